What follows belongs to an exercise in optimizing a design on an open flow for a short achievable clock period and few clock cycles; a production flow would make more cautious choices.
Function was checked by simulation only, so behaviour that the tests miss may differ from the original.
Runs are listed by start time; runs that overlapped did not see each other's results, and the first one shown may already differ from the original design.
Some runs may be left out. An edit can pass the tests and still lose a function that they never use.
The clock cells of runs 6 to 11 come from the design's own scripts or RTL, not from TritonCTS.
The clock port is modelled as an ideal driver, which makes a skipped or thinned clock tree look cheaper than it is; a real chip needs a root buffer or a tree.
Power is estimated from default activity; no workload was simulated.

### design/flow/design.v
`timescale 1ns/100ps
module exec_unit
#(
	parameter int K       = 0,
	parameter int SLICE_W = 4
)
(
	input  logic                        clk,
	input  logic                        rst_n,
	input  logic                        in_valid,
	input  logic [8-1:0]    in_sel_a,
	input  logic [8-1:0]    in_sel_b,
	input  logic [8-1:0]    in_sel_d,
	input  logic [$clog2(8)-1:0]       in_rd,
	input  logic                        in_sub,
	input  logic [3:0]                  in_fn,
	input  logic                        in_cin,
	input  logic [16-1:0]      in_imm,
	input  logic [16-1:0]      in_res,
	output logic                        out_valid,
	output logic [8-1:0]    out_sel_a,
	output logic [8-1:0]    out_sel_b,
	output logic [8-1:0]    out_sel_d,
	output logic [$clog2(8)-1:0]       out_rd,
	output logic                        out_sub,
	output logic [3:0]                  out_fn,
	output logic                        out_cin,
	output logic [16-1:0]      out_imm,
	output logic [16-1:0]      out_res
);
	localparam int NUM_REGS = 8;
	localparam int DATA_W   = 16;
	logic [SLICE_W-1:0] arf [NUM_REGS];
	logic [SLICE_W-1:0] a;
	logic [SLICE_W-1:0] b;
	logic [SLICE_W:0]   sum;
	logic [SLICE_W-1:0] res;
	always_comb
	begin
		a = '0;
		b = in_imm[K*SLICE_W +: SLICE_W];
		for (int i = 0; i < NUM_REGS; i++)
		begin
			a = a | (arf[i] & {SLICE_W{in_sel_a[i]}});
			b = b | (arf[i] & {SLICE_W{in_sel_b[i]}});
		end
		b   = b ^ {SLICE_W{in_sub}};
		sum = {1'b0, a} + {1'b0, b} + {{SLICE_W{1'b0}}, in_cin};
		res = ({SLICE_W{in_fn[0]}} & sum[SLICE_W-1:0])
		    | ({SLICE_W{in_fn[1]}} & (a & b))
		    | ({SLICE_W{in_fn[2]}}  & (a | b))
		    | ({SLICE_W{in_fn[3]}} & (a ^ b));
	end
	always_ff @(posedge clk)
	begin
		for (int i = 0; i < NUM_REGS; i++)
		begin
			if (!rst_n)
				arf[i] <= SLICE_W'(DATA_W'(i) >> (K * SLICE_W));
			else if (in_valid && in_sel_d[i])
				arf[i] <= res;
		end
	end
	always_ff @(posedge clk)
	begin
		out_valid <= rst_n & in_valid;
		out_sel_a <= in_sel_a;
		out_sel_b <= in_sel_b;
		out_sel_d <= in_sel_d;
		out_rd    <= in_rd;
		out_sub   <= in_sub;
		out_fn    <= in_fn;
		out_cin   <= sum[SLICE_W];
		out_imm   <= in_imm;
		out_res   <= in_res;
		out_res[K*SLICE_W +: SLICE_W] <= res;
	end
endmodule
`timescale 1ns/100ps
module ooo_core
(
	input  logic                   clk,
	input  logic                   rst_n,
	input  logic                   issue,
	input  logic [3:0]             op,
	input  logic [$clog2(8)-1:0]  rs1,
	input  logic [$clog2(8)-1:0]  rs2,
	input  logic [$clog2(8)-1:0]  rd,
	input  logic [16-1:0] imm,
	output logic                   dispatch_stall,
	output logic                   commit_valid,
	output logic [$clog2(8)-1:0]  commit_rd,
	output logic [16-1:0] commit_data
);
	localparam int NUM_REGS = 8;
	localparam int DATA_W   = 16;
	localparam int REG_W    = $clog2(8);
	localparam int SLICE_W  = 4;
	localparam int NSLICE   = DATA_W / SLICE_W;
	assign dispatch_stall = 1'b0;
	logic              f_valid;
	logic [3:0]        f_op;
	logic [REG_W-1:0]  f_rs1;
	logic [REG_W-1:0]  f_rs2;
	logic [REG_W-1:0]  f_rd;
	logic [DATA_W-1:0] f_imm;
	always_ff @(posedge clk)
	begin
		f_valid <= rst_n & issue;
		f_op    <= op;
		f_rs1   <= rs1;
		f_rs2   <= rs2;
		f_rd    <= rd;
		f_imm   <= imm;
	end
	logic                use_a;
	logic                use_rs2;
	logic                use_imm;
	logic                sub;
	logic [3:0]          fn;
	always_comb
	begin
		use_a   = f_op <= 4'd5;
		use_rs2 = f_op <= 4'd4;
		use_imm = f_op == 4'd5 || f_op == 4'd6;
		sub     = f_op == 4'd1;
		fn      = '0;
		case (f_op)
			4'd2: fn[1] = 1'b1;
			4'd3:  fn[2]  = 1'b1;
			4'd4: fn[3] = 1'b1;
			default: fn[0] = 1'b1;
		endcase
	end
	logic                d_valid;
	logic [NUM_REGS-1:0] d_sel_a;
	logic [NUM_REGS-1:0] d_sel_b;
	logic [NUM_REGS-1:0] d_sel_d;
	logic [REG_W-1:0]    d_rd;
	logic                d_sub;
	logic [3:0]          d_fn;
	logic [DATA_W-1:0]   d_imm;
	always_ff @(posedge clk)
	begin
		d_valid <= rst_n & f_valid;
		for (int i = 0; i < NUM_REGS; i++)
		begin
			d_sel_a[i] <= use_a   && f_rs1 == REG_W'(i);
			d_sel_b[i] <= use_rs2 && f_rs2 == REG_W'(i);
			d_sel_d[i] <= f_rd == REG_W'(i);
		end
		d_rd  <= f_rd;
		d_sub <= sub;
		d_fn  <= fn;
		d_imm <= use_imm ? f_imm : '0;
	end
	logic [NSLICE:0]                    e_valid;
	logic [NSLICE:0][NUM_REGS-1:0]      e_sel_a;
	logic [NSLICE:0][NUM_REGS-1:0]      e_sel_b;
	logic [NSLICE:0][NUM_REGS-1:0]      e_sel_d;
	logic [NSLICE:0][REG_W-1:0]         e_rd;
	logic [NSLICE:0]                    e_sub;
	logic [NSLICE:0][3:0]               e_fn;
	logic [NSLICE:0]                    e_cin;
	logic [NSLICE:0][DATA_W-1:0]        e_imm;
	logic [NSLICE:0][DATA_W-1:0]        e_res;
	assign e_valid[0] = d_valid;
	assign e_sel_a[0] = d_sel_a;
	assign e_sel_b[0] = d_sel_b;
	assign e_sel_d[0] = d_sel_d;
	assign e_rd[0]    = d_rd;
	assign e_sub[0]   = d_sub;
	assign e_fn[0]    = d_fn;
	assign e_cin[0]   = d_sub;
	assign e_imm[0]   = d_imm;
	assign e_res[0]   = '0;
	for (genvar k = 0; k < NSLICE; k++)
	begin : g_slice
		exec_unit #(.K(k), .SLICE_W(SLICE_W)) u_exec
		(
			.clk       (clk),
			.rst_n     (rst_n),
			.in_valid  (e_valid[k]),
			.in_sel_a  (e_sel_a[k]),
			.in_sel_b  (e_sel_b[k]),
			.in_sel_d  (e_sel_d[k]),
			.in_rd     (e_rd[k]),
			.in_sub    (e_sub[k]),
			.in_fn     (e_fn[k]),
			.in_cin    (e_cin[k]),
			.in_imm    (e_imm[k]),
			.in_res    (e_res[k]),
			.out_valid (e_valid[k+1]),
			.out_sel_a (e_sel_a[k+1]),
			.out_sel_b (e_sel_b[k+1]),
			.out_sel_d (e_sel_d[k+1]),
			.out_rd    (e_rd[k+1]),
			.out_sub   (e_sub[k+1]),
			.out_fn    (e_fn[k+1]),
			.out_cin   (e_cin[k+1]),
			.out_imm   (e_imm[k+1]),
			.out_res   (e_res[k+1])
		);
	end
	assign commit_valid = e_valid[NSLICE];
	assign commit_rd    = e_rd[NSLICE];
	assign commit_data  = e_res[NSLICE];
endmodule
### design/flow/run.sh
#!/bin/bash
# synth_recipe.tcl (not shown) runs the flow's synth.tcl, then flattens the netlist and writes it again
# the make line also repeats each setting of config.mk as NAME=value (left out here)
make -C /OpenROAD-flow-scripts/flow DESIGN_CONFIG=/design/flow/config.mk WORK_HOME=/design/flow/orfs CLKGATE_MAP_FILE= SYNTH_SCRIPT=/design/flow/synth_recipe.tcl finish
### design/flow/config.mk
export PLATFORM = sky130hd
export DESIGN_NAME = ooo_core
export DESIGN_NICKNAME = ooo_core
export VERILOG_FILES = /design/flow/design.v
export SDC_FILE = /design/flow/constraint.sdc
export NUM_CORES = 4
export LEC_CHECK = 0
export CAP_MARGIN = 20
export CORE_MARGIN = 2
export CORE_UTILIZATION = 40
export PLACE_DENSITY = 0.6
export SLEW_MARGIN = 20
### design/flow/constraint.sdc
create_clock -name core_clock -period 14.0 [get_ports {clk}]
set_input_delay 2.8000 -clock core_clock [delete_from_list [all_inputs] [get_ports {clk}]]
set_output_delay 2.8000 -clock core_clock [all_outputs]
set_load 0.01 [all_outputs]
==> impl_metrics.toml, run 1 <==
[logic_synthesis]
synth_most_common_cell = "dfxtp_1"
synthCells = 1181
ys_seq_area_frac = 0.5958
yosys_warnings = 9
synth_top_area_share = 0.5958
synthTopCellsByArea = "dfxtp_1, a211oi_1, a22oi_1"
synth_flop_cell = "dfxtp_1"
yosys-top-cells-count = "dfxtp_1, nor2_1, a211oi_1"
syn_area_um2 = 12670
synth.ff_latch_count = 377
synthDistinctLibCells = 44
async_reset_ff_frac = 0
synth_nets = 1252
synth_edf_count = 0
yosysTopAreaCell = "dfxtp_1"
avgSynthCellArea_um2 = 10.73

[global_route]
met3_usage = 0.03008
grt_first_pass_wirelength_um = 46290
grt_start_max_net_pins = 76
antenna_found_initial = 0
grt_busiest_layer = "met2"
grt-ovfl-total = 0
met2_usage = 0.3197
use_met1 = 0.2004
grt_pass1_vias = 8627
grt_usage = 0.1755

[placement]
place_ws_ps = 8010
place.gp.congestion = 0.9046
hpwl_um = 21010
port_buffers = 51
dp_cells = 1573

[worst_setup_path]
critPathTopFamily = "buffers and inverters"
cp-end-kind = "flop"
rr_endpoint = "g_slice[2].u_exec.arf[7][2]"
r2r_slack_ps = 10570
critPathMaxFanout = 75
crit_start = "rst_n"
reg2reg_from = "g_slice[1].u_exec.out_sel_b[1]"
crit_path_cell_trace = "clkdlybuf4s50_1, inv_2, buf_4, a21oi_1, o31ai_2, o31ai_1"
worstPathRequired_ps = 14380
worst-setup-path-type = "input port to flop"
crit_buf_inv = 3
slowest_stage = "clkdlybuf4s50_1"
worstRegToRegCells = 10
cp.arrival_ps = 5850
start_kind = "input port"
worst_path_largest_cell_delay_ps = 960

[sta]
layout_worst_path_cycle_share = 0.3909
maxSlewViolCount = 0
finalSetupViolCount = 0
fin_crit_ps = 5473
timing.setup.tns_ps = 0
fmax_ghz = 0.1827
tightestPinTransition_ps = 1051
fin_ws_ps = 8527
skew_ps = 14.99
finalHoldViolations = 0
rsz0062_at_grt = "no"
relSlewSlack = 0.2975

[power]
powerDensity_nw_per_um2 = 155.3
peakVddDrop_mv = 0.08219
p_leak_nw = 5.518

[floorplan]
dieWidth_um = 182.0
ios = 53
rows = 65
dieArea_um2 = 33110
core_area_um2 = 31390
start_util = 0.4035
die_y_um = 182.0

[cts]
cts_sinks = 377
cts_tree = "done"
cts_hold_buffers = 0
path_clk_slew_ps = 60
cts_buffer_depth = 3
clock_latency_ps = 520
numCtsBuffers = 39
htree_levels = 2
cts_resized = 0
cts_setup_buffers = 0
cts-root-buf = "clkbuf_16"

[final_layout]
antennaDiodeCount = 0
area_growth_pct = 16.38
final_nets = 1283
drive_above_1_share = 0.06532
stdcell_count = 1642

[min_path]
hp-class = "flop to flop"
hold_end = "g_slice[2].u_exec.out_imm[12]"
hp-start = "g_slice[1].u_exec.out_imm[12]"
hold-path-cell-count = 0

[route]
wl_um = 29040
ant_nets = 0
drtIter0Drc = 717
firstDrtPassIters = 5
drcViolationCount = 0
wl_per_cell_um = 17.68
routed_via_density = 5.378
num_vias = 8830

[run]
maxCapViolCount = 0

[status]
status = "timing/DRC/antenna clean"
[routing by layer]
layer  share of wire  wire length (um)  vias up
met5               0                 0        -
met4           0.041              1186        0
met3           0.042              1215       98
met2            0.51             14710      268
met1            0.41             11930     4166
li1                -                 -     4298
[kinds of logic (layout without fill, tap and decap cells)]
logic type      Yosys count  count (layout)  synth area share
compound gates          331             331            0.1955
xor+xnor                 22              22           0.01521
fa+ha+maj                39              39           0.04267
buf+inv                 132             191           0.04513
flops                   377             377            0.5958
mux                       1               1         0.0007902
other cells               1               1         0.0002960
simple gates            278             278            0.1047
[how the worst max path moves through the flow]
| stage | endpoint | depth (start not counted) |
|---|---|---|
| 2_1_floorplan | g_slice[1].u_exec.arf[0][3] | 5 |
| 3_3_place_gp | g_slice[0].u_exec.arf[3][3] | 6 |
| 3_5_place_dp | g_slice[0].u_exec.arf[2][3] | 6 |
| 4_1_cts | g_slice[0].u_exec.arf[2][3] | 6 |
| 5_1_grt | g_slice[0].u_exec.arf[1][3] | 6 |
| 6_report | g_slice[0].u_exec.arf[2][3] | 6 |
[cell type report]
| cell class | count | area, um2 |
|---|---|---|
| multi-input combinational | 672 | 4549 |
| clock buffer | 54 | 1125 |
| tap | 402 | 503.0 |
| sequential | 377 | 7547 |
| inverter | 62 | 232.7 |
| timing repair buffer | 60 | 578.1 |
| clock inverter | 15 | 207.7 |
| fill | 2872 | 16650 |
[sequential cells by signal, indices dropped and copies added (netlist names), 4 cells and up]
| signal | count |
|---|---|
| g_slice.u_exec.out_sel_b | 24 |
| d_imm | 16 |
| g_slice.u_exec.out_fn | 12 |
| g_slice.u_exec.out_sel_d | 24 |
| d_sel_d | 8 |
| g_slice.u_exec.out_res | 40 |
| f_op | 4 |
| g_slice.u_exec.arf | 128 |
| g_slice.u_exec.out_rd | 12 |
| g_slice.u_exec.out_valid | 4 |
| d_sel_a | 8 |
| g_slice.u_exec.out_sel_a | 24 |
| g_slice.u_exec.out_imm | 24 |
| d_fn | 4 |
| f_imm | 16 |
| d_sel_b | 8 |
[where the power goes]
part	internal (mW)	switching [mW]	leakage, nW
Combinational	0.0427	0.0547	1.79
Clock	0.653	0.402	0.649
Sequential	1.11	0.0243	3.08
[cell usage in the layout (no fill, tap or decap), types with 3 or more instances in the layout]
| master | n |
|---|---|
| a22oi_1 | 99 |
| clkinv_2 | 7 |
| dfxtp_1 | 377 |
| o31ai_1 | 8 |
| and3_1 | 4 |
| a221oi_2 | 3 |
| buf_4 | 9 |
| clkdlybuf4s50_1 | 51 |
| a21o_1 | 7 |
| xnor2_1 | 22 |
| o211ai_1 | 13 |
| fa_1 | 7 |
| nor3b_1 | 3 |
| o21ai_0 | 18 |
| clkbuf_16 | 41 |
| nand3_1 | 26 |
| nand4_1 | 16 |
| nand2b_1 | 8 |
| bufinv_16 | 5 |
| inv_1 | 61 |
| clkbuf_8 | 5 |
| and2_1 | 47 |
| nor2_1 | 119 |
| a211oi_1 | 114 |
| a311oi_1 | 9 |
| nor3_1 | 5 |
| clkinvlp_4 | 3 |
| clkbuf_1 | 8 |
| a222oi_1 | 18 |
| a21oi_1 | 27 |
| ha_1 | 32 |
| a221oi_1 | 8 |
| nand2_1 | 42 |
[per-stage QoR]
stage          instance area (um2)  power [mW]  hold WS, ps  utilization
2_1_floorplan                12670       1.216        309.6            -
4_1_cts                      14740       2.315        322.4       0.4696
6_report                     14740       2.290        323.4       0.4696
3_3_place_gp                 13410       1.257        310.5       0.4272
5_1_grt                      14740       2.377        329.4       0.4696
3_5_place_dp                 13410       1.260        312.1       0.4272
Testbench counts, summed over its fixed seeds: cycles 24,048.
==> run 2, diff against run 1 <==
--- a/design/flow/design.v
+++ b/design/flow/design.v
@@ -8,3 +8,4 @@
 	input  logic                        clk,
-	input  logic                        rst_n,
+	input  logic                        rst_q,
+	input  logic                        last_rst,
 	input  logic                        in_valid,
@@ -57,3 +58,3 @@
 		begin
-			if (!rst_n)
+			if (!rst_q)
 				arf[i] <= SLICE_W'(DATA_W'(i) >> (K * SLICE_W));
@@ -65,3 +66,3 @@
 	begin
-		out_valid <= rst_n & in_valid;
+		out_valid <= rst_q & (K < 16 / SLICE_W - 1 || last_rst) & in_valid;
 		out_sel_a <= in_sel_a;
@@ -100,17 +101,5 @@
 	assign dispatch_stall = 1'b0;
-	logic              f_valid;
-	logic [3:0]        f_op;
-	logic [REG_W-1:0]  f_rs1;
-	logic [REG_W-1:0]  f_rs2;
-	logic [REG_W-1:0]  f_rd;
-	logic [DATA_W-1:0] f_imm;
+	logic rst_q;
 	always_ff @(posedge clk)
-	begin
-		f_valid <= rst_n & issue;
-		f_op    <= op;
-		f_rs1   <= rs1;
-		f_rs2   <= rs2;
-		f_rd    <= rd;
-		f_imm   <= imm;
-	end
+		rst_q <= rst_n;
 	logic                use_a;
@@ -122,8 +111,8 @@
 	begin
-		use_a   = f_op <= 4'd5;
-		use_rs2 = f_op <= 4'd4;
-		use_imm = f_op == 4'd5 || f_op == 4'd6;
-		sub     = f_op == 4'd1;
+		use_a   = op <= 4'd5;
+		use_rs2 = op <= 4'd4;
+		use_imm = op == 4'd5 || op == 4'd6;
+		sub     = op == 4'd1;
 		fn      = '0;
-		case (f_op)
+		case (op)
 			4'd2: fn[1] = 1'b1;
@@ -144,13 +133,13 @@
 	begin
-		d_valid <= rst_n & f_valid;
+		d_valid <= rst_n & issue;
 		for (int i = 0; i < NUM_REGS; i++)
 		begin
-			d_sel_a[i] <= use_a   && f_rs1 == REG_W'(i);
-			d_sel_b[i] <= use_rs2 && f_rs2 == REG_W'(i);
-			d_sel_d[i] <= f_rd == REG_W'(i);
+			d_sel_a[i] <= use_a   && rs1 == REG_W'(i);
+			d_sel_b[i] <= use_rs2 && rs2 == REG_W'(i);
+			d_sel_d[i] <= rd == REG_W'(i);
 		end
-		d_rd  <= f_rd;
+		d_rd  <= rd;
 		d_sub <= sub;
 		d_fn  <= fn;
-		d_imm <= use_imm ? f_imm : '0;
+		d_imm <= use_imm ? imm : '0;
 	end
@@ -181,3 +170,4 @@
 			.clk       (clk),
-			.rst_n     (rst_n),
+			.rst_q     (rst_q),
+			.last_rst  (rst_n),
 			.in_valid  (e_valid[k]),
==> design/flow/flow/run.sh (new file) <==
#!/bin/bash
set -euo pipefail
bash standard.sh SETUP_SLACK_MARGIN=${MARGIN:-10.7} finish > standard_flow.log 2>&1
==> design/flow/standard.sh (new file) <==
#!/bin/bash
# synth_recipe.tcl (not shown) runs the flow's synth.tcl, then flattens the netlist and writes it again
# the make line also repeats each setting of config.mk as NAME=value (left out here)
make -C /OpenROAD-flow-scripts/flow DESIGN_CONFIG=/design/flow/config.mk WORK_HOME=/design/flow/orfs CLKGATE_MAP_FILE= SYNTH_SCRIPT=/design/flow/synth_recipe.tcl "${@:-finish}"
--- a/design/flow/config.mk
+++ b/design/flow/config.mk
@@ -7,2 +7,3 @@
 export LEC_CHECK = 0
+export ABC_CLOCK_PERIOD_IN_PS = 3000
 export CAP_MARGIN = 20
removed: design/flow/run.sh
==> run 2 against run 1 <==
- critical path depth fell by 5
- hold slack got worse by 1.7 ps
- still clean on timing, DRC and antenna
- die area fell by 3.7%
- critical endpoint is now commit_data[14]
- sequential power fell by 8%
==> impl_metrics.toml, run 2 <==
[logic_synthesis]
yosys-top-cells-count = "dfxtp_1, nor2_1, a211oi_1"
synthTopCellsByArea = "dfxtp_1, a211oi_1, a22oi_1"
syn_area_um2 = 12190
yosysTopAreaCell = "dfxtp_1"
synth_edf_count = 0
avgSynthCellArea_um2 = 10.55
synth_flop_cell = "dfxtp_1"
synthCells = 1156
synthDistinctLibCells = 46
synth_most_common_cell = "dfxtp_1"
ys_seq_area_frac = 0.5714
async_reset_ff_frac = 0
yosys_warnings = 9
synth.ff_latch_count = 348
synth_top_area_share = 0.5714
synth_nets = 1227

[sta]
skew_ps = 10.55
maxSlewViolCount = 0
timing.setup.tns_ps = 0
tightestPinTransition_ps = 1000
fmax_ghz = 0.2678
fin_ws_ps = 10270
relSlewSlack = 0.3331
finalSetupViolCount = 0
rsz0062_at_grt = "yes"
layout_worst_path_cycle_share = 0.2667
finalHoldViolations = 0
fin_crit_ps = 3733

[route]
num_vias = 8459
ant_nets = 0
firstDrtPassIters = 5
routed_via_density = 5.293
wl_um = 28580
wl_per_cell_um = 17.88
drcViolationCount = 0
drtIter0Drc = 489

[floorplan]
ios = 53
dieWidth_um = 178.6
start_util = 0.4092
rows = 63
die_y_um = 178.6
dieArea_um2 = 31890
core_area_um2 = 29800

[worst_setup_path]
worstRegToRegCells = 9
crit_path_cell_trace = "buf_2"
crit_buf_inv = 1
critPathTopFamily = "flip-flops"
cp-end-kind = "output port"
critPathMaxFanout = 1
slowest_stage = "dfxtp_2"
r2r_slack_ps = 10900
cp.arrival_ps = 930
worstPathRequired_ps = 11200
worst-setup-path-type = "flop to output port"
rr_endpoint = "g_slice[2].u_exec.arf[6][1]"
reg2reg_from = "g_slice[1].u_exec.out_sel_b[1]"
start_kind = "flop"
worst_path_largest_cell_delay_ps = 310

[final_layout]
seq_area_um2 = 6975
drive_above_1_share = 0.1109
antennaDiodeCount = 0
regMostFlops = "g_slice.u_exec.arf"
area_growth_pct = 16.93
layout_common_cells = "dfxtp_1, nor2_1, a211oi_1"
multiInputGateArea_um2 = 4793
largest_reg_flops = 128
final_nets = 1257
largestRegisters = "g_slice.u_exec.arf x128, g_slice.u_exec.out_res x40"
final_common_cell = "dfxtp_1"
n_fill_cell = 2769

[power]
peakVddDrop_mv = 0.06870
powerDensity_nw_per_um2 = 147.8
p_leak_nw = 5.353

[placement]
place_ws_ps = 9813
place.gp.congestion = 0.8864
port_buffers = 51
hpwl_um = 20610

[min_path]
hp-start = "g_slice[2].u_exec.out_rd[0]"
hold-path-cell-count = 0
hp-class = "flop to flop"
hold_end = "g_slice[3].u_exec.out_rd[0]"

[global_route]
grt_start_max_net_pins = 94
grt_first_pass_wirelength_um = 45930
grt_pass1_vias = 8264
grt-ovfl-total = 0
antenna_found_initial = 0
grt_usage = 0.1848

[cts]
htree_levels = 2
cts_sinks = 348
cts_hold_buffers = 0
numCtsBuffers = 36
cts_tree = "done"
clock_latency_ps = 510
cts-root-buf = "clkbuf_16"
path_clk_slew_ps = 60
cts_buffer_depth = 3

[run]
maxCapViolCount = 0

[status]
status = "timing/DRC/antenna clean"
[run 2: metrics by stage]
step / cells / hold slack, ps / instance area, um2 / utilization / power, mW
floorplan: 1156 / 309.6 / 12240 / - / 1.136
finish: 1598 / 321.7 / 14260 / 0.4785 / 2.107
global placement: 1530 / 309.9 / 12910 / 0.4333 / 1.177
detailed placement: 1530 / 312.1 / 12910 / 0.4333 / 1.179
CTS: 1592 / 321.6 / 14070 / 0.4721 / 2.123
global route: 1598 / 326.0 / 14260 / 0.4785 / 2.186
[run 2: final cells by class]
class	instances	area share
flip-flops and latches	348	0.4893
clock inverters	7	0.007723
multi-input cells	678	0.3362
inverters	61	0.01606
well taps	390	0.03423
clock buffers	53	0.07477
repair buffers	61	0.04177
[run 2: where the power goes]
| part | total (mW) | switching, mW | internal, mW |
|---|---|---|---|
| Sequential | 1.05 | 0.0242 | 1.03 |
| Clock | 0.944 | 0.364 | 0.579 |
| Combinational | 0.111 | 0.0634 | 0.0476 |
[run 2: worst max-delay path by stage]
stage	startpoint	to	slack [ps]	cells after the start
3_3_place_gp	op[1]	d_sel_b[0]	9840	5
4_1_cts	g_slice[3].u_exec.out_res[12]	commit_data[12]	10240	1
3_5_place_dp	op[1]	d_sel_b[0]	9810	5
5_1_grt	g_slice[3].u_exec.out_res[5]	commit_data[5]	10230	1
2_1_floorplan	op[1]	d_sel_b[0]	10550	4
6_report	g_slice[3].u_exec.out_res[14]	commit_data[14]	10270	1
[run 2: cells by family after synthesis]
family,after synthesis,share of synthesized area
buffers and inverters,130,0.04628
AOI/OAI and AO/OA,322,0.2083
xor gates and xnor gates,22,0.01580
other,1,0.0003076
muxes,1,0.0008210
and+or+nand+nor,293,0.1128
DFF,348,0.5714
adders and majority gates,39,0.04433
[run 2: what timing repair did]
| action | CTS | global route |
|---|---|---|
| cloned | 0 | 0 |
| setup endpoints to repair | 99 | 110 |
| gates resized for setup | 98 | 24 |
| setup buffers | 2 | 6 |
| pin swaps | 1 | 8 |
[run 2: layer usage]
layer	share of wire	global-route usage
met5	0	0
met4	0.030	0.06944
met3	0.039	0.02515
met1	0.41	0.2209
met2	0.52	0.3354
Testbench counts for the RTL of run 2, summed over its fixed seeds: cycles 24,040.
==> run 3, diff against run 2 <==
==> design/flow/run.sh (new file) <==
#!/bin/bash
# synth_recipe.tcl (not shown) runs the flow's synth.tcl, then flattens the netlist and writes it again
# the make line also repeats each setting of config.mk as NAME=value (left out here)
make -C /OpenROAD-flow-scripts/flow DESIGN_CONFIG=/design/flow/config.mk WORK_HOME=/design/flow/orfs CLKGATE_MAP_FILE= SYNTH_SCRIPT=/design/flow/synth_recipe.tcl finish
--- a/design/flow/config.mk
+++ b/design/flow/config.mk
@@ -12,2 +12,3 @@
 export PLACE_DENSITY = 0.6
+export SETUP_SLACK_MARGIN = 5
 export SLEW_MARGIN = 20
removed: design/flow/flow/run.sh
removed: design/flow/standard.sh
==> run 3 against run 2 <==
- die area unchanged
- still clean
- cell area is 1.6% lower
- power decreased by 1.3%
- maximum frequency is 10% lower
- cell count fell by 0.44%
- hold slack worse by 2.1 ps
- critical path type unchanged
- highest routed layer unchanged
- largest cell class unchanged
- critical endpoint is now commit_data[2]
==> impl_metrics.toml, run 3 <==
[status]
status = "timing/DRC/antenna clean"

[logic_synthesis]
synthTopCellsByArea = "dfxtp_1, a211oi_1, a22oi_1"
yosysTopAreaCell = "dfxtp_1"
synth_flop_cell = "dfxtp_1"
ys_seq_area_frac = 0.5714
synth_top_area_share = 0.5714
synthCells = 1156
async_reset_ff_frac = 0
synthDistinctLibCells = 46
synth_nets = 1227
syn_area_um2 = 12190
yosys_warnings = 9
avgSynthCellArea_um2 = 10.55
synth.ff_latch_count = 348
yosys-top-cells-count = "dfxtp_1, nor2_1, a211oi_1"
synth_most_common_cell = "dfxtp_1"
synth_edf_count = 0

[final_layout]
n_fill_cell = 2783
fin_util = 0.4710
antennaDiodeCount = 0
largestRegisters = "g_slice.u_exec.arf x128, g_slice.u_exec.out_res x40"
seq_area_um2 = 6967
design_area_um2 = 14030
multiInputGateArea_um2 = 4664
stdcell_count = 1591
final_common_cell = "dfxtp_1"
largest_reg_flops = 128
final_nets = 1248
layout_common_cells = "dfxtp_1, nor2_1, a211oi_1"
regMostFlops = "g_slice.u_exec.arf"
drive_above_1_share = 0.07327
area_growth_pct = 15.10

[route]
wl_per_cell_um = 17.71
firstDrtPassIters = 9
routed_via_density = 5.344
drtIter0Drc = 562
num_vias = 8503
drcViolationCount = 0
wl_um = 28170
ant_nets = 0

[global_route]
grt_busiest_layer = "met2"
grt-ovfl-total = 0
grt_start_max_net_pins = 101
met2_usage = 0.3353
grt_first_pass_wirelength_um = 45440
grt_usage = 0.1819
antenna_found_initial = 0
grt_pass1_vias = 8489
use_met1 = 0.2079
met3_usage = 0.02941

[worst_setup_path]
cp.arrival_ps = 1360
slowest_stage = "clkdlybuf4s50_1"
worst-setup-path-type = "flop to output port"
worstPathRequired_ps = 11200
cp-end-kind = "output port"
worstRegToRegCells = 10
crit_buf_inv = 1
r2r_slack_ps = 10580
worst_path_largest_cell_delay_ps = 520
critPathMaxFanout = 1
crit_path_cell_trace = "clkdlybuf4s50_1"
critPathTopFamily = "buffers and inverters"
start_kind = "flop"
rr_endpoint = "g_slice[1].u_exec.arf[7][2]"
reg2reg_from = "g_slice[0].u_exec.out_sel_b[2]"

[power]
peakVddDrop_mv = 0.09675
p_leak_nw = 5.209
powerDensity_nw_per_um2 = 148.3

[placement]
port_buffers = 51
dp_cells = 1530
hpwl_um = 20620
place.gp.congestion = 0.8770
placed_area_um2 = 12870

[floorplan]
rows = 63
dieWidth_um = 178.6
die_y_um = 178.6
ios = 53
dieArea_um2 = 31890
start_util = 0.4092
core_area_um2 = 29800

[sta]
skew_ps = 22.49
relSlewSlack = 0.2769
maxSlewViolCount = 0
tightestPinTransition_ps = 1085
fmax_ghz = 0.2406
layout_worst_path_cycle_share = 0.2969
finalSetupViolCount = 0
rsz0062_at_grt = "no"
finalHoldViolations = 0
timing.setup.tns_ps = 0
fin_crit_ps = 4156

[cts]
path_clk_slew_ps = 60
cts_buffer_depth = 3
cts-root-buf = "clkbuf_16"
cts_setup_buffers = 0
cts_sinks = 348
cts_resized = 0
cts_tree = "done"
htree_levels = 2
numCtsBuffers = 35
cts_hold_buffers = 0
clock_latency_ps = 520

[min_path]
hold-path-cell-count = 0
hold_end = "g_slice[3].u_exec.out_res[1]"
hp-class = "flop to flop"
hp-start = "g_slice[2].u_exec.out_res[1]"

[run]
maxCapViolCount = 0
-- run 3: per-layer routing --
layer,wire length (um),vias up,part of all wire
met5,0,-,0
met4,1089,0,0.039
met3,1182,79,0.042
met2,14530,228,0.52
met1,11380,4006,0.40
li1,-,4190,-
-- run 3: cell type report --
type | instances | share of cell area
Timing Repair Buffer | 53 | 0.03745
Tap cell | 390 | 0.03477
Clock buffer | 52 | 0.07480
Inverter | 61 | 0.01632
Clock inverter | 9 | 0.007846
Multi-Input combinational cell | 678 | 0.3324
Sequential cell | 348 | 0.4964
-- run 3: power by group --
part / internal (mW) / total, mW / switching, mW
logic: 0.0432 / 0.103 / 0.0594
registers: 1.03 / 1.05 / 0.0234
clock network: 0.557 / 0.927 / 0.370
-- run 3: through the flow --
| step | worst slack (ps) | power (mW) | hold slack, ps |
|---|---|---|---|
| 5_1_grt | 9797 | 2.161 | 331.1 |
| 4_1_cts | 9815 | 2.107 | 321.9 |
| 3_5_place_dp | 9408 | 1.178 | 312.1 |
| 6_report | 9844 | 2.081 | 319.6 |
| 3_3_place_gp | 9482 | 1.175 | 310.0 |
| 2_1_floorplan | 10440 | 1.135 | 309.6 |
-- run 3: worst max-delay path by stage --
stage,slack [ps],startpoint,to,cells after the start
after detailed placement,9410,op[2],d_imm[11],4
final,9840,g_slice[3].u_exec.out_res[2],commit_data[2],1
after CTS,9810,g_slice[3].u_exec.out_res[2],commit_data[2],1
after global routing,9800,g_slice[3].u_exec.out_res[10],commit_data[10],1
after floorplan,10440,op[3],d_imm[10],4
after global placement,9480,op[2],d_imm[13],4
-- run 3: cell families after synthesis --
group | share of synthesized area
other cells | 0.0003076
flops | 0.5714
mux | 0.0008210
simple gates | 0.1128
buf+inv | 0.04628
compound gates | 0.2083
fa+ha+maj | 0.04433
xor+xnor | 0.01580
==> run 4, diff against run 3 <==
--- a/design/flow/design.v
+++ b/design/flow/design.v
@@ -98,3 +98,3 @@
 	localparam int REG_W    = $clog2(8);
-	localparam int SLICE_W  = 4;
+	localparam int SLICE_W  = 16;
 	localparam int NSLICE   = DATA_W / SLICE_W;
==> design/flow/flow/run.sh (new file) <==
#!/bin/bash
set -euo pipefail
bash standard.sh SETUP_SLACK_MARGIN=${MARGIN:-10.9} finish > standard_flow.log 2>&1
==> design/flow/standard.sh (new file) <==
#!/bin/bash
# synth_recipe.tcl (not shown) runs the flow's synth.tcl, then flattens the netlist and writes it again
# the make line also repeats each setting of config.mk as NAME=value (left out here)
make -C /OpenROAD-flow-scripts/flow DESIGN_CONFIG=/design/flow/config.mk WORK_HOME=/design/flow/orfs CLKGATE_MAP_FILE= SYNTH_SCRIPT=/design/flow/synth_recipe.tcl "${@:-finish}"
--- a/design/flow/config.mk
+++ b/design/flow/config.mk
@@ -12,3 +12,2 @@
 export PLACE_DENSITY = 0.6
-export SETUP_SLACK_MARGIN = 5
 export SLEW_MARGIN = 20
removed: design/flow/run.sh
==> run 4 against run 3 <==
- still clean
- area after synthesis decreased by 23%
- clock power decreased by 46%
- synthesized cell count decreased by 5.4%
- power decreased by 38%
- global-route usage increased by 8.9 points
- clock skew decreased by 8.6 ps
- sequential power decreased by 43%
- largest power group unchanged
- highest routed layer unchanged
==> impl_metrics.toml, run 4 <==
[status]
status = "timing/DRC/antenna clean"

[logic_synthesis]
syn_area_um2 = 9427
synth.ff_latch_count = 198
synthDistinctLibCells = 64
synth_top_area_share = 0.4205
avgSynthCellArea_um2 = 8.624
async_reset_ff_frac = 0
synthTopCellsByArea = "dfxtp_1, a22oi_1, a211oi_1"
synth_edf_count = 0
synth_flop_cell = "dfxtp_1"
ys_seq_area_frac = 0.4205
yosysTopAreaCell = "dfxtp_1"
synthCells = 1093
yosys_warnings = 3
synth_nets = 1158
synth_most_common_cell = "dfxtp_1"
yosys-top-cells-count = "dfxtp_1, nor2_1, a22oi_1"

[route]
num_vias = 9266
wl_per_cell_um = 22.90
wl_met2_um = 15400
firstDrtPassIters = 6
routed.top_layer = "met4"
ant_nets = 0
routed_via_density = 6.215
drtIter0Drc = 1078
drcViolationCount = 0
wl_um = 34150
wl_met1_um = 14130
wl_met3_um = 3101

[floorplan]
core_area_um2 = 23330
die_y_um = 157.5
dieWidth_um = 157.5
rows = 56
start_util = 0.4040
ios = 53
dieArea_um2 = 24810

[sta]
skew_ps = 13.90
maxSlewViolCount = 0
tightestPinTransition_ps = 1143
timing.setup.tns_ps = 0
fin_crit_ps = 3725
layout_worst_path_cycle_share = 0.2660
whs_ps = 330.4
finalHoldViolations = 0
relSlewSlack = 0.2380
rsz0062_at_grt = "yes"
finalSetupViolCount = 0
fmax_ghz = 0.2685
fin_ws_ps = 10280

[worst_setup_path]
crit_top_cell = "a21o_1"
cp-end-kind = "flop"
critPathMaxFanout = 6
worst_path_largest_cell_delay_ps = 370
worst-setup-path-type = "flop to flop"
cp.arrival_ps = 4080
worstPathRequired_ps = 14350
slowest_stage = "dfxtp_4"
crit_path_cell_trace = "buf_12, buf_4, a222oi_1, nand3_1, a211oi_2, xnor2_1, ha_2, a21o_1, a21o_1, a21oi_4, nor3b_1, o21ai_0, o311ai_0, a21oi_2, buf_6, a211oi_1"
start_kind = "flop"

[cts]
cts-root-buf = "clkbuf_16"
cts_sinks = 198
cts_hold_buffers = 0
htree_levels = 4
cts_tree = "done"
path_clk_slew_ps = 90
numCtsBuffers = 17
cts_buffer_depth = 2
clock_latency_ps = 450

[final_layout]
antennaDiodeCount = 0
final_common_cell = "dfxtp_1"
largest_reg_flops = 128
drive_above_1_share = 0.2875
regMostFlops = "g_slice.u_exec.arf"
area_growth_pct = 34.91
fin_util = 0.5450
stdcell_count = 1491
layout_common_cells = "dfxtp_1, a22oi_1, nor2_1"
final_nets = 1224
design_area_um2 = 12720
largestRegisters = "g_slice.u_exec.arf x128, d_imm x16, g_slice.u_exec.out_res x16"

[global_route]
grt-ovfl-total = 0
antenna_found_initial = 0
grt_first_pass_wirelength_um = 50550
grt_usage = 0.2713
grt_start_max_net_pins = 69
grt_pass1_vias = 8537

[placement]
placed_area_um2 = 10410
port_buffers = 51
place_ws_ps = 9652
place.gp.congestion = 0.9079
dp_cells = 1383
hpwl_um = 18350

[power]
peakVddDrop_mv = 0.06347
p_leak_nw = 4.527
powerDensity_nw_per_um2 = 101.5
finalPower_mw = 1.291

[run]
maxCapViolCount = 0

[min_path]
hp-class = "flop to flop"
==> run 4: final timing paths <==
| check | cells after the start | from | endpoint | slack, ps |
|---|---|---|---|---|
| worst max-delay path | 16 | d_sel_b[3] | g_slice[0].u_exec.arf[1][11] | 10280 |
| worst min-delay path | 0 | d_rd[0] | g_slice[0].u_exec.out_rd[0] | 330 |
| worst max register to register | 16 | d_sel_b[3] | g_slice[0].u_exec.arf[1][11] | 10280 |
| worst min register to register | 0 | d_rd[0] | g_slice[0].u_exec.out_rd[0] | 330 |
==> run 4: logic make-up (layout without fill, tap and decap cells) <==
| logic type | Yosys count | count (layout) | synth area share |
|---|---|---|---|
| AOI/OAI and AO/OA | 382 | 386 | 0.2939 |
| and+or+nand+nor | 306 | 307 | 0.1576 |
| DFF | 198 | 198 | 0.4205 |
| buffers and inverters | 148 | 222 | 0.05946 |
| adders and majority gates | 33 | 33 | 0.04460 |
| xor gates and xnor gates | 22 | 22 | 0.02044 |
| muxes | 3 | 3 | 0.003186 |
| other | 1 | 1 | 0.0003978 |
==> run 4: critical path: cells and delay by family, from the launching register on <==
family	cells	cell delay, ps
xor gates and xnor gates	1	220
adders and majority gates	1	360
and+or+nand+nor	2	340
AOI/OAI and AO/OA	9	1880
buffers and inverters	3	450
DFF	1	370
==> run 4: where the power goes <==
part,internal (mW),total (mW),switching [mW]
logic,0.0845,0.187,0.102
registers,0.582,0.602,0.0198
clock network,0.243,0.502,0.259
total,0.910,1.29,0.381
==> run 4: routing by layer <==
metal	vias up	global-route usage
li1	4186	-
met1	4435	0.3629
met2	529	0.4213
met3	116	0.05507
met4	0	0.1238
met5	-	0
==> run 4: area by class of cell <==
type | count | area, um2
Fill cell | 2073 | 10620
Multi-Input combinational cell | 752 | 6071
Sequential cell | 198 | 4016
Timing Repair Buffer | 135 | 1423
Clock buffer | 18 | 429.2
Tap cell | 319 | 399.1
Inverter | 55 | 206.4
Clock inverter | 14 | 172.7
==> run 4: what timing repair did <==
item,4_1_cts,5_1_grt
pin swaps,80,47
setup buffers,46,21
gates resized for setup,250,72
setup endpoints to repair,200,180
gates cloned,7,2
Testbench counts for the RTL of run 4, summed over its fixed seeds: cycles 24,016.
==> run 5, diff against run 4 <==
==> design/flow/flow/run.sh (replaced) <==
#!/bin/bash
set -euo pipefail
here=$(pwd)
bash standard.sh \
  SETUP_SLACK_MARGIN=${MARGIN:-10.9} \
  POST_CTS_TCL=$here/flow/post_cts.tcl \
  CLOCK_ROOTS=4 CLOCK_LEAVES=${LEAVES:-12} \
  CLOCK_ROOT_CELL=clkinv_16 CLOCK_LEAF_CELL=clkinv_8 \
  finish > standard_flow.log 2>&1
==> design/flow/flow/post_cts.tcl (new file) <==
# Replace the clock tree that clock_tree_synthesis built with two levels of
# clkbuf_16: the clock port drives CLOCK_ROOTS root buffers, which drive
# CLOCK_LEAVES leaf buffers, each of which drives the clock pins of one group
# of flip-flops. Groups are made by splitting in halves by position,
# alternately along x and y, so they are equal in size and compact, and each
# buffer sits at its group's centre. Every flip-flop sees the same two buffer
# stages, so the tree stays balanced.

set nroots [expr {[info exists ::env(CLOCK_ROOTS)] ? $::env(CLOCK_ROOTS) : 4}]
set block [ord::get_db_block]
set db [ord::get_db]
set clk_net [$block findNet clk]

# every clock pin of a flip-flop below the clock port, and every cell the
# tree synthesis added on the way
set sinks {}
set tree_insts {}
set tree_nets {}
set todo [list $clk_net]
while {[llength $todo] > 0} {
  set net [lindex $todo 0]
  set todo [lrange $todo 1 end]
  foreach it [$net getITerms] {
    if {[$it isOutputSignal]} { continue }
    set inst [$it getInst]
    set master [$inst getMaster]
    if {[$master isSequential]} {
      lappend sinks $it
    } else {
      lappend tree_insts $inst
      foreach o [$inst getITerms] {
        if {[$o isOutputSignal] && [$o getNet] ne "NULL"} {
          lappend tree_nets [$o getNet]
          lappend todo [$o getNet]
        }
      }
    }
  }
}
puts "clock_tree: [llength $sinks] flip-flops, removing [llength $tree_insts] tree cells"

foreach it $sinks { $it disconnect }
foreach inst $tree_insts { odb::dbInst_destroy $inst }
foreach net $tree_nets { odb::dbNet_destroy $net }

# split a list of {x y iterm} into 2^k groups
proc split_groups {items n axis} {
  if {$n <= 1} { return [list $items] }
  set idx [expr {$axis == 0 ? 0 : 1}]
  set sorted [lsort -integer -index $idx $items]
  set half [expr {[llength $sorted] / 2}]
  set a [lrange $sorted 0 [expr {$half - 1}]]
  set b [lrange $sorted $half end]
  set na [expr {$n / 2}]
  return [concat [split_groups $a $na [expr {1 - $axis}]] [split_groups $b [expr {$n - $na}] [expr {1 - $axis}]]]
}

set items {}
set minx 1e12; set maxx -1e12; set miny 1e12; set maxy -1e12
foreach it $sinks {
  set bb [[$it getInst] getBBox]
  set x [expr {([$bb xMin] + [$bb xMax]) / 2}]
  set y [expr {([$bb yMin] + [$bb yMax]) / 2}]
  lappend items [list $x $y $it]
  set minx [expr {min($minx,$x)}]; set maxx [expr {max($maxx,$x)}]
  set miny [expr {min($miny,$y)}]; set maxy [expr {max($maxy,$y)}]
}
set first_axis [expr {($maxx - $minx) >= ($maxy - $miny) ? 0 : 1}]

# one buffer per group, at the group's centre, driving the group's pins;
# returns a list of {x y iterm} for the new buffers' inputs
proc drive_groups {groups prefix buf_master} {
  global block
  set inputs {}
  set g 0
  foreach group $groups {
    set sx 0; set sy 0
    foreach item $group {
      set sx [expr {$sx + [lindex $item 0]}]
      set sy [expr {$sy + [lindex $item 1]}]
    }
    set cx [expr {int($sx / [llength $group])}]
    set cy [expr {int($sy / [llength $group])}]
    set net [odb::dbNet_create $block "clknet_${prefix}_$g"]
    $net setSigType CLOCK
    set buf [odb::dbInst_create $block $buf_master "clkbuf_${prefix}_$g"]
    $buf setLocation $cx $cy
    $buf setPlacementStatus PLACED
    [$buf findITerm [expr {[$buf findITerm X] ne "NULL" ? "X" : "Y"}]] connect $net
    foreach item $group { [lindex $item 2] connect $net }
    puts "clock_tree: clkbuf_${prefix}_$g at $cx $cy drives [llength $group] pins"
    lappend inputs [list $cx $cy [$buf findITerm A]]
    incr g
  }
  return $inputs
}

set nleaves [expr {[info exists ::env(CLOCK_LEAVES)] ? $::env(CLOCK_LEAVES) : 16}]
set leaf_cell [expr {[info exists ::env(CLOCK_LEAF_CELL)] ? $::env(CLOCK_LEAF_CELL) : "clkbuf_16"}]
set root_cell [expr {[info exists ::env(CLOCK_ROOT_CELL)] ? $::env(CLOCK_ROOT_CELL) : "clkbuf_16"}]
set leaf_master [$db findMaster sky130_fd_sc_hd__$leaf_cell]
set root_master [$db findMaster sky130_fd_sc_hd__$root_cell]
set leaf_in [drive_groups [split_groups $items $nleaves $first_axis] leaf $leaf_master]
if {$nroots > 0} {
  set root_in [drive_groups [split_groups $leaf_in $nroots $first_axis] root $root_master]
} else {
  set root_in $leaf_in
}
foreach item $root_in { [lindex $item 2] connect $clk_net }

# put the new buffers on legal sites
detailed_placement
check_placement -verbose
==> run 5 against run 4 <==
- the flow now stops in clock tree synthesis (4_1_cts)
- area after synthesis stayed put
- synthesized cell count stayed put
==> impl_metrics.toml, run 5 <==
[floorplan]
die_y_um = 157.5
ios = 53
dieWidth_um = 157.5
rows = 56
start_util = 0.4040

[logic_synthesis]
synth_most_common_cell = "dfxtp_1"
syn_area_um2 = 9427
synth_nets = 1158
synth_top_area_share = 0.4205
synth_flop_cell = "dfxtp_1"
synthDistinctLibCells = 64
synth.ff_latch_count = 198
async_reset_ff_frac = 0
yosysTopAreaCell = "dfxtp_1"
yosys_warnings = 3
synthTopCellsByArea = "dfxtp_1, a22oi_1, a211oi_1"
synth_edf_count = 0
avgSynthCellArea_um2 = 8.624
ys_seq_area_frac = 0.4205
synthCells = 1093
yosys-top-cells-count = "dfxtp_1, nor2_1, a22oi_1"

[status]
status = "stopped before the end"
error_line = "Error: cts.tcl, 90 can't read \"block\": no such variable"
failing_step = "clock tree synthesis (4_1_cts)"

[placement]
place.gp.congestion = 0.9079
port_buffers = 51
hpwl_um = 18350
placed_area_um2 = 10410
place_ws_ps = 9652

[cts]
cts_sinks = 198
[run 5: cell counts after synthesis]
No cell type changed its count.
[run 5: through the flow]
| step | utilization | power (mW) | cells |
|---|---|---|---|
| after floorplan | - | 0.6915 | 1093 |
| after global placement | 0.4455 | 0.7438 | 1382 |
| after detailed placement | 0.4461 | 0.7453 | 1383 |
[run 5: logic make-up after synthesis]
| kind of cell | synth area share |
|---|---|
| compound gates | 0.2939 |
| simple gates | 0.1576 |
| flops | 0.4205 |
| buf+inv | 0.05946 |
| fa+ha+maj | 0.04460 |
| xor+xnor | 0.02044 |
| mux | 0.003186 |
| other cells | 0.0003978 |
[run 5: how the worst max path moves through the flow]
stage	cells after the start	slack (ps)	start	endpoint
floorplan	4	10510	op[1]	d_sel_b[0]
global placement	4	9700	op[1]	d_imm[14]
detailed placement	4	9650	op[1]	d_imm[14]
[run 5: power groups by stage]
stage	registers, mW	logic (mW)	clock network (mW)
floorplan	0.607	0.0849	0
detailed placement	0.613	0.132	0
global placement	0.613	0.130	0
==> run 6, diff against run 5 <==
--- a/design/flow/flow/post_cts.tcl
+++ b/design/flow/flow/post_cts.tcl
@@ -71,4 +71,3 @@
 # returns a list of {x y iterm} for the new buffers' inputs
-proc drive_groups {groups prefix buf_master} {
-  global block
+proc drive_groups {block groups prefix buf_master} {
   set inputs {}
@@ -102,5 +101,5 @@
 set root_master [$db findMaster sky130_fd_sc_hd__$root_cell]
-set leaf_in [drive_groups [split_groups $items $nleaves $first_axis] leaf $leaf_master]
+set leaf_in [drive_groups $block [split_groups $items $nleaves $first_axis] leaf $leaf_master]
 if {$nroots > 0} {
-  set root_in [drive_groups [split_groups $leaf_in $nroots $first_axis] root $root_master]
+  set root_in [drive_groups $block [split_groups $leaf_in $nroots $first_axis] root $root_master]
 } else {
==> run 6 against run 5 <==
- area after synthesis did not move
- synthesized cell count unchanged
- now clean on timing, DRC and antenna
==> impl_metrics.toml, run 6 <==
[final_layout]
drive_above_1_share = 0.2946
final_common_cell = "dfxtp_1"
largest_reg_flops = 128
regMostFlops = "g_slice.u_exec.arf"
fin_util = 0.5400
n_fill_cell = 2092
layout_common_cells = "dfxtp_1, a22oi_1, nor2_1"
final_nets = 1221
antennaDiodeCount = 0
area_growth_pct = 33.65
largestRegisters = "g_slice.u_exec.arf x128, d_imm x16, g_slice.u_exec.out_res x16"

[route]
firstDrtPassIters = 7
drcViolationCount = 0
num_vias = 9124
drtIter0Drc = 943
ant_nets = 0
wl_per_cell_um = 22.97
wl_um = 33830
routed_via_density = 6.194

[sta]
finalHoldViolations = 0
fin_crit_ps = 3605
maxSlewViolCount = 0
rsz0062_at_grt = "yes"
tightestPinTransition_ps = 1140
finalSetupViolCount = 0
fmax_ghz = 0.2774
timing.setup.tns_ps = 0
relSlewSlack = 0.2400
skew_ps = 51.84
layout_worst_path_cycle_share = 0.2575

[global_route]
grt_usage = 0.2673
antenna_found_initial = 0
grt_first_pass_wirelength_um = 50280
grt_start_max_net_pins = 69
grt-ovfl-total = 0
grt_pass1_vias = 8434

[logic_synthesis]
synthTopCellsByArea = "dfxtp_1, a22oi_1, a211oi_1"
synth.ff_latch_count = 198
syn_area_um2 = 9427
synth_most_common_cell = "dfxtp_1"
ys_seq_area_frac = 0.4205
yosysTopAreaCell = "dfxtp_1"
synth_edf_count = 0
async_reset_ff_frac = 0
yosys_warnings = 3
synth_top_area_share = 0.4205
synth_nets = 1158
yosys-top-cells-count = "dfxtp_1, nor2_1, a22oi_1"
avgSynthCellArea_um2 = 8.624
synthCells = 1093
synth_flop_cell = "dfxtp_1"
synthDistinctLibCells = 64

[min_path]
hp-start = "d_rd[2]"
hp-class = "flop to flop"

[placement]
port_buffers = 51
hpwl_um = 18350
place.gp.congestion = 0.9079

[floorplan]
rows = 56
dieArea_um2 = 24810
start_util = 0.4040
ios = 53
die_y_um = 157.5
dieWidth_um = 157.5
core_area_um2 = 23330

[run]
maxCapViolCount = 0

[power]
p_comb_frac = 0.175
sw_frac_of_total = 0.3183
peakVddDrop_mv = 0.06579
powerDensity_nw_per_um2 = 85.08
p_leak_nw = 4.399
p_int_mw = 0.7308
power_frac_seq = 0.562
p_switching_mw = 0.3411
pwr-share-clk = 0.263

[worst_setup_path]
crit_start = "d_sel_b[3]"
reg2reg_from = "d_sel_b[3]"
slowest_stage = "or4b_4"
start_kind = "flop"
cp-end-kind = "flop"
worstPathRequired_ps = 14060
worst-setup-path-type = "flop to flop"
worst_path_largest_cell_delay_ps = 480
critPathMaxFanout = 6
crit_path_cell_trace = "buf_12, a222oi_1, nand3_1, a211oi_2, xnor2_1, inv_1, ha_4, and4_4, nand3_2, o211a_1, a21oi_4, buf_12, or4b_4, o21ai_4, nor3_4, a211oi_2"
cp.arrival_ps = 3660

[cts]
clock_latency_ps = 170
path_clk_slew_ps = 60
cts_sinks = 198

[status]
status = "timing/DRC/antenna clean"
run 6: routing by layer:
layer	GRT usage	part of all wire
met5	0	0
met2	0.4238	0.46
met4	0.1100	0.047
met1	0.3577	0.41
met3	0.05039	0.089
run 6: power by group through the flow:
stage	sequential, mW	clock, mW	combinational [mW]
after floorplan	0.607	0	0.0849
after global placement	0.613	0	0.130
after detailed placement	0.613	0	0.132
after global routing	0.604	0.314	0.200
final	0.603	0.282	0.188
run 6: area by class of cell:
| type | count | area (um2) | area share |
|---|---|---|---|
| inverter | 71 | 526.8 | 0.04181 |
| multi-input combinational | 752 | 6173 | 0.4900 |
| sequential | 198 | 4016 | 0.3188 |
| tap | 319 | 399.1 | 0.03168 |
| timing repair buffer | 133 | 1483 | 0.1177 |
run 6: final timing paths:
check / to / slack [ps] / cells after the start
worst min-delay path: g_slice[0].u_exec.out_rd[2] / 320 / 0
worst max-delay path: g_slice[0].u_exec.arf[6][9] / 10400 / 16
worst min register to register: g_slice[0].u_exec.out_rd[2] / 320 / 0
worst max register to register: g_slice[0].u_exec.arf[6][9] / 10400 / 16
run 6: stage by stage:
stage	power [mW]	setup WS [ps]	area, um2	instances	hold WS (ps)
3_5_place_dp	0.7453	9652	10410	1383	313.1
5_1_grt	1.118	10170	12600	1473	323.2
2_1_floorplan	0.6915	10510	9842	1093	309.5
6_report	1.072	10400	12600	1473	319.7
3_3_place_gp	0.7438	9696	10390	1382	311.7
run 6: worst max-delay path, delay by kind of cell, from the launching register on:
| family | cells | cell delay, ps |
|---|---|---|
| flip-flops | 1 | 360 |
| XOR/XNOR | 1 | 190 |
| buffers and inverters | 3 | 380 |
| AO/OA/AOI/OAI | 6 | 1310 |
| adder cells (fa/ha/maj) | 1 | 290 |
| AND/OR/NAND/NOR | 5 | 1010 |
run 6: cell families (layout without fill, tap and decap cells):
logic type      Yosys count  in the layout  share of synthesized area
simple gates            306            307                     0.1576
buf+inv                 148            204                    0.05946
compound gates          382            386                     0.2939
fa+ha+maj                33             33                    0.04460
mux                       3              3                   0.003186
flops                   198            198                     0.4205
xor+xnor                 22             22                    0.02044
other cells               1              1                  0.0003978
==> run 7, diff against run 6 <==
--- a/design/flow/design.v
+++ b/design/flow/design.v
@@ -98,3 +98,3 @@
 	localparam int REG_W    = $clog2(8);
-	localparam int SLICE_W  = 16;
+	localparam int SLICE_W  = 8;
 	localparam int NSLICE   = DATA_W / SLICE_W;
--- a/design/flow/flow/run.sh
+++ b/design/flow/flow/run.sh
@@ -6,3 +6,3 @@
   POST_CTS_TCL=$here/flow/post_cts.tcl \
-  CLOCK_ROOTS=4 CLOCK_LEAVES=${LEAVES:-12} \
+  CLOCK_ROOTS=4 CLOCK_LEAVES=${LEAVES:-16} \
   CLOCK_ROOT_CELL=clkinv_16 CLOCK_LEAF_CELL=clkinv_8 \
--- a/design/flow/flow/post_cts.tcl
+++ b/design/flow/flow/post_cts.tcl
@@ -45,3 +45,3 @@
 
-# split a list of {x y iterm} into 2^k groups
+# split a list of {x y iterm} into n groups of near equal size
 proc split_groups {items n axis} {
@@ -50,6 +50,6 @@
   set sorted [lsort -integer -index $idx $items]
-  set half [expr {[llength $sorted] / 2}]
+  set na [expr {$n / 2}]
+  set half [expr {([llength $sorted] * $na + $n / 2) / $n}]
   set a [lrange $sorted 0 [expr {$half - 1}]]
   set b [lrange $sorted $half end]
-  set na [expr {$n / 2}]
   return [concat [split_groups $a $na [expr {1 - $axis}]] [split_groups $b [expr {$n - $na}] [expr {1 - $axis}]]]
==> run 7 against run 6 <==
- still clean
- clock skew down 38 ps
- sequential power up 25%
- flip-flop and latch count up 50
- via count down 8.4%
- maximum frequency up 1.7%
- cell area down 5.5%
- critical path depth down 10
- area after synthesis up 8.4%
- routed wire length down 11%
- utilization down 6.6 points
- highest routed layer unchanged
==> impl_metrics.toml, run 7 <==
[status]
status = "timing/DRC/antenna clean"

[final_layout]
final_common_cell = "dfxtp_1"
largest_reg_flops = 128
antennaDiodeCount = 0
final_nets = 1163
stdcell_count = 1424
fin_util = 0.4742
area_growth_pct = 16.52
largestRegisters = "g_slice.u_exec.arf x128, g_slice.u_exec.out_res x24, d_imm x16"
design_area_um2 = 11910
regMostFlops = "g_slice.u_exec.arf"
n_fill_cell = 2380
drive_above_1_share = 0.1819
layout_common_cells = "dfxtp_1, nand2_1, a22oi_1"

[route]
num_vias = 8355
wl_um = 30020
drtIter0Drc = 1086
routed_via_density = 5.867
drcViolationCount = 0
firstDrtPassIters = 6
ant_nets = 0
wl_per_cell_um = 21.08

[sta]
whs_ps = 321.1
relSlewSlack = 0.4007
maxSlewViolCount = 0
skew_ps = 13.53
rsz0062_at_grt = "yes"
fmax_ghz = 0.2821
finalSetupViolCount = 0
timing.setup.tns_ps = 0
fin_crit_ps = 3545
finalHoldViolations = 0
tightestPinTransition_ps = 898.9
fin_ws_ps = 10460
layout_worst_path_cycle_share = 0.2532

[worst_setup_path]
worst-setup-path-type = "input port to flop"
worstPathRequired_ps = 14090
cp-end-kind = "flop"
slowest_stage = "or2_4"
crit_path_cell_trace = "buf_12, or2_4, a21oi_4, buf_4, nand2b_4, nor3_2"
worst_path_largest_cell_delay_ps = 270
cp.arrival_ps = 3640
critPathMaxFanout = 4
start_kind = "input port"

[power]
powerDensity_nw_per_um2 = 103.7
p_switching_mw = 0.3753
pwr-share-clk = 0.286
sw_frac_of_total = 0.3039
power_frac_seq = 0.610
peakVddDrop_mv = 0.04789
p_leak_nw = 5.261
p_comb_frac = 0.104
finalPower_mw = 1.235
p_int_mw = 0.8597

[logic_synthesis]
synth_nets = 1158
ys_seq_area_frac = 0.4858
synth_top_area_share = 0.4858
synthDistinctLibCells = 51
async_reset_ff_frac = 0
synth_most_common_cell = "dfxtp_1"
yosysTopAreaCell = "dfxtp_1"
avgSynthCellArea_um2 = 9.367
synthTopCellsByArea = "dfxtp_1, a22oi_1, o211a_1"
synthCells = 1091
synth_edf_count = 0
syn_area_um2 = 10220
yosys-top-cells-count = "dfxtp_1, nand2_1, a22oi_1"
synth.ff_latch_count = 248
synth_flop_cell = "dfxtp_1"
yosys_warnings = 5

[placement]
hpwl_um = 18840
place_ws_ps = 9753
placed_area_um2 = 10750
place.gp.congestion = 0.8569
dp_cells = 1369
port_buffers = 51

[floorplan]
core_area_um2 = 25110
dieWidth_um = 163.8
die_y_um = 163.8
start_util = 0.4070
ios = 53
rows = 58
dieArea_um2 = 26840

[min_path]
hp-class = "flop to flop"

[cts]
clock_latency_ps = 160
cts_sinks = 248
path_clk_slew_ps = 60

[global_route]
grt_pass1_vias = 7937
grt_usage = 0.2195
grt_start_max_net_pins = 93
antenna_found_initial = 0
grt-ovfl-total = 0
grt_first_pass_wirelength_um = 45640

[run]
maxCapViolCount = 0
==> run 7: cell types whose count changed after synthesis, moves of 16 or more <==
cell	delta
nor2_1	-70
o211a_1	+58
nand2_1	+54
a211oi_1	-53
dfxtp_1	+50
o21ai_0	+27
nor3_1	-25
a31oi_1	+22
buf_4	+19
nor4_1	-16
==> run 7: path summary, 6_finish.rpt <==
check / slack [ps] / cells after the start / to / startpoint
min reg2reg: 320 / 0 / g_slice[0].u_exec.out_imm[10] / d_imm[10]
max reg2reg: 10510 / 13 / g_slice[1].u_exec.arf[4][7] / g_slice[0].u_exec.out_sel_b[7]
max: 10460 / 6 / d_sel_b[0] / op[0]
min: 320 / 0 / g_slice[0].u_exec.out_imm[10] / d_imm[10]
==> run 7: logic make-up (layout without fill, tap and decap cells) <==
family          after synthesis  count (layout)  share of synthesized area
compound gates              384             384                     0.2693
other cells                   1               1                  0.0003669
flops                       248             248                     0.4858
fa+ha+maj                    35              35                    0.04505
xor+xnor                     18              18                    0.01543
simple gates                240             240                     0.1120
mux                           3               4                   0.003550
buf+inv                     162             164                    0.06844
==> run 7: final cells by class <==
type                       count  area, um2  share of cell area
multi-input combinational    682       5045              0.4237
sequential                   248       5006              0.4204
tap                          330      412.9             0.03467
timing repair buffer          88      850.8             0.07145
inverter                      76      593.1             0.04981
==> run 7: per-layer routing <==
layer  vias to the layer above  wire length (um)  GRT usage  part of all wire
met5                         -                 0          0                 0
met3                        68              1747    0.03535             0.058
met4                         0               993    0.08732             0.033
li1                       3913                 -          -                 -
met1                      4031             12330     0.2759              0.41
met2                       343             14940     0.3762              0.50
==> run 7: power by group through the flow <==
stage / clock, mW / combinational [mW] / sequential, mW
3_3_place_gp: 0 / 0.106 / 0.769
5_1_grt: 0.399 / 0.141 / 0.756
3_5_place_dp: 0 / 0.108 / 0.769
2_1_floorplan: 0 / 0.0845 / 0.755
6_report: 0.353 / 0.129 / 0.753
==> run 7: critical path, delay by kind of cell <==
| kind | cells | cell delay, ps |
|---|---|---|
| simple gates | 3 | 430 |
| buf+inv | 2 | 240 |
| compound gates | 1 | 160 |
Testbench counts for the RTL of run 7, summed over its fixed seeds: cycles 24,024.
==> run 8, diff against run 7 <==
--- a/design/flow/design.v
+++ b/design/flow/design.v
@@ -104,2 +104,17 @@
 		rst_q <= rst_n;
+	logic              f_valid;
+	logic [3:0]        f_op;
+	logic [REG_W-1:0]  f_rs1;
+	logic [REG_W-1:0]  f_rs2;
+	logic [REG_W-1:0]  f_rd;
+	logic [DATA_W-1:0] f_imm;
+	always_ff @(posedge clk)
+	begin
+		f_valid <= rst_n & issue;
+		f_op    <= op;
+		f_rs1   <= rs1;
+		f_rs2   <= rs2;
+		f_rd    <= rd;
+		f_imm   <= imm;
+	end
 	logic                use_a;
@@ -111,8 +126,8 @@
 	begin
-		use_a   = op <= 4'd5;
-		use_rs2 = op <= 4'd4;
-		use_imm = op == 4'd5 || op == 4'd6;
-		sub     = op == 4'd1;
+		use_a   = f_op <= 4'd5;
+		use_rs2 = f_op <= 4'd4;
+		use_imm = f_op == 4'd5 || f_op == 4'd6;
+		sub     = f_op == 4'd1;
 		fn      = '0;
-		case (op)
+		case (f_op)
 			4'd2: fn[1] = 1'b1;
@@ -133,13 +148,13 @@
 	begin
-		d_valid <= rst_n & issue;
+		d_valid <= rst_q & f_valid;
 		for (int i = 0; i < NUM_REGS; i++)
 		begin
-			d_sel_a[i] <= use_a   && rs1 == REG_W'(i);
-			d_sel_b[i] <= use_rs2 && rs2 == REG_W'(i);
-			d_sel_d[i] <= rd == REG_W'(i);
+			d_sel_a[i] <= use_a   && f_rs1 == REG_W'(i);
+			d_sel_b[i] <= use_rs2 && f_rs2 == REG_W'(i);
+			d_sel_d[i] <= f_rd == REG_W'(i);
 		end
-		d_rd  <= rd;
+		d_rd  <= f_rd;
 		d_sub <= sub;
 		d_fn  <= fn;
-		d_imm <= use_imm ? imm : '0;
+		d_imm <= use_imm ? f_imm : '0;
 	end
==> design/flow/flow/run.sh (replaced) <==
#!/bin/bash
set -euo pipefail
here=$(pwd)
bash standard.sh \
  SETUP_SLACK_MARGIN=${MARGIN:-10.9} \
  POST_CTS_TCL=$here/flow/post_cts.tcl \
  CLOCK_ROOTS=4 CLOCK_LEAVES=${LEAVES:-20} \
  CLOCK_ROOT_CELL=inv_16 CLOCK_LEAF_CELL=inv_8 \
  finish > standard_flow.log 2>&1
==> run 8 against run 7 <==
- register-to-register slack better by 200 ps
- utilization shrank 1.9 points
- synthesized cell count grew 2.7%
- area after synthesis grew 5.9%
- critical path type is now flop to output port
==> impl_metrics.toml, run 8 <==
[status]
status = "timing/DRC/antenna clean"

[sta]
relSlewSlack = 0.2849
whs_ps = 323.1
layout_worst_path_cycle_share = 0.2408
finalHoldViolations = 0
skew_ps = 19.86
timing.setup.tns_ps = 0
fin_crit_ps = 3371
tightestPinTransition_ps = 1073
rsz0062_at_grt = "yes"
maxSlewViolCount = 0
fmax_ghz = 0.2967
fin_ws_ps = 10630
finalSetupViolCount = 0

[logic_synthesis]
synth_edf_count = 0
synth_flop_cell = "dfxtp_1"
avgSynthCellArea_um2 = 9.664
synthCells = 1120
yosys_warnings = 5
synthTopCellsByArea = "dfxtp_1, a22oi_1, o211a_1"
synth_nets = 1187
synth_top_area_share = 0.5142
async_reset_ff_frac = 0
synthDistinctLibCells = 50
synth.ff_latch_count = 278
yosysTopAreaCell = "dfxtp_1"
ys_seq_area_frac = 0.5142
yosys-top-cells-count = "dfxtp_1, nand2_1, a22oi_1"
synth_most_common_cell = "dfxtp_1"
syn_area_um2 = 10820

[placement]
place_ws_ps = 10350
port_buffers = 51
hpwl_um = 18560
dp_cells = 1408
place.gp.congestion = 0.8853

[route]
drcViolationCount = 0
wl_met1_um = 12710
wl_per_cell_um = 20.51
num_vias = 8468
wl_met2_um = 13570
drtIter0Drc = 986
wl_met3_um = 2323
ant_nets = 0
routed.top_layer = "met4"
wl_um = 29880
firstDrtPassIters = 6
routed_via_density = 5.812

[worst_setup_path]
slowest_stage = "dfxtp_1"
cp.arrival_ps = 570
worst-setup-path-type = "flop to output port"
crit_buf_inv = 1
cp.depth = 1
reg2reg_from = "g_slice[0].u_exec.out_sel_b[1]"
critPathTopFamily = "flip-flops"
worstRegToRegCells = 14
crit_path_cell_trace = "buf_2"
rr_endpoint = "g_slice[1].u_exec.arf[4][7]"
worstPathRequired_ps = 11200
start_kind = "flop"
r2r_slack_ps = 10710
worst_path_largest_cell_delay_ps = 310
cp-end-kind = "output port"
critPathMaxFanout = 1

[final_layout]
largest_reg_flops = 128
antennaDiodeCount = 0
n_fill_cell = 2524
area_growth_pct = 12.44
final_common_cell = "dfxtp_1"
largestRegisters = "g_slice.u_exec.arf x128, g_slice.u_exec.out_res x24"
stdcell_count = 1457
fin_util = 0.4554
regMostFlops = "g_slice.u_exec.arf"
layout_common_cells = "dfxtp_1, nand2_1, a22oi_1"
drive_above_1_share = 0.1290
final_nets = 1185

[global_route]
antenna_found_initial = 0
grt_first_pass_wirelength_um = 45680
grt_pass1_vias = 7920
grt_start_max_net_pins = 68
grt_usage = 0.2070
grt-ovfl-total = 0

[floorplan]
dieArea_um2 = 28390
dieWidth_um = 168.5
die_y_um = 168.5
rows = 60
start_util = 0.4050
core_area_um2 = 26730
ios = 53

[power]
p_leak_nw = 5.658
powerDensity_nw_per_um2 = 108.8
peakVddDrop_mv = 0.06091

[min_path]
hold-path-cell-count = 0
hold_end = "g_slice[0].u_exec.out_imm[13]"
hp-start = "d_imm[13]"
hp-class = "flop to flop"

[run]
maxCapViolCount = 0

[cts]
clock_latency_ps = 140
path_clk_slew_ps = 80
cts_sinks = 278
==> run 8: changes by cell type after synthesis, moves of 2 or more <==
cell     before  now
dfxtp_1     248  278
a21oi_1      44   41
buf_2         5    2
and2_1       35   37
buf_1         4    6
nor2_1       27   25
==> run 8: worst max-delay path by stage <==
stage	from	to	slack, ps
3_3_place_gp	g_slice[1].u_exec.out_valid	commit_valid	10360
5_1_grt	g_slice[0].u_exec.out_sel_b[1]	g_slice[1].u_exec.arf[0][7]	10560
2_1_floorplan	g_slice[0].u_exec.out_sel_b[1]	g_slice[1].u_exec.arf[0][7]	10770
6_report	g_slice[1].u_exec.out_res[12]	commit_data[12]	10630
3_5_place_dp	g_slice[1].u_exec.out_valid	commit_valid	10350
==> run 8: power by group <==
| group | total (mW) | switching, mW | internal, mW |
|---|---|---|---|
| clock network | 0.380 | 0.305 | 0.0750 |
| registers | 0.843 | 0.0253 | 0.817 |
| logic | 0.101 | 0.0564 | 0.0447 |
==> run 8: per-layer routing <==
layer	global-route usage	vias up
li1	-	3980
met1	0.2742	4006
met2	0.3249	392
met3	0.03624	90
met4	0.1072	0
met5	0	-
==> run 8: kinds of logic (layout without fill, tap and decap cells) <==
| logic type | after synthesis | after routing | synth area share |
|---|---|---|---|
| and+or+nand+nor | 241 | 241 | 0.1067 |
| buffers and inverters | 161 | 156 | 0.06392 |
| adders and majority gates | 35 | 35 | 0.04254 |
| DFF | 278 | 278 | 0.5142 |
| other | 1 | 1 | 0.0003464 |
| AOI/OAI and AO/OA | 383 | 383 | 0.2544 |
| muxes | 3 | 4 | 0.003352 |
| xor gates and xnor gates | 18 | 18 | 0.01456 |
==> run 8: metrics by stage <==
stage | instance area (um2) | power [mW]
after detailed placement | 11320 | 0.9511
after floorplan | 10930 | 0.9188
after global placement | 11320 | 0.9496
final | 12170 | 1.324
after global routing | 12170 | 1.385
==> run 8: final cells by class <==
class                           count  area [um2]  share of cell area
Sequential cell                   278        5605              0.4606
Inverter                           79       514.2             0.04225
Multi-Input combinational cell    682        4840              0.3977
Timing Repair Buffer               77       784.5             0.06446
Tap cell                          341       426.7             0.03506
Testbench counts for the RTL of run 8, summed over its fixed seeds: cycles 24,032.
==> run 9, diff against run 8 <==
--- a/design/flow/design.v
+++ b/design/flow/design.v
@@ -98,3 +98,3 @@
 	localparam int REG_W    = $clog2(8);
-	localparam int SLICE_W  = 8;
+	localparam int SLICE_W  = 4;
 	localparam int NSLICE   = DATA_W / SLICE_W;
--- a/design/flow/flow/run.sh
+++ b/design/flow/flow/run.sh
@@ -6,3 +6,3 @@
   POST_CTS_TCL=$here/flow/post_cts.tcl \
-  CLOCK_ROOTS=4 CLOCK_LEAVES=${LEAVES:-20} \
+  CLOCK_ROOTS=4 CLOCK_LEAVES=${LEAVES:-28} \
   CLOCK_ROOT_CELL=inv_16 CLOCK_LEAF_CELL=inv_8 \
==> run 9 against run 8 <==
- largest power group unchanged
- still clean on timing, DRC and antenna
- critical path depth unchanged
- setup slack worse by 13 ps
- die area up 18%
- cell count up 11%
==> impl_metrics.toml, run 9 <==
[final_layout]
design_area_um2 = 14260
regMostFlops = "g_slice.u_exec.arf"
final_nets = 1289
largestRegisters = "g_slice.u_exec.arf x128, g_slice.u_exec.out_res x40"
stdcell_count = 1618
seq_area_um2 = 7572
multiInputGateArea_um2 = 4826
drive_above_1_share = 0.09786
largest_reg_flops = 128
final_common_cell = "dfxtp_1"
antennaDiodeCount = 0
layout_common_cells = "dfxtp_1, nor2_1, a211oi_1"
fin_util = 0.4519
n_fill_cell = 2982
area_growth_pct = 11.41

[sta]
tightestPinTransition_ps = 830.1
fmax_ghz = 0.2955
fin_crit_ps = 3384
layout_worst_path_cycle_share = 0.2417
skew_ps = 18.13
relSlewSlack = 0.4466
whs_ps = 311.0
timing.setup.tns_ps = 0
finalSetupViolCount = 0
maxSlewViolCount = 0
rsz0062_at_grt = "yes"
finalHoldViolations = 0

[logic_synthesis]
synth_nets = 1258
synth_adder_area_share = 0.04222
avgSynthCellArea_um2 = 10.78
ys_seq_area_frac = 0.5911
yosys-top-cells-count = "dfxtp_1, nor2_1, a211oi_1"
yosys_warnings = 9
async_reset_ff_frac = 0
synth_comb_area_leader = "compound AO/OA/AOI/OAI gates"
synth_xor_area_frac = 0.01505
synth.area.mux_share = 0.0007819
synth.ff_latch_count = 378
synth_flop_cell = "dfxtp_1"
yosysTopAreaCell = "dfxtp_1"
synthDistinctLibCells = 47
synth-simple-area-share = 0.1079
synthCells = 1187
synth_top_area_share = 0.5911
synth_most_common_cell = "dfxtp_1"
syn_area_um2 = 12800
synth-compound-area-share = 0.1984
synthTopCellsByArea = "dfxtp_1, a211oi_1, a22oi_1"
synth_edf_count = 0

[power]
p_leak_nw = 5.550
peakVddDrop_mv = 0.06688
powerDensity_nw_per_um2 = 122.6

[worst_setup_path]
critPathMaxFanout = 1
crit_path_cell_trace = "buf_2"
start_kind = "flop"
r2r_slack_ps = 11010
rr_endpoint = "g_slice[1].u_exec.arf[5][1]"
slowest_stage = "dfxtp_2"
crit_path_end = "commit_data[0]"
reg2reg_from = "g_slice[0].u_exec.out_sel_b[1]"
cp.depth = 1
worstPathRequired_ps = 11200
cp-end-kind = "output port"
worst-setup-path-type = "flop to output port"
cp.arrival_ps = 580
crit_start = "g_slice[3].u_exec.out_res[0]"
crit_buf_inv = 1
critPathTopFamily = "flip-flops"
worst_path_largest_cell_delay_ps = 310
worstRegToRegCells = 9

[global_route]
grt-ovfl-total = 0
antenna_found_initial = 0
grt_first_pass_wirelength_um = 47330
grt_start_max_net_pins = 102
grt_usage = 0.1781
grt_pass1_vias = 8886

[floorplan]
core_area_um2 = 31560
die_y_um = 182.9
dieArea_um2 = 33450
start_util = 0.4057
rows = 65
dieWidth_um = 182.9
ios = 53

[route]
drtIter0Drc = 586
drcViolationCount = 0
ant_nets = 0
routed_via_density = 5.452
wl_per_cell_um = 18.13
firstDrtPassIters = 6
wl_um = 29340
num_vias = 8821

[placement]
place.gp.congestion = 0.8877
dp_cells = 1573
port_buffers = 51
placed_area_um2 = 13490
hpwl_um = 20790

[cts]
path_clk_slew_ps = 80
cts_sinks = 378
clock_latency_ps = 150

[status]
status = "timing/DRC/antenna clean"

[min_path]
hp-class = "flop to flop"

[run]
maxCapViolCount = 0
[run 9: changes by cell type after synthesis, moves of 11 or more]
cell      delta
a211oi_1   +102
nor2_1     +102
dfxtp_1    +100
o21ai_0     -63
nand2_1     -62
o211a_1     -60
a31oi_1     -33
clkbuf_1    -28
a21oi_1     -21
and2_1      +12
nand3_1     +11
[run 9: worst min-delay path by stage]
stage	endpoint	depth (start not counted)	start	slack, ps
after floorplan	g_slice[0].u_exec.out_imm[10]	0	d_imm[10]	310
after global placement	g_slice[1].u_exec.out_rd[1]	0	g_slice[0].u_exec.out_rd[1]	310
after detailed placement	g_slice[3].u_exec.out_res[2]	0	g_slice[2].u_exec.out_res[2]	310
after global routing	g_slice[2].u_exec.out_res[6]	0	g_slice[1].u_exec.out_res[6]	320
final	g_slice[2].u_exec.out_res[6]	0	g_slice[1].u_exec.out_res[6]	310
[run 9: final cells by class]
class | instances | share of cell area
Timing Repair Buffer | 66 | 0.05159
Inverter | 93 | 0.04378
Sequential cell | 378 | 0.5310
Multi-Input combinational cell | 679 | 0.3384
Tap cell | 402 | 0.03527
[run 9: routing by layer]
metal	track usage	share of wire	up-vias
met1	0.2159	0.42	4224
li1	-	-	4266
met2	0.3156	0.50	240
met5	0	0	-
met4	0.07808	0.046	0
met3	0.02502	0.040	91
[run 9: per-stage QoR]
step / power, mW / worst slack [ps]
after floorplan: 1.226 / 10810
after global placement: 1.259 / 10390
after detailed placement: 1.261 / 10360
after global routing: 1.829 / 10570
final: 1.749 / 10620
[run 9: kinds of logic after synthesis]
family / count (synthesis)
mux: 1
compound gates: 322
flops: 378
xor+xnor: 22
fa+ha+maj: 39
simple gates: 294
other cells: 1
buf+inv: 130
[run 9: report_power, final]
group | switching (mW) | internal, mW | total, mW | leakage (nW)
sequential | 0.0251 | 1.12 | 1.14 | 3.09
combinational | 0.0606 | 0.0486 | 0.109 | 2.25
clock | 0.406 | 0.0932 | 0.499 | 0.209
Testbench counts for the RTL of run 9, summed over its fixed seeds: cycles 24,048.
==> run 10, diff against run 9 <==
--- a/design/flow/design.v
+++ b/design/flow/design.v
@@ -98,3 +98,3 @@
 	localparam int REG_W    = $clog2(8);
-	localparam int SLICE_W  = 4;
+	localparam int SLICE_W  = 8;
 	localparam int NSLICE   = DATA_W / SLICE_W;
--- a/design/flow/flow/run.sh
+++ b/design/flow/flow/run.sh
@@ -6,3 +6,3 @@
   POST_CTS_TCL=$here/flow/post_cts.tcl \
-  CLOCK_ROOTS=4 CLOCK_LEAVES=${LEAVES:-28} \
+  CLOCK_ROOTS=4 CLOCK_LEAVES=${LEAVES:-20} \
   CLOCK_ROOT_CELL=inv_16 CLOCK_LEAF_CELL=inv_8 \
--- a/design/flow/config.mk
+++ b/design/flow/config.mk
@@ -10,4 +10,4 @@
 export CORE_MARGIN = 2
-export CORE_UTILIZATION = 40
-export PLACE_DENSITY = 0.6
+export CORE_UTILIZATION = 60
+export PLACE_DENSITY = 0.75
 export SLEW_MARGIN = 20
==> run 10 against run 9 <==
- via count fell by 1.8%
- global-route usage is 11 points higher
- register-to-register slack worse by 390 ps
- sequential power decreased by 26%
- clock power is 26% lower
- first-iteration DRC count up 100%
- utilization up 22 points
- setup slack gained 8.6 ps
- flip-flop and latch count shrank 100
- critical path depth grew 12
- maximum frequency grew 0.25%
- cell area down 16%
- critical path type is now flop to flop
- highest routed layer unchanged
==> impl_metrics.toml, run 10 <==
[worst_setup_path]
r2r_slack_ps = 10620
worstPathRequired_ps = 13990
cp.arrival_ps = 3370
critPathMaxFanout = 8
cp-end-kind = "flop"
worstRegToRegCells = 13
start_kind = "flop"
worst-setup-path-type = "flop to flop"
reg2reg_from = "g_slice[0].u_exec.out_sel_b[6]"
rr_endpoint = "g_slice[1].u_exec.arf[0][7]"

[sta]
tightestPinTransition_ps = 977.8
relSlewSlack = 0.3481
whs_ps = 320.2
maxSlewViolCount = 0
timing.setup.tns_ps = 0
rsz0062_at_grt = "yes"
fin_ws_ps = 10620
layout_worst_path_cycle_share = 0.2411
finalHoldViolations = 0
fin_crit_ps = 3375
fmax_ghz = 0.2963
skew_ps = 14.59
finalSetupViolCount = 0

[final_layout]
stdcell_count = 1345
final_common_cell = "dfxtp_1"
antennaDiodeCount = 0
largestRegisters = "g_slice.u_exec.arf x128, g_slice.u_exec.out_res x24"
regMostFlops = "g_slice.u_exec.arf"
area_growth_pct = 10.40
fin_util = 0.6698
drive_above_1_share = 0.1183
largest_reg_flops = 128
layout_common_cells = "dfxtp_1, nand2_1, a22oi_1"
final_nets = 1185
design_area_um2 = 11950

[global_route]
grt_first_pass_wirelength_um = 43360
grt-ovfl-total = 0
grt_usage = 0.2847
grt_start_max_net_pins = 70
antenna_found_initial = 0
grt_pass1_vias = 7849

[route]
ant_nets = 0
drcViolationCount = 0
wl_met2_um = 12410
routed_via_density = 6.440
num_vias = 8662
wl_per_cell_um = 20.90
drtIter0Drc = 1186
wl_um = 28100
wl_met1_um = 11890
firstDrtPassIters = 6
routed.top_layer = "met4"
wl_met3_um = 3092

[logic_synthesis]
yosys-top-cells-count = "dfxtp_1, nand2_1, a22oi_1"
synth_edf_count = 0
synthTopCellsByArea = "dfxtp_1, a22oi_1, o211a_1"
synthDistinctLibCells = 50
syn_area_um2 = 10820
synth_nets = 1187
yosys_warnings = 5
synth_flop_cell = "dfxtp_1"
synth_most_common_cell = "dfxtp_1"
synth_top_area_share = 0.5142
async_reset_ff_frac = 0
ys_seq_area_frac = 0.5142
synthCells = 1120
avgSynthCellArea_um2 = 9.664
synth.ff_latch_count = 278
yosysTopAreaCell = "dfxtp_1"

[floorplan]
dieArea_um2 = 19130
rows = 49
dieWidth_um = 138.3
ios = 53
start_util = 0.6067
core_area_um2 = 17840
die_y_um = 138.3

[cts]
clock_latency_ps = 130
path_clk_slew_ps = 70
cts_sinks = 278

[min_path]
hp-class = "flop to flop"
hp-start = "d_rd[0]"
hold_end = "g_slice[0].u_exec.out_rd[0]"
hold-path-cell-count = 0

[placement]
port_buffers = 51
dp_cells = 1297
place_ws_ps = 10360
hpwl_um = 17110
placed_area_um2 = 11190
place.gp.congestion = 0.9136

[power]
p_comb_frac = 0.076
peakVddDrop_mv = 0.08096
powerDensity_nw_per_um2 = 109.5
p_switching_mw = 0.3720
pwr-share-clk = 0.280
sw_frac_of_total = 0.2843
p_leak_nw = 5.625
p_int_mw = 0.9363
finalPower_mw = 1.308
power_frac_seq = 0.644

[status]
status = "timing/DRC/antenna clean"

[run]
maxCapViolCount = 0
run 10: cell types whose count changed in the layout (fill, tap and decap cells not counted), moves of 12 or more:
| cell | previous run | this run |
|---|---|---|
| a211oi_1 | 112 | 11 |
| and2_1 | 49 | 36 |
| dfxtp_1 | 374 | 262 |
| a31oi_1 | 0 | 32 |
| o211a_1 | 0 | 60 |
| nand2_1 | 47 | 108 |
| o21ai_0 | 17 | 77 |
| a21oi_1 | 17 | 29 |
| nor2_1 | 123 | 22 |
run 10: worst max-delay path, cell delays in order, from the launching register on:
cell and delay [ps]:
dfxtp_2 380, a222oi_1 300, nand3_1 170, a211oi_2 230, xnor2_2 120, fa_2 400
a21o_1 180, a21o_1 170, a2111o_1 410, a31oi_4 220, xnor2_2 110, a221oi_4 320
buf_6 180, a21oi_2 50
run 10: cell families after synthesis:
family	count (synthesis)	share of synthesized area
buf+inv	161	0.06392
flops	278	0.5142
mux	3	0.003352
other cells	1	0.0003464
simple gates	241	0.1067
fa+ha+maj	35	0.04254
xor+xnor	18	0.01456
compound gates	383	0.2544
run 10: metal layers:
metal / track usage / up-vias
li1: - / 3994
met1: 0.4068 / 4095
met2: 0.4362 / 506
met3: 0.06373 / 67
met4: 0.08217 / 0
met5: 0 / -
run 10: worst max-delay path by stage:
| stage | startpoint | end | slack [ps] |
|---|---|---|---|
| 3_3_place_gp | g_slice[1].u_exec.out_res[0] | commit_data[0] | 10390 |
| 6_report | g_slice[0].u_exec.out_sel_b[6] | g_slice[1].u_exec.arf[0][7] | 10620 |
| 2_1_floorplan | g_slice[0].u_exec.out_sel_b[1] | g_slice[1].u_exec.arf[0][7] | 10770 |
| 3_5_place_dp | g_slice[0].u_exec.out_sel_b[1] | g_slice[1].u_exec.arf[4][7] | 10360 |
| 5_1_grt | g_slice[0].u_exec.out_sel_b[1] | g_slice[1].u_exec.arf[0][7] | 10440 |
run 10: layout make-up:
class	instances	area, um2
fillers	1359	5891
flip-flops and latches	278	5598
multi-input cells	683	4813
repair buffers	76	740.7
inverters	79	511.7
well taps	229	286.5
run 10: power by group through the flow:
stage | sequential (mW) | clock, mW | combinational, mW
after floorplan | 0.844 | 0 | 0.0751
after global placement | 0.858 | 0 | 0.0881
after detailed placement | 0.859 | 0 | 0.0898
after global routing | 0.844 | 0.410 | 0.108
final | 0.843 | 0.367 | 0.0989
Testbench counts for the RTL of run 10, summed over its fixed seeds: cycles 24,032.
==> run 11, diff against run 10 <==
--- a/design/flow/flow/run.sh
+++ b/design/flow/flow/run.sh
@@ -6,3 +6,3 @@
   POST_CTS_TCL=$here/flow/post_cts.tcl \
-  CLOCK_ROOTS=4 CLOCK_LEAVES=${LEAVES:-20} \
+  CLOCK_ROOTS=4 CLOCK_LEAVES=${LEAVES:-28} \
   CLOCK_ROOT_CELL=inv_16 CLOCK_LEAF_CELL=inv_8 \
--- a/design/flow/config.mk
+++ b/design/flow/config.mk
@@ -10,4 +10,4 @@
 export CORE_MARGIN = 2
-export CORE_UTILIZATION = 60
-export PLACE_DENSITY = 0.75
+export CORE_UTILIZATION = 40
+export PLACE_DENSITY = 0.6
 export SLEW_MARGIN = 20
==> run 11 against run 10 <==
- cell area grew 2.6%
- via count shrank 1.8%
- largest cell class unchanged
- clock skew grew 4.4 ps
- critical endpoint is now commit_data[12]
- largest power group unchanged
- critical path type is now flop to output port
- register-to-register slack gained 60 ps
- still clean on timing, DRC and antenna
==> impl_metrics.toml, run 11 <==
[global_route]
grt_usage = 0.2085
met3_usage = 0.03507
use_met1 = 0.2770
grt_start_max_net_pins = 68
grt_pass1_vias = 8023
met2_usage = 0.3253
grt_busiest_layer = "met2"
grt-ovfl-total = 0
antenna_found_initial = 0
grt_first_pass_wirelength_um = 46000

[logic_synthesis]
avgSynthCellArea_um2 = 9.664
yosys_warnings = 5
async_reset_ff_frac = 0
yosysTopAreaCell = "dfxtp_1"
synth_nets = 1187
syn_area_um2 = 10820
synthCells = 1120
synth_top_area_share = 0.5142
synth_most_common_cell = "dfxtp_1"
ys_seq_area_frac = 0.5142
synthDistinctLibCells = 50
synthTopCellsByArea = "dfxtp_1, a22oi_1, o211a_1"
synth_edf_count = 0
synth_flop_cell = "dfxtp_1"
synth.ff_latch_count = 278
yosys-top-cells-count = "dfxtp_1, nand2_1, a22oi_1"

[sta]
relSlewSlack = 0.3179
maxSlewViolCount = 0
tightestPinTransition_ps = 1023
whs_ps = 319.3
fin_crit_ps = 3367
finalSetupViolCount = 0
fmax_ghz = 0.2970
timing.setup.tns_ps = 0
rsz0062_at_grt = "yes"
finalHoldViolations = 0
skew_ps = 18.98
layout_worst_path_cycle_share = 0.2405

[floorplan]
die_y_um = 168.5
rows = 60
ios = 53
dieWidth_um = 168.5
dieArea_um2 = 28390
core_area_um2 = 26730
start_util = 0.4050

[placement]
hpwl_um = 18560
port_buffers = 51
place.gp.congestion = 0.8853

[final_layout]
regMostFlops = "g_slice.u_exec.arf"
largest_reg_flops = 128
largestRegisters = "g_slice.u_exec.arf x128, g_slice.u_exec.out_res x24"
drive_above_1_share = 0.1379
final_nets = 1193
antennaDiodeCount = 0
final_common_cell = "dfxtp_1"
layout_common_cells = "dfxtp_1, nand2_1, a22oi_1"
area_growth_pct = 13.31

[route]
num_vias = 8506
routed_via_density = 5.806
drcViolationCount = 0
drtIter0Drc = 905
firstDrtPassIters = 7
wl_um = 30010
wl_per_cell_um = 20.48
ant_nets = 0

[power]
powerDensity_nw_per_um2 = 112.7
p_leak_nw = 5.697
peakVddDrop_mv = 0.07199
finalPower_mw = 1.383

[worst_setup_path]
worst-setup-path-type = "flop to output port"
start_kind = "flop"
worst_path_largest_cell_delay_ps = 310
worstPathRequired_ps = 11200
rr_endpoint = "g_slice[1].u_exec.arf[0][7]"
reg2reg_from = "g_slice[0].u_exec.out_sel_b[1]"
critPathMaxFanout = 1
crit_buf_inv = 1
slowest_stage = "dfxtp_1"
cp-end-kind = "output port"
worstRegToRegCells = 14
critPathTopFamily = "flip-flops"
r2r_slack_ps = 10680
crit_path_cell_trace = "buf_2"
cp.arrival_ps = 570

[run]
maxCapViolCount = 0

[cts]
clock_latency_ps = 150
cts_sinks = 278
path_clk_slew_ps = 60

[min_path]
hold_end = "g_slice[0].u_exec.out_imm[13]"
hp-start = "d_imm[13]"
hp-class = "flop to flop"
hold-path-cell-count = 0

[status]
status = "timing/DRC/antenna clean"
==> run 11: cell types whose count changed in the layout (fill, tap and decap cells not counted), sizes merged <==
cell,previous run,this run
buf,44,46
a21oi,42,41
inv,79,87
dlymetal6s2s,31,30
==> run 11: cells by family after synthesis <==
logic type,synth area share
buf+inv,0.06392
simple gates,0.1067
compound gates,0.2544
other cells,0.0003464
mux,0.003352
flops,0.5142
fa+ha+maj,0.04254
xor+xnor,0.01456
==> run 11: layout make-up <==
cell class / instances / area [um2]
Sequential cell: 278 / 5605
Fill cell: 2507 / 14460
Inverter: 87 / 604.3
Timing Repair Buffer: 77 / 780.7
Multi-Input combinational cell: 682 / 4847
Tap cell: 341 / 426.7
==> run 11: per-stage QoR <==
stage               std cells  area [um2]  utilization  setup WS [ps]
finish                   1465       12260       0.4589          10630
global placement         1408       11320       0.4236          10360
floorplan                1120       10930            -          10770
detailed placement       1408       11320       0.4236          10350
global route             1465       12260       0.4589          10550
==> run 11: worst max-delay path by stage <==
stage / start / endpoint / slack, ps / cells past startpoint
after floorplan: g_slice[0].u_exec.out_sel_b[1] / g_slice[1].u_exec.arf[0][7] / 10770 / 13
after global placement: g_slice[1].u_exec.out_valid / commit_valid / 10360 / 1
after detailed placement: g_slice[1].u_exec.out_valid / commit_valid / 10350 / 1
after global routing: g_slice[0].u_exec.out_sel_b[1] / g_slice[1].u_exec.arf[0][7] / 10550 / 14
final: g_slice[1].u_exec.out_res[12] / commit_data[12] / 10630 / 1
==> run 11: routing by layer <==
layer | share of wire | wire (um) | vias to the layer above
met5 | 0 | 0 | -
met4 | 0.044 | 1319 | 0
met3 | 0.071 | 2116 | 90
met2 | 0.45 | 13600 | 377
met1 | 0.43 | 12970 | 4035
li1 | - | - | 4004
==> run 11: power by group <==
part           internal (mW)  switching [mW]  total, mW  leakage, nW
clock network         0.0916           0.348      0.439        0.209
registers              0.817          0.0253      0.843         2.28
logic                 0.0446          0.0562      0.101         3.21
total                  0.954           0.429       1.38         5.70

port drivers added, routing unchanged:
How much do the figures lean on ideal ports? The routed layouts below were timed once more, with nothing changed but the port constraints.
Step 1 assumes that a clkbuf_16 drives the clock port and a buf_2 every other input.
Step 2 moves the port delays by t, midway between the first and last clock arrival at a register: inputs arrive t later, outputs are due t later. That takes back most of the time a late clock gives input paths.
Three values: ideal ports, drivers, drivers and shift; two values: the first two.
run	t (ns)	setup slack, ns	latest minus earliest clock arrival (ns)	pins driven straight from the clock port
run 1	0.559	8.527 / 8.552 / 7.992	0.017 / 0.017	1
run 2	0.552	10.267 / 10.217 / 10.252	0.011 / 0.011	1
run 3	0.559	9.844 / 9.794 / 9.730	0.024 / 0.023	1
run 4	0.488	10.275 / 10.272 / 10.275	0.014 / 0.015	1
run 6	0.369	10.395 / 10.366 / 10.282	0.052 / 0.053	4
run 7	0.380	10.455 / 10.394 / 10.253	0.014 / 0.015	4
run 8	0.340	10.629 / 10.419 / 10.705	0.020 / 0.021	4
run 9	0.350	10.616 / 10.412 / 10.761	0.018 / 0.019	4
run 10	0.324	10.625 / 10.435 / 10.623	0.015 / 0.016	4
run 11	0.348	10.633 / 10.421 / 10.679	0.019 / 0.019	4
After both steps setup and hold are still met in every run listed. The setup slack of run 1, which loses most, moves by +0.025 ns with the drivers and by -0.535 ns with both steps.
